What follows belongs to an exercise in optimizing a design on an open flow for a short achievable clock period and few clock cycles; a production flow would make more cautious choices.
Where RTL was checked, it was by simulation tests only, not by an equivalence proof against the original.
The runs stand in the order in which they began. Some may have run side by side, so a run need not build on the results above it, and the first need not be the original design.
The series may have gaps, and a smaller design here may also do less where the tests do not look.
Function not checked in run 4: the RTL went through the layout flow alone.
Power is estimated from default activity; no workload was simulated.

===== flow/run.sh =====
#!/bin/bash
# synth_recipe.tcl (not shown) runs the flow's synth.tcl, then flattens the netlist and writes it again
# the make line also repeats each setting of config.mk as NAME=value (left out here)
make -C /OpenROAD-flow-scripts/flow DESIGN_CONFIG=/design/flow/config.mk WORK_HOME=/design/flow/orfs CLKGATE_MAP_FILE= SYNTH_SCRIPT=/design/flow/synth_recipe.tcl finish

===== flow/config.mk =====
export PLATFORM = sky130hd
export DESIGN_NAME = sigma_cpu
export DESIGN_NICKNAME = sigma_cpu
export VERILOG_FILES = /design/flow/design.v
export SDC_FILE = /design/flow/constraint.sdc
export NUM_CORES = 4
export LEC_CHECK = 0
export CAP_MARGIN = 20
export CORE_MARGIN = 2
export CORE_UTILIZATION = 40
export PLACE_DENSITY = 0.6
export SLEW_MARGIN = 20

===== flow/constraint.sdc =====
create_clock -name core_clock -period 10.0 [get_ports {clock}]
set_input_delay 2.0000 -clock core_clock [delete_from_list [all_inputs] [get_ports {clock}]]
set_output_delay 2.0000 -clock core_clock [all_outputs]
set_load 0.01 [all_outputs]

===== flow/design.v =====
module sigma_register_file
(
    input  logic        clock,
    input  logic        reset,
    input  logic [0:3]  read_index_a,
    input  logic [0:3]  read_index_b,
    output logic [0:31] read_data_a,
    output logic [0:31] read_data_b,
    input  logic        write_strobe,
    input  logic [0:3]  write_index,
    input  logic [0:31] write_data
);
    localparam int register_count = 16;
    logic [0:31] registers [register_count];
    always_ff @(posedge clock or posedge reset) begin
        if (reset) begin
            for (int i = 0; i < register_count; i++) begin
                registers[i] <= '0;
            end
        end else if (write_strobe) begin
            registers[write_index] <= write_data;
        end
    end
    assign read_data_a = registers[read_index_a];
    assign read_data_b = registers[read_index_b];
endmodule
module sigma_divider
(
    input  logic        clock,
    input  logic        reset,
    input  logic        start,
    input  logic [0:31] dividend_high,
    input  logic [0:31] dividend_low,
    input  logic [0:31] divisor,
    output logic        done,
    output logic [0:31] quotient,
    output logic [0:31] remainder
);
    logic        busy;
    logic [4:0]  step_count;
    logic [0:31] divisor_held;
    logic [0:32] partial;
    logic [0:32] shifted;
    logic [0:32] stepped;
    logic [0:32] corrected;
    always_comb begin
        shifted = {partial[1:32], quotient[0]};
        if (partial[0]) begin
            stepped = shifted + {1'b0, divisor_held};
        end else begin
            stepped = shifted - {1'b0, divisor_held};
        end
        if (partial[0]) begin
            corrected = partial + {1'b0, divisor_held};
        end else begin
            corrected = partial;
        end
    end
    assign remainder = corrected[1:32];
    always_ff @(posedge clock or posedge reset) begin
        if (reset) begin
            busy <= 1'b0;
            step_count <= '0;
            done <= 1'b0;
        end else begin
            done <= 1'b0;
            if (start && !busy) begin
                busy <= 1'b1;
                step_count <= '0;
            end else if (busy) begin
                step_count <= step_count + 5'd1;
                if (step_count == 5'd31) begin
                    busy <= 1'b0;
                    done <= 1'b1;
                end
            end
        end
    end
    always_ff @(posedge clock) begin
        if (start && !busy) begin
            partial <= {1'b0, dividend_high};
            quotient <= dividend_low;
            divisor_held <= divisor;
        end else if (busy) begin
            partial <= stepped;
            quotient <= {quotient[1:31], ~stepped[0]};
        end
    end
endmodule
module sigma_sequencer
#(
    parameter logic [15:31] start_address = '0
) (
    input  logic         clock,
    input  logic         reset,
    input  logic [0:31]  memory_data,
    output logic [15:31] memory_address,
    output logic [0:31]  memory_write_data,
    output logic [0:3]   memory_byte_enables,
    output logic         halted,
    output logic [0:3]   read_index_a,
    output logic [0:3]   read_index_b,
    input  logic [0:31]  read_data_a,
    input  logic [0:31]  read_data_b,
    output logic         write_strobe,
    output logic [0:3]   write_index,
    output logic [0:31]  write_data,
    output logic         start,
    output logic [0:31]  dividend_high,
    output logic [0:31]  dividend_low,
    output logic [0:31]  divisor,
    input  logic         done,
    input  logic [0:31]  quotient,
    input  logic [0:31]  remainder
);
    localparam logic [1:7] ai      = 7'h20;
    localparam logic [1:7] li      = 7'h22;
    localparam logic [1:7] lw      = 7'h32;
    localparam logic [1:7] stw     = 7'h35;
    localparam logic [1:7] dw      = 7'h36;
    localparam logic [1:7] bal     = 7'h6A;
    localparam logic [1:7] lb      = 7'h72;
    localparam logic [1:7] stb     = 7'h75;
    localparam logic [2:0] fetch           = 3'd0;
    localparam logic [2:0] prepare_address = 3'd1;
    localparam logic [2:0] indirect_read   = 3'd2;
    localparam logic [2:0] index_add       = 3'd3;
    localparam logic [2:0] execute         = 3'd4;
    localparam logic [2:0] store_release   = 3'd5;
    localparam logic [2:0] divide_wait     = 3'd6;
    localparam logic [2:0] phase_halted    = 3'd7;
    logic [2:0]   phase;
    logic [15:31] program_address;
    logic [15:31] next_address;
    logic [15:31] effective_address;
    logic [0:31]  instruction;
    logic [0:31]  index_offset;
    logic [0:1]   byte_select;
    logic [0:31]  store_data;
    logic [0:3]   store_enables;
    logic         quotient_pending;
    logic [1:7]   opcode;
    logic [1:7]   fetched_opcode;
    logic [0:3]   operand_register;
    logic [0:31]  immediate;
    logic [0:31]  add_a;
    logic [0:31]  add_b;
    logic [0:31]  sum;
    logic [0:7]   loaded_byte;
    logic [15:31] request_address;
    assign opcode = instruction[1:7];
    assign fetched_opcode = memory_data[1:7];
    assign operand_register = instruction[8:11];
    assign immediate = {{12{instruction[12]}}, instruction[12:31]};
    assign halted = (phase == phase_halted);
    assign add_a = (phase == index_add) ? {15'd0, effective_address} : read_data_a;
    assign add_b = (phase == index_add) ? index_offset : immediate;
    assign sum = add_a + add_b;
    always_comb begin
        case (byte_select)
            2'd0: loaded_byte = memory_data[0:7];
            2'd1: loaded_byte = memory_data[8:15];
            2'd2: loaded_byte = memory_data[16:23];
            default: loaded_byte = memory_data[24:31];
        endcase
    end
    always_comb begin
        case (phase)
            indirect_read, execute, store_release: request_address = effective_address;
            default: request_address = program_address;
        endcase
    end
    assign memory_address = request_address;
    assign memory_write_data = store_data;
    assign memory_byte_enables = store_enables;
    assign read_index_a = operand_register;
    assign read_index_b = (phase == execute) ? (operand_register | 4'b0001)
                                             : {1'b0, instruction[12:14]};
    assign start = (phase == execute) && (opcode == dw);
    assign dividend_high = read_data_a;
    assign dividend_low = read_data_b;
    assign divisor = memory_data;
    always_comb begin
        write_strobe = 1'b0;
        write_index = operand_register;
        write_data = sum;
        if (phase == execute) begin
            case (opcode)
                li: begin
                    write_strobe = 1'b1;
                    write_data = immediate;
                end
                ai: write_strobe = 1'b1;
                lw: begin
                    write_strobe = 1'b1;
                    write_data = memory_data;
                end
                lb: begin
                    write_strobe = 1'b1;
                    write_data = {24'd0, loaded_byte};
                end
                bal: begin
                    write_strobe = 1'b1;
                    write_data = {15'd0, next_address};
                end
                default: write_strobe = 1'b0;
            endcase
        end else if (phase == divide_wait) begin
            write_strobe = done || quotient_pending;
            if (quotient_pending) begin
                write_index = operand_register | 4'b0001;
                write_data = quotient;
            end else begin
                write_data = remainder;
            end
        end
    end
    always_ff @(posedge clock or posedge reset) begin
        if (reset) begin
            phase <= fetch;
            program_address <= start_address;
            store_enables <= '0;
            quotient_pending <= 1'b0;
        end else begin
            case (phase)
                fetch: begin
                    case (fetched_opcode)
                        lw, lb, stw, stb, bal, dw: phase <= prepare_address;
                        default: phase <= execute;
                    endcase
                end
                prepare_address: phase <= instruction[0] ? indirect_read : index_add;
                indirect_read: phase <= index_add;
                index_add: phase <= execute;
                execute: begin
                    case (opcode)
                        li, ai, lw, lb: begin
                            program_address <= next_address;
                            phase <= fetch;
                        end
                        bal: begin
                            program_address <= effective_address;
                            phase <= fetch;
                        end
                        stw: begin
                            store_enables <= 4'b1111;
                            phase <= store_release;
                        end
                        stb: begin
                            store_enables <= 4'b1000 >> byte_select;
                            phase <= store_release;
                        end
                        dw: phase <= divide_wait;
                        default: phase <= phase_halted;
                    endcase
                end
                store_release: begin
                    store_enables <= '0;
                    program_address <= next_address;
                    phase <= fetch;
                end
                divide_wait: begin
                    if (quotient_pending) begin
                        quotient_pending <= 1'b0;
                        program_address <= next_address;
                        phase <= fetch;
                    end else if (done) begin
                        quotient_pending <= 1'b1;
                    end
                end
                default: phase <= phase_halted;
            endcase
        end
    end
    always_ff @(posedge clock or posedge reset) begin
        if (reset) begin
            effective_address <= '0;
        end else begin
            case (phase)
                prepare_address: effective_address <= instruction[15:31];
                indirect_read: effective_address <= memory_data[15:31];
                index_add: effective_address <= sum[15:31];
                default: ;
            endcase
        end
    end
    always_ff @(posedge clock) begin
        case (phase)
            fetch: begin
                instruction <= memory_data;
                next_address <= program_address + 17'd1;
            end
            prepare_address: begin
                byte_select <= '0;
                if (instruction[12:14] == 3'd0) begin
                    index_offset <= '0;
                end else if (opcode == lb || opcode == stb) begin
                    index_offset <= {2'b00, read_data_b[0:29]};
                    byte_select <= read_data_b[30:31];
                end else begin
                    index_offset <= read_data_b;
                end
            end
            execute: begin
                if (opcode == stb) begin
                    store_data <= {24'd0, read_data_a[24:31]} << (8 * (3 - byte_select));
                end else begin
                    store_data <= read_data_a;
                end
            end
            default: ;
        endcase
    end
endmodule
module sigma_cpu
#(
    parameter logic [15:31] start_address = '0
) (
    input  logic         clock,
    input  logic         reset,
    input  logic [0:31]  memory_data,
    output logic [15:31] memory_address,
    output logic [0:31]  memory_write_data,
    output logic [0:3]   memory_byte_enables,
    output logic         halted
);
    logic [0:3]  read_index_a;
    logic [0:3]  read_index_b;
    logic [0:31] read_data_a;
    logic [0:31] read_data_b;
    logic        write_strobe;
    logic [0:3]  write_index;
    logic [0:31] write_data;
    logic        divide_start;
    logic        divide_done;
    logic [0:31] dividend_high;
    logic [0:31] dividend_low;
    logic [0:31] divisor;
    logic [0:31] quotient;
    logic [0:31] remainder;
    sigma_sequencer #(
        .start_address(start_address)
    ) sequencer (
        .clock(clock),
        .reset(reset),
        .memory_data(memory_data),
        .memory_address(memory_address),
        .memory_write_data(memory_write_data),
        .memory_byte_enables(memory_byte_enables),
        .halted(halted),
        .read_index_a(read_index_a),
        .read_index_b(read_index_b),
        .read_data_a(read_data_a),
        .read_data_b(read_data_b),
        .write_strobe(write_strobe),
        .write_index(write_index),
        .write_data(write_data),
        .start(divide_start),
        .dividend_high(dividend_high),
        .dividend_low(dividend_low),
        .divisor(divisor),
        .done(divide_done),
        .quotient(quotient),
        .remainder(remainder)
    );
    sigma_register_file register_file (
        .clock(clock),
        .reset(reset),
        .read_index_a(read_index_a),
        .read_index_b(read_index_b),
        .read_data_a(read_data_a),
        .read_data_b(read_data_b),
        .write_strobe(write_strobe),
        .write_index(write_index),
        .write_data(write_data)
    );
    sigma_divider divider (
        .clock(clock),
        .reset(reset),
        .start(divide_start),
        .dividend_high(dividend_high),
        .dividend_low(dividend_low),
        .divisor(divisor),
        .done(divide_done),
        .quotient(quotient),
        .remainder(remainder)
    );
endmodule

==> summary.md, run 1 <==
| Metric | Value |
|---|---|
| Post-layout min period | between 7000 and 8000 ps |
| Total wire length | 177 mm |
| Layout area overhead | 12.5% |
| Tot Pwr | 0.0162 W |
| Clock Latency Late Sink | roughly 710 ps |
| Fin nets | 4,643 |
| Crit path DAT | 7740 ps |
| Post-synthesis sequential area ratio | 47.5% |
| CP startpoint | sequencer.instruction[10] |
| Tot GR Track Use | 31.5% |
| TNS Setup | 0 ps |
| Avg WL per Cell | 29.6 um |
| # rows | 120 |
| RD Place Congestion | 1.01 |
| First-pass GRT wire length | roughly 260 mm |
| Max Root-Sink Buffers | 3 |
| Setup violators final | 0 |
| Primary FF master, synth | dfrtp_1 |
| Ys Warns | 4 |
| Largest cells by area after synthesis | dfrtp_1 33%, edfxtp_1 15%, nand2_1 7.4%, o21ai_0 7.3%, a22oi_1 3.7% |
| Static Leak | around 20 nW |
| Drt first pass iters | 8 |
| Post-CTS Setup Bufs | 0 |
| Tcrit/Tclk final | 72.1% |
| IO buf count | 87 |
| RSZ-0062 raised after global routing | no |
| Status | finished clean |
| Largest area contributor in the netlist | dfrtp_1 |
| Boundary Pins | just under 90 |
| Max-Cap Viols | 0 |
| Antenna-violating nets left | 0 |
| Worst clock skew | 63.9 ps |
| Most frequent cells in the layout | 838 x nand2_1, 617 x o21ai_0, 560 x dfrtp_1, 219 x a21oi_1, 214 x a22oi_1 |
| WP data required | 10,530 ps |
| HP Start | register_file.registers[12][24] |
| Drt initial violations | a little over 5k |
| Worst slew pin tran | approximately 1300 ps |
| Drt via density | 6.46 |
| Final core utilization | 45.3% |
| Max rail drop VDD | 0.000265 V |
| Class of the worst hold path | flip-flop to flip-flop |
| Die ar. | 110,000 sq um |
| Slew Limit Headroom | between 10% and 20% |
| Clk root buf | clkbuf_16 |
| Die H | around 330 um |
| Synth cell types | 108 |
| Syn Area/Cell | 9.39 sq um |
| Synth top area share | 32.7% |
| Fraction of layout cells with a size suffix above 1 | 9.64% |
| Reg2reg start | sequencer.instruction[10] |
| Drt drc | 0 |
| Peak Freq | 139 MHz |
| Pin count of the biggest net entering global routing | around 170 |
| Post-detail-place hpwl | approximately 120 mm |
| Worst setup path class | flip-flop to flip-flop |
| Cts bufs inserted | about 90 |
| CP Capture Type | flip-flop |
| Vias in the first global route | 36.5k |
| Post_cts resized | 0 |
| Most common cell after layout, fill and taps aside | nand2_1 |
| CTS tree | done |
| Antenna violations before repair | 8 |
| Worst setup SP type | flip-flop |
| Clock slew at reported path FFs | 70 ps |
| Post-Synthesis Cells | 4,572 |
| Initial Util | 40.2% |
| Via Count | 38.7k |
| Setup slack after layout | 2790 ps |
| Chip Width | 332 um |
| Synth Cell Area | 42,900 sq um |
| Max Slew Vio Count | 0 |
| Ys async rst share | about 73% |
| Clock Sinks | a little under 800 |
| Cts-stage hold buffer count | 0 |
| Grt ovf | 0 |
| Number of synthesized flops with an enable pin | between 200 and 250 |
| Critical-path maximum fanout | 33 |
| CTS H-Tree Depth | 3 |
| Core Region | 107,000 sq um |
| Power per cell area | about 340 nW/um^2 |
| #FFs+latches synth | a little under 800 |
| DP Worst Slack | 3100 ps |
| Hold Fails Final Rpt | 0 |
-- kinds of logic after synthesis --
group	synth area share [%]
buffers and inverters	4.18
AND/OR/NAND/NOR	13.4
flip-flops	47.5
AO/OA/AOI/OAI	26.0
multiplexers	3.28
XOR/XNOR	2.65
adder cells (fa/ha/maj)	3.02
-- critical path, stage by stage (launching register included) --
cell and delay [ps]:
edfxtp_1 350, buf_4 530, buf_4 610, nand2b_1 530
nor2_4 210, buf_4 340, a22o_1 280, a221oi_1 230
nand3_1 100, o22a_1 370, nand2_1 140, nand2_1 60
ha_1 350, nand2_1 120, a211oi_4 260, o2111ai_2 220
a21oi_1 350, a21oi_2 180, nor4_2 300, mux2_1 180
nor2_1 60, a311oi_4 890, o21ai_0 240
-- synthesized netlist by cell type (87+ instances only) --
master      n
a22oi_1   214
clkbuf_1  281
a21oi_1   220
o21ai_0   626
dfrtp_1   561
edfxtp_1  211
ha_1       99
nand2_1   847
nor2_1    154
a221oi_1   87
mux2i_1    97
-- cell type report --
type                    instances  area [sq um]
fillers                     10200         58400
inverters                      55           210
flip-flops and latches        773         20400
repair buffers                200          1780
multi-input cells            3389         21000
well taps                    1403          1760
diodes                          3          7.51
clock buffers                 116          2420
clock inverters                50           732
-- report_power, final --
group | internal [W] | switching (W) | total, W | leakage, nW
clock network | 0.00209 | 0.00146 | 0.00355 | 1.52
registers | 0.00376 | 0.000414 | 0.00418 | 7.05
logic | 0.00259 | 0.00588 | 0.00847 | 11.7
total | 0.00844 | 0.00776 | 0.0162 | 20.3
-- state kept, by name (all words and copies together), names as in the netlist, 3 cells and up --
signal                       flops
divider.partial                 33
sequencer.next_address          17
divider.step_count               5
sequencer.program_address       17
sequencer.effective_address     17
divider.quotient                32
sequencer.index_offset          32
sequencer.store_enables          4
sequencer.instruction           32
register_file.registers        512
sequencer.phase                  3
divider.divisor_held            32
sequencer.store_data            32
-- metal layers --
| layer | part of all wire, % | track usage [%] | vias to the layer above |
|---|---|---|---|
| met1 | 39 | 41.7 | 19000 |
| met3 | 11 | 7.24 | 522 |
| met4 | 5.4 | 15.4 | 0 |
| li1 | - | - | 16800 |
| met5 | 0 | 0 | - |
| met2 | 44 | 48.5 | 2473 |
-- final timing paths --
path / slack [ps] / depth (start not counted) / endpoint
max in group asynchronous: 6560 / 4 / register_file.registers[5][28]
min: 480 / 2 / register_file.registers[12][24]
max: 2790 / 22 / register_file.registers[8][3]
min in group asynchronous: 1970 / 3 / register_file.registers[2][10]
min reg2reg: 480 / 2 / register_file.registers[12][24]
max reg2reg: 2790 / 22 / register_file.registers[8][3]
-- per-stage QoR --
step / cell area [sq um] / hold slack (ps) / instances
5_1_grt: 48300 / 504 / 5986
2_1_floorplan: 42900 / 449 / 4572
3_3_place_gp: 45100 / 462 / 5818
6_report: 48300 / 481 / 5989
4_1_cts: 48300 / 484 / 5985
3_5_place_dp: 45100 / 471 / 5819
Testbench counts, summed over its fixed seeds: cycles 33,371.
==> run 2: changes to the inputs <==
==> flow/design.v (replaced) <==
module sigma_register_file
(
    input  logic        clock,
    input  logic        reset,
    input  logic [0:3]  read_index_a,
    input  logic [0:3]  read_index_b,
    input  logic [0:3]  read_index_c,
    output logic [0:31] read_data_a,
    output logic [0:31] read_data_b,
    output logic [0:31] read_data_c,
    input  logic        write_strobe,
    input  logic [0:3]  write_index,
    input  logic [0:31] write_data,
    input  logic        divide_write_remainder,
    input  logic        divide_write_quotient,
    input  logic [0:3]  divide_index,
    input  logic [0:31] divide_remainder,
    input  logic [0:31] divide_quotient
);
    localparam int register_count = 16;
    logic [0:31] registers [register_count];
    always_ff @(posedge clock or posedge reset) begin
        if (reset) begin
            for (int i = 0; i < register_count; i++) begin
                registers[i] <= '0;
            end
        end else begin
            for (int i = 0; i < register_count; i++) begin
                if (write_strobe && (4'(i) == write_index)) begin
                    registers[i] <= write_data;
                end else if (divide_write_quotient && (4'(i) == (divide_index | 4'b0001))) begin
                    registers[i] <= divide_quotient;
                end else if (divide_write_remainder && (4'(i) == divide_index)) begin
                    registers[i] <= divide_remainder;
                end
            end
        end
    end
    assign read_data_a = registers[read_index_a];
    assign read_data_b = registers[read_index_b];
    assign read_data_c = registers[read_index_c];
endmodule
module sigma_divider
(
    input  logic        clock,
    input  logic        reset,
    input  logic        load,
    input  logic [0:31] dividend_high,
    input  logic [0:31] dividend_low,
    input  logic [0:3]  target,
    input  logic        start,
    input  logic [0:31] divisor,
    input  logic        cancel_remainder,
    input  logic        cancel_quotient,
    output logic        busy,
    output logic [0:3]  busy_register,
    output logic        pending_remainder,
    output logic        pending_quotient,
    output logic        write_remainder,
    output logic        write_quotient,
    output logic [0:31] quotient,
    output logic [0:31] remainder
);
    localparam logic [1:0] idle     = 2'd0;
    localparam logic [1:0] step     = 2'd1;
    localparam logic [1:0] finish   = 2'd2;
    localparam logic [1:0] multiply = 2'd3;
    logic [1:0]  phase;
    logic [2:0]  step_count;
    logic [31:0] partial;
    logic [31:0] low;
    logic [31:0] d;
    logic [31:0] dv;
    logic [35:0] m [16];
    logic [35:0] m3, m5, m7, m9, m11, m13, m15;
    logic [35:0] t;
    logic [36:0] diff [16];
    logic [16:0] ok;
    logic [15:0] pick;
    logic [31:0] next_partial;
    logic [3:0]  digit;
    assign busy = (phase != idle);
    assign write_remainder = (phase == finish) && pending_remainder;
    assign write_quotient = (phase == finish) && pending_quotient;
    assign quotient = low;
    assign remainder = partial;
    assign dv = divisor;
    always_ff @(posedge clock or posedge reset) begin
        if (reset) begin
            phase <= idle;
            step_count <= '0;
            pending_remainder <= 1'b0;
            pending_quotient <= 1'b0;
        end else begin
            if (cancel_remainder) pending_remainder <= 1'b0;
            if (cancel_quotient) pending_quotient <= 1'b0;
            case (phase)
                idle: begin
                    if (start) begin
                        phase <= multiply;
                        pending_remainder <= !busy_register[3];
                        pending_quotient <= 1'b1;
                    end
                    step_count <= '0;
                end
                multiply: phase <= step;
                step: begin
                    step_count <= step_count + 3'd1;
                    if (step_count == 3'd7) phase <= finish;
                end
                default: begin
                    phase <= idle;
                    pending_remainder <= 1'b0;
                    pending_quotient <= 1'b0;
                end
            endcase
        end
    end
    always_comb begin
        m[0] = '0;
        m[1] = {4'd0, d};
        m[2] = {3'd0, d, 1'b0};
        m[3] = m3;
        m[4] = {2'd0, d, 2'b0};
        m[5] = m5;
        m[6] = {m3[34:0], 1'b0};
        m[7] = m7;
        m[8] = {1'd0, d, 3'b0};
        m[9] = m9;
        m[10] = {m5[34:0], 1'b0};
        m[11] = m11;
        m[12] = {m3[33:0], 2'b0};
        m[13] = m13;
        m[14] = {m7[34:0], 1'b0};
        m[15] = m15;
    end
    always_comb begin
        t = {partial, low[31:28]};
        ok[0] = 1'b1;
        ok[16] = 1'b0;
        diff[0] = {1'b0, t};
        for (int k = 1; k < 16; k++) begin
            diff[k] = {1'b0, t} - {1'b0, m[k]};
            ok[k] = ~diff[k][36];
        end
        for (int k = 0; k < 16; k++) begin
            pick[k] = ok[k] & ~ok[k + 1];
        end
        next_partial = '0;
        digit = '0;
        for (int k = 0; k < 16; k++) begin
            next_partial = next_partial | ({32{pick[k]}} & diff[k][31:0]);
            digit = digit | ({4{pick[k]}} & 4'(k));
        end
    end
    always_ff @(posedge clock) begin
        if (load) begin
            partial <= dividend_high;
            low <= dividend_low;
            busy_register <= target;
        end else if (phase == step) begin
            partial <= next_partial;
            low <= {low[27:0], digit};
        end
        if (start && phase == idle) begin
            d <= dv;
        end
        if (phase == multiply) begin
            m3 <= {4'd0, d} + {3'd0, d, 1'b0};
            m5 <= {4'd0, d} + {2'd0, d, 2'b0};
            m7 <= {1'd0, d, 3'b0} - {4'd0, d};
            m9 <= {1'd0, d, 3'b0} + {4'd0, d};
            m11 <= {1'd0, d, 3'b0} + {3'd0, d, 1'b0} + {4'd0, d};
            m13 <= {1'd0, d, 3'b0} + {2'd0, d, 2'b0} + {4'd0, d};
            m15 <= {d, 4'b0} - {4'd0, d};
        end
    end
endmodule
module sigma_sequencer
#(
    parameter logic [15:31] start_address = '0
) (
    input  logic         clock,
    input  logic         reset,
    input  logic [0:31]  memory_data,
    output logic [15:31] memory_address,
    output logic [0:31]  memory_write_data,
    output logic [0:3]   memory_byte_enables,
    output logic         halted,
    output logic [0:3]   read_index_a,
    output logic [0:3]   read_index_b,
    output logic [0:3]   read_index_c,
    input  logic [0:31]  read_data_a,
    input  logic [0:31]  read_data_b,
    input  logic [0:31]  read_data_c,
    output logic         write_strobe,
    output logic [0:3]   write_index,
    output logic [0:31]  write_data,
    output logic         divide_load,
    output logic [0:31]  divide_high,
    output logic [0:3]   divide_target,
    output logic         divide_start,
    input  logic         divide_busy,
    input  logic [0:3]   divide_register,
    input  logic         divide_pending_remainder,
    input  logic         divide_pending_quotient,
    output logic         divide_cancel_remainder,
    output logic         divide_cancel_quotient,
    input  logic         divide_write_remainder,
    input  logic         divide_write_quotient,
    input  logic [0:31]  divide_quotient,
    input  logic [0:31]  divide_remainder
);
    localparam logic [1:7] ai      = 7'h20;
    localparam logic [1:7] li      = 7'h22;
    localparam logic [1:7] lw      = 7'h32;
    localparam logic [1:7] stw     = 7'h35;
    localparam logic [1:7] dw      = 7'h36;
    localparam logic [1:7] bal     = 7'h6A;
    localparam logic [1:7] lb      = 7'h72;
    localparam logic [1:7] stb     = 7'h75;
    localparam logic [1:0] run          = 2'd0;   
    localparam logic [1:0] pointer_read = 2'd1;   
    localparam logic [1:0] data_access  = 2'd2;   
    localparam logic [1:0] phase_halted = 2'd3;
    logic [1:0]   phase, phase_n;
    logic [15:31] address, address_n;
    logic [0:31]  instruction;
    logic         instruction_valid, instruction_valid_n;
    logic [15:31] next_address;
    logic [15:31] resume_address, resume_address_n;
    logic [0:31]  store_data, store_data_n;
    logic [0:3]   store_enables, store_enables_n;
    logic         halted_q, halted_n;
    logic         fetching;
    logic         fetched_jump;
    logic [15:31] follow_address;
    logic [0:31]  operand, operand_n, operand_fetch, operand_hold;
    logic [15:31] offset, offset_n, offset_fetch, offset_hold;
    logic [0:1]   lane, lane_n, lane_fetch, lane_hold;
    logic         op_load_word, op_load_byte, op_store_word, op_store_byte, op_divide, op_branch;
    logic         op_indexed;
    logic [0:3]   op_register;
    logic [0:1]   op_lane;
    logic [15:31] op_offset;
    logic         save_op;
    logic [1:7]   opcode;
    logic [0:3]   r;
    logic [0:2]   x;
    logic         is_li, is_ai, is_lw, is_lb, is_stw, is_stb, is_bal, is_dw, is_halt;
    logic         byte_op, indexed, stall, conflict, direct_jump;
    logic         hit_remainder, hit_quotient, reads_r, issue, writes_now;
    logic [15:31] effective_address;
    logic [0:31]  immediate;
    logic [0:31]  sum;
    logic [0:31]  early_data;
    logic [0:7]   loaded_byte;
    logic [0:31]  load_data;
    logic [15:31] pointer_address;
    logic [0:3]   fetched_r;
    logic [0:3]   fetched_x;
    logic         fetched_byte_op;
    assign opcode = instruction[1:7];
    assign r = instruction[8:11];
    assign x = instruction[12:14];
    assign is_li = (opcode == li);
    assign is_ai = (opcode == ai);
    assign is_lw = (opcode == lw);
    assign is_lb = (opcode == lb);
    assign is_stw = (opcode == stw);
    assign is_stb = (opcode == stb);
    assign is_bal = (opcode == bal);
    assign is_dw = (opcode == dw);
    assign is_halt = !(is_li || is_ai || is_lw || is_lb || is_stw || is_stb || is_bal || is_dw);
    assign byte_op = is_lb || is_stb;
    assign indexed = (x != 3'd0);
    assign direct_jump = is_bal && !instruction[0] && !indexed;
    assign fetched_r = memory_data[8:11];
    assign fetched_x = {1'b0, memory_data[12:14]};
    assign fetched_byte_op = (memory_data[1:7] == lb) || (memory_data[1:7] == stb);
    assign read_index_a = fetched_r;
    assign read_index_b = fetched_x;
    assign read_index_c = r | 4'b0001;
    assign effective_address = instruction[15:31] + offset;
    assign immediate = {{12{instruction[12]}}, instruction[12:31]};
    assign sum = operand + immediate;
    assign divide_high = operand;
    assign divide_target = r;
    assign hit_remainder = divide_pending_remainder && (r == divide_register);
    assign hit_quotient = divide_pending_quotient && (r == (divide_register | 4'b0001));
    assign reads_r = is_ai || is_stw || is_stb;
    assign conflict = (reads_r && (hit_remainder || hit_quotient)) ||
                      (indexed && divide_pending_remainder && ({1'b0, x} == divide_register)) ||
                      (indexed && divide_pending_quotient &&
                       ({1'b0, x} == (divide_register | 4'b0001)));
    assign stall = divide_busy && (conflict || is_dw || is_halt);
    assign issue = (phase == run) && instruction_valid && !stall;
    assign divide_cancel_remainder = issue && hit_remainder;
    assign divide_cancel_quotient = issue && hit_quotient;
    always_comb begin
        case (op_lane)
            2'd0: loaded_byte = memory_data[0:7];
            2'd1: loaded_byte = memory_data[8:15];
            2'd2: loaded_byte = memory_data[16:23];
            default: loaded_byte = memory_data[24:31];
        endcase
    end
    assign load_data = op_load_byte ? {24'd0, loaded_byte} : memory_data;
    assign pointer_address = memory_data[15:31];
    assign fetched_jump = (memory_data[0:7] == {1'b0, bal}) && (memory_data[12:14] == 3'd0);
    assign follow_address = fetched_jump ? memory_data[15:31] : address + 17'd1;
    assign memory_address = address;
    assign memory_write_data = store_data;
    assign memory_byte_enables = store_enables;
    assign halted = halted_q;
    assign fetching = (phase == run) && (!instruction_valid || !stall);
    assign writes_now = instruction_valid && (is_li || is_ai || is_bal);
    assign early_data = is_li ? immediate : is_ai ? sum : {15'd0, next_address};
    always_comb begin
        phase_n = phase;
        address_n = address;
        instruction_valid_n = instruction_valid;
        resume_address_n = resume_address;
        store_data_n = store_data;
        store_enables_n = '0;
        halted_n = halted_q;
        save_op = 1'b0;
        write_strobe = 1'b0;
        write_index = r;
        write_data = early_data;
        divide_load = 1'b0;
        divide_start = 1'b0;
        case (phase)
            run: begin
                if (!instruction_valid) begin
                    instruction_valid_n = 1'b1;
                    address_n = follow_address;
                end else if (!stall) begin
                    if (is_li || is_ai || direct_jump) begin
                        write_strobe = 1'b1;
                        address_n = follow_address;
                    end else if (is_halt) begin
                        phase_n = phase_halted;
                        halted_n = 1'b1;
                    end else begin
                        save_op = 1'b1;
                        store_data_n = is_stb ? {4{operand[24:31]}} : operand;
                        divide_load = is_dw;
                        resume_address_n = follow_address;
                        if (is_bal) begin
                            write_strobe = 1'b1;
                            instruction_valid_n = 1'b0;
                        end
                        if (instruction[0]) begin
                            address_n = instruction[15:31];
                            phase_n = pointer_read;
                        end else begin
                            address_n = effective_address;
                            if (!is_bal) begin
                                phase_n = data_access;
                                store_enables_n = is_stw ? 4'b1111 :
                                                  is_stb ? (4'b1000 >> lane) : 4'b0000;
                            end
                        end
                    end
                end
            end
            pointer_read: begin
                address_n = op_indexed ? pointer_address + op_offset : pointer_address;
                if (op_branch) begin
                    phase_n = run;
                end else begin
                    phase_n = data_access;
                    store_enables_n = op_store_word ? 4'b1111 :
                                      op_store_byte ? (4'b1000 >> op_lane) : 4'b0000;
                end
            end
            data_access: begin
                write_strobe = op_load_word || op_load_byte;
                write_index = op_register;
                write_data = load_data;
                divide_start = op_divide;
                address_n = resume_address;
                phase_n = run;
            end
            default: begin
                phase_n = phase_halted;
                halted_n = 1'b1;
            end
        endcase
    end
    always_comb begin
        if (writes_now && (fetched_r == r)) begin
            operand_fetch = early_data;
        end else if (divide_write_quotient && (fetched_r == (divide_register | 4'b0001))) begin
            operand_fetch = divide_quotient;
        end else if (divide_write_remainder && (fetched_r == divide_register)) begin
            operand_fetch = divide_remainder;
        end else begin
            operand_fetch = read_data_a;
        end
    end
    always_comb begin
        logic [0:31] xv;
        if (writes_now && (fetched_x == r)) begin
            xv = early_data;
        end else if (divide_write_quotient && (fetched_x == (divide_register | 4'b0001))) begin
            xv = divide_quotient;
        end else if (divide_write_remainder && (fetched_x == divide_register)) begin
            xv = divide_remainder;
        end else begin
            xv = read_data_b;
        end
        offset_fetch = '0;
        lane_fetch = '0;
        if (fetched_x != 4'd0) begin
            if (fetched_byte_op) begin
                offset_fetch = xv[13:29];
                lane_fetch = xv[30:31];
            end else begin
                offset_fetch = xv[15:31];
            end
        end
    end
    always_comb begin
        logic        load_now;
        logic [0:31] xv;
        logic        x_hit;
        load_now = (phase == data_access) && (op_load_word || op_load_byte);
        if (load_now && (r == op_register)) begin
            operand_hold = load_data;
        end else if (divide_write_quotient && (r == (divide_register | 4'b0001))) begin
            operand_hold = divide_quotient;
        end else if (divide_write_remainder && (r == divide_register)) begin
            operand_hold = divide_remainder;
        end else begin
            operand_hold = operand;
        end
        x_hit = 1'b1;
        if (load_now && ({1'b0, x} == op_register)) begin
            xv = load_data;
        end else if (divide_write_quotient && ({1'b0, x} == (divide_register | 4'b0001))) begin
            xv = divide_quotient;
        end else if (divide_write_remainder && ({1'b0, x} == divide_register)) begin
            xv = divide_remainder;
        end else begin
            xv = '0;
            x_hit = 1'b0;
        end
        offset_hold = offset;
        lane_hold = lane;
        if (x_hit && indexed) begin
            if (byte_op) begin
                offset_hold = xv[13:29];
                lane_hold = xv[30:31];
            end else begin
                offset_hold = xv[15:31];
                lane_hold = '0;
            end
        end
    end
    assign operand_n = fetching ? operand_fetch : operand_hold;
    assign offset_n = fetching ? offset_fetch : offset_hold;
    assign lane_n = fetching ? lane_fetch : lane_hold;
    always_ff @(posedge clock or posedge reset) begin
        if (reset) begin
            phase <= run;
            address <= start_address;
            instruction_valid <= 1'b0;
            store_enables <= '0;
            halted_q <= 1'b0;
        end else begin
            phase <= phase_n;
            address <= address_n;
            instruction_valid <= instruction_valid_n;
            store_enables <= store_enables_n;
            halted_q <= halted_n;
        end
    end
    always_ff @(posedge clock) begin
        if (fetching) begin
            instruction <= memory_data;
            next_address <= address + 17'd1;
        end
        operand <= operand_n;
        offset <= offset_n;
        lane <= lane_n;
        resume_address <= resume_address_n;
        store_data <= store_data_n;
        if (save_op) begin
            op_load_word <= is_lw;
            op_load_byte <= is_lb;
            op_store_word <= is_stw;
            op_store_byte <= is_stb;
            op_divide <= is_dw;
            op_branch <= is_bal;
            op_indexed <= indexed;
            op_register <= r;
            op_lane <= lane;
            op_offset <= offset;
        end
    end
endmodule
module sigma_cpu
#(
    parameter logic [15:31] start_address = '0
) (
    input  logic         clock,
    input  logic         reset,
    input  logic [0:31]  memory_data,
    output logic [15:31] memory_address,
    output logic [0:31]  memory_write_data,
    output logic [0:3]   memory_byte_enables,
    output logic         halted
);
    logic [0:3]  read_index_a;
    logic [0:3]  read_index_b;
    logic [0:3]  read_index_c;
    logic [0:31] read_data_a;
    logic [0:31] read_data_b;
    logic [0:31] read_data_c;
    logic        write_strobe;
    logic [0:3]  write_index;
    logic [0:31] write_data;
    logic        divide_load;
    logic [0:31] divide_high;
    logic [0:3]  divide_target;
    logic        divide_start;
    logic        divide_busy;
    logic [0:3]  divide_register;
    logic        divide_pending_remainder;
    logic        divide_pending_quotient;
    logic        divide_cancel_remainder;
    logic        divide_cancel_quotient;
    logic        divide_write_remainder;
    logic        divide_write_quotient;
    logic [0:31] quotient;
    logic [0:31] remainder;
    sigma_sequencer #(
        .start_address(start_address)
    ) sequencer (
        .clock(clock),
        .reset(reset),
        .memory_data(memory_data),
        .memory_address(memory_address),
        .memory_write_data(memory_write_data),
        .memory_byte_enables(memory_byte_enables),
        .halted(halted),
        .read_index_a(read_index_a),
        .read_index_b(read_index_b),
        .read_index_c(read_index_c),
        .read_data_a(read_data_a),
        .read_data_b(read_data_b),
        .read_data_c(read_data_c),
        .write_strobe(write_strobe),
        .write_index(write_index),
        .write_data(write_data),
        .divide_load(divide_load),
        .divide_high(divide_high),
        .divide_target(divide_target),
        .divide_start(divide_start),
        .divide_busy(divide_busy),
        .divide_register(divide_register),
        .divide_pending_remainder(divide_pending_remainder),
        .divide_pending_quotient(divide_pending_quotient),
        .divide_cancel_remainder(divide_cancel_remainder),
        .divide_cancel_quotient(divide_cancel_quotient),
        .divide_write_remainder(divide_write_remainder),
        .divide_write_quotient(divide_write_quotient),
        .divide_quotient(quotient),
        .divide_remainder(remainder)
    );
    sigma_register_file register_file (
        .clock(clock),
        .reset(reset),
        .read_index_a(read_index_a),
        .read_index_b(read_index_b),
        .read_index_c(read_index_c),
        .read_data_a(read_data_a),
        .read_data_b(read_data_b),
        .read_data_c(read_data_c),
        .write_strobe(write_strobe),
        .write_index(write_index),
        .write_data(write_data),
        .divide_write_remainder(divide_write_remainder),
        .divide_write_quotient(divide_write_quotient),
        .divide_index(divide_register),
        .divide_remainder(remainder),
        .divide_quotient(quotient)
    );
    sigma_divider divider (
        .clock(clock),
        .reset(reset),
        .load(divide_load),
        .dividend_high(divide_high),
        .dividend_low(read_data_c),
        .target(divide_target),
        .start(divide_start),
        .divisor(memory_data),
        .busy(divide_busy),
        .cancel_remainder(divide_cancel_remainder),
        .cancel_quotient(divide_cancel_quotient),
        .busy_register(divide_register),
        .pending_remainder(divide_pending_remainder),
        .pending_quotient(divide_pending_quotient),
        .write_remainder(divide_write_remainder),
        .write_quotient(divide_write_quotient),
        .quotient(quotient),
        .remainder(remainder)
    );
endmodule
==> flow/flow/run.sh (new file) <==
#!/bin/bash
# The standard layout, with the timing repair aiming further below the clock period
set -euo pipefail
bash standard.sh SETUP_SLACK_MARGIN=7 finish > flow.log 2>&1
==> flow/standard.sh (new file) <==
#!/bin/bash
# synth_recipe.tcl (not shown) runs the flow's synth.tcl, then flattens the netlist and writes it again
# the make line also repeats each setting of config.mk as NAME=value (left out here)
make -C /OpenROAD-flow-scripts/flow DESIGN_CONFIG=/design/flow/config.mk WORK_HOME=/design/flow/orfs CLKGATE_MAP_FILE= SYNTH_SCRIPT=/design/flow/synth_recipe.tcl "${@:-finish}"
--- a/flow/config.mk
+++ b/flow/config.mk
@@ -9,4 +9,6 @@
 export CORE_MARGIN = 2
 export CORE_UTILIZATION = 40
 export PLACE_DENSITY = 0.6
+export SETUP_SLACK_MARGIN = 5
 export SLEW_MARGIN = 20
+export TNS_END_PERCENT = 100
removed: flow/run.sh
==> run 2 against run 1 <==
  * The run now fails in global routing (5_1_grt)
  * Synthesized cell count up 140%
  * Area after synthesis up 120%
==> summary.md, run 2 <==
| Metric | Value |
|---|---|
| Area share of xor/xnor cells in the synthesized design | 5.92% (was 2.65%) |
| Largest family of logic cells by synthesized area | compound AO/OA/AOI/OAI gates (unchanged) |
| Adder-Cell Fraction of Synth Area | 11.8% (was 3.02%) |
| Post-synthesis compound-gate area fraction | 26.9% (was 26.0%) |
| Synth cell types | 98 (was 108) |
| #FFs+latches synth | 1,058 (was 773) |
| Number of synthesized flops with an enable pin | 514 (was 211) |
| CTS H-Tree Depth | 4 (was 3) |
| Synth top area share | 16.0% (was 32.7%) |
| Ys async rst share | 51.4% (was 72.6%) |
| Chip Width | 494 um (was 332 um) |
| Clk root buf | clkbuf_16 (unchanged) |
| Pin count of the biggest net entering global routing | 75 |
| Cts bufs inserted | 134 (was 88) |
| Tool error | [ERROR GRT-0232] Routing congestion too high. Check the congestion heatmap in the GUI. |
| Syn Area/Cell | 8.62 sq um (was 9.39 sq um) |
| Die H | 494 um (was 332 um) |
| Failing step | global routing (5_1_grt) |
| Synth Cell Area | 96,200 sq um (was 42,900 sq um) |
| # rows | 180 (was 120) |
| Boundary Pins | 88 (unchanged) |
| RD Place Congestion | 1.06 (was 1.01) |
| Ys Warns | 6 (was 4) |
| Primary FF master, synth | dfrtp_1 (unchanged) |
| Max Root-Sink Buffers | 3 (unchanged) |
| Post-synthesis sequential area ratio | 30.2% (was 47.5%) |
| Grt ovf | 7 |
| Cts-stage hold buffer count | 0 (unchanged) |
| Clock Sinks | 1,058 (was 773) |
| Post-detail-place hpwl | 345 mm (was 115 mm) |
| Post-Synthesis Cells | 11.2k (was 4,572) |
| Mux share of post-synthesis cell area | 7.17% (was 3.28%) |
| IO buf count | 87 (unchanged) |
| Synth cell count leaders | 1,035 x nand2_1, 940 x o21ai_0, 877 x a21oi_1 (was 847 x nand2_1, 626 x o21ai_0, 561 x dfrtp_1) |
| Largest cells by area after synthesis | edfxtp_1 16%, dfrtp_1 14%, ha_1 10%, mux2i_1 5.1%, o21ai_0 4.9% (was dfrtp_1 33%, edfxtp_1 15%, nand2_1 7.4%, o21ai_0 7.3%, a22oi_1 3.7%) |
| Simple-Gate Fraction of Synth Area | 13.5% (was 13.4%) |
| Count leader, synth | nand2_1 (unchanged) |
| Largest area contributor in the netlist | edfxtp_1 (was dfrtp_1) |
| Initial Util | 40.1% (was 40.2%) |
| Tot GR Track Use | 58.4% |
| Status | stopped before the end (was finished clean) |
[run 2: cell count changes after synthesis, sizes merged, moves of 303 or more]
cell | before | now
ha | 99 | 789
a21oi | 225 | 880
xnor2 | 71 | 436
inv | 55 | 483
o211ai | 16 | 368
mux2i | 97 | 494
edfxtp | 211 | 514
nor2 | 156 | 764
[run 2: what timing repair did]
action | 4_1_cts
resized for setup | 2904
hold endpoints to repair | 0
gates cloned | 188
pin swaps | 724
endpoints found under the setup margin | 1560
setup buffers | 817
[run 2: routing by layer]
metal  global-route usage (%)  GRT overflow
met1                     58.1             0
met2                     71.9             0
met3                     46.8             0
met4                     55.1             3
met5                     31.7             4
[run 2: cell families after synthesis]
| group | count (synthesis) |
|---|---|
| adder cells (fa/ha/maj) | 865 |
| XOR/XNOR | 650 |
| buffers and inverters | 1148 |
| AO/OA/AOI/OAI | 3959 |
| flip-flops | 1058 |
| multiplexers | 648 |
| AND/OR/NAND/NOR | 2836 |
[run 2: how the worst min path moves through the flow]
stage	startpoint	end	slack, ps	cells after the start
after floorplan	sequencer.offset[16]	sequencer.op_offset[16]	430	0
after global placement	sequencer.halted_q	sequencer.halted_q	460	1
after detailed placement	sequencer.halted_q	sequencer.halted_q	480	1
after CTS	sequencer.offset[28]	sequencer.op_offset[28]	490	0
[run 2: power groups by stage]
| stage | Sequential (W) | Clock, W | Combinational, W |
|---|---|---|---|
| 3_5_place_dp | 0.00808 | 0 | 0.0218 |
| 2_1_floorplan | 0.00748 | 0 | 0.0144 |
| 4_1_cts | 0.00788 | 0.00516 | 0.0263 |
| 3_3_place_gp | 0.00807 | 0 | 0.0217 |
[run 2: metrics by stage]
step / util [%] / instances / area (sq um) / worst slack [ps]
after floorplan: - / 11200 / 96800 / 600
after global placement: 42.3 / 14100 / 101000 / 3210
after detailed placement: 42.3 / 14100 / 101000 / 3760
after CTS: 53.2 / 15300 / 128000 / 5380
Testbench counts for the RTL of run 2, summed over its fixed seeds: cycles 11,938.
==> run 3: changes to the inputs <==
==> flow/run.sh (new file) <==
#!/bin/bash
# synth_recipe.tcl (not shown) runs the flow's synth.tcl, then flattens the netlist and writes it again
# the make line also repeats each setting of config.mk as NAME=value (left out here)
make -C /OpenROAD-flow-scripts/flow DESIGN_CONFIG=/design/flow/config.mk WORK_HOME=/design/flow/orfs CLKGATE_MAP_FILE= SYNTH_SCRIPT=/design/flow/synth_recipe.tcl finish
removed: flow/flow/run.sh
removed: flow/standard.sh
==> run 3 against run 2 <==
  * Now clean on timing, DRC and antenna
  * Area after synthesis unchanged
  * Synthesized cell count unchanged
==> summary.md, run 3 <==
| Metric | Value |
|---|---|
| Status | finished clean (was stopped before the end) |
| Worst clock skew | between 60 and 70 ps |
| Clock slew at reported path FFs | 70 ps |
| Synth top area share | 16.0% (unchanged) |
| # rows | 180 (unchanged) |
| Primary FF master, synth | dfrtp_1 (unchanged) |
| Worst setup path class | flip-flop to flip-flop |
| Die ar. | 244,000 sq um |
| Chip Width | 494 um (unchanged) |
| Static Leak | between 40 and 50 nW |
| Most common cell after layout, fill and taps aside | nand2_1 |
| Number of synthesized flops with an enable pin | 514 (unchanged) |
| Met1 Use GR | 47.3% |
| TNS Setup | 0 ps |
| Fin area | 109,000 sq um |
| WP data required | 10,590 ps |
| Cts bufs inserted | 137 (was 134) |
| Critical-path maximum fanout | 28 |
| CP startpoint | divider.partial[24] |
| Comb power frac | 64.7% |
| Biggest register | register_file.registers |
| Worst setup SP type | flip-flop |
| Synth cell types | 98 (unchanged) |
| Tot GR Track Use | 40.4% |
| Drt first pass iters | 9 |
| Largest cells by area after synthesis | edfxtp_1 16%, dfrtp_1 14%, ha_1 10%, mux2i_1 5.1%, o21ai_0 4.9% (unchanged) |
| Drt drc | 0 |
| Drt initial violations | 14.9k |
| Post-detail-place hpwl | 355 mm (was 345 mm) |
| Sequential power share | a little over a fifth |
| Hold Fails Final Rpt | 0 |
| Core Region | between 200,000 and 250,000 sq um |
| Most frequent cells in the layout | 1,019 x nand2_1, 920 x o21ai_0, 858 x a21oi_1, 783 x ha_1, 730 x nor2_1 |
| Max rail drop VDD | 0.000191 V |
| Reg2reg start | divider.partial[24] |
| Fin nets | 12.1k |
| Pin count of the biggest net entering global routing | between 150 and 200 |
| Avg WL per Cell | 35.4 um |
| Synth Cell Area | 96,200 sq um (unchanged) |
| Top Usage Layer GRT | met2 |
| First-pass GRT wire length | 708 mm |
| Vias in the first global route | 94.3k |
| Clk root buf | clkbuf_16 (unchanged) |
| Pint | between 0.015 and 0.02 W |
| Layout area overhead | 12.9% |
| Fraction of layout cells with a size suffix above 1 | 10.1% |
| Initial Util | 40.1% (unchanged) |
| Switching share of total power | between 50% and 60% |
| Antenna-violating nets left | 0 |
| Post-Synthesis Cells | 11.2k (unchanged) |
| Total wire length | 513 mm |
| Max Root-Sink Buffers | 3 (unchanged) |
| Post-synthesis sequential area ratio | 30.2% (unchanged) |
| Die H | 494 um (unchanged) |
| Via Count | 99.7k |
| Tcrit/Tclk final | 51.6% |
| Cts-stage hold buffer count | 0 (unchanged) |
| RD Place Congestion | 1.08 (was 1.06) |
| Met2 Use GR | 60.7% |
| Drt via density | 6.88 |
| Boundary Pins | 88 (unchanged) |
| Max Slew Vio Count | 0 |
| RSZ-0062 raised after global routing | no |
| Antenna violations before repair | 44 |
| Grt met3 use | 13.2% |
| CTS tree | done |
| CTS H-Tree Depth | 4 (unchanged) |
| Syn Area/Cell | 8.62 sq um (unchanged) |
| Post-layout min period | 5160 ps |
| Clk network pwr share | 13.7% |
| HP Start | sequencer.halted_q |
| DP Cell Count | 14.1k (about the same) |
| Clock Sinks | 1,058 (unchanged) |
| Final core utilization | 45.3% |
| Max reg flops | 512 |
| IO buf count | 87 (unchanged) |
| Power per cell area | about 350 nW/um^2 |
| Clock Latency Late Sink | 860 ps |
| Count leader, synth | nand2_1 (unchanged) |
| Setup violators final | 0 |
| Cell Area, Placed | 101,000 sq um (about the same) |
| Synth cell count leaders | 1,035 x nand2_1, 940 x o21ai_0, 877 x a21oi_1 (unchanged) |
| #FFs+latches synth | 1,058 (unchanged) |
| Slew Limit Headroom | 10.3% |
| Grt ovf | 0 |
| Switching pwr | between 0.015 and 0.02 W |
| Crit path DAT | 5740 ps |
| Peak Freq | between 150 and 200 MHz |
| Ys async rst share | 51.4% (unchanged) |
| Largest registers | register_file.registers x512, divider.m11 x36, divider.m13 x35 |
| Largest area contributor in the netlist | edfxtp_1 (unchanged) |
| Class of the worst hold path | flip-flop to flip-flop |
| Non-Filler Instances | 14.5k |
| Worst slew pin tran | 1330 ps |
| Max-Cap Viols | 0 |
| Tot Pwr | 0.0376 W |
| CP Capture Type | flip-flop |
| Ys Warns | 6 (unchanged) |
-- run 3: cell counts after synthesis --
No cell type changed its count.
-- run 3: layout make-up --
cell class | count | area [sq um]
Antenna cell | 28 | 70.1
Fill cell | 23200 | 131000
Tap cell | 3185 | 3990
Inverter | 488 | 1940
Multi-Input combinational cell | 8958 | 64400
Sequential cell | 1058 | 29000
Clock buffer | 192 | 3880
Timing Repair Buffer | 514 | 4630
Clock inverter | 59 | 614
-- run 3: logic make-up after synthesis --
| kind of cell | count (synthesis) | synth area share [%] |
|---|---|---|
| AO/OA/AOI/OAI | 3959 | 26.9 |
| AND/OR/NAND/NOR | 2836 | 13.5 |
| buffers and inverters | 1148 | 4.49 |
| flip-flops | 1058 | 30.2 |
| adder cells (fa/ha/maj) | 865 | 11.8 |
| XOR/XNOR | 650 | 5.92 |
| multiplexers | 648 | 7.17 |
-- run 3: worst paths after layout --
check                                           endpoint  slack (ps)  cells past startpoint
max in group asynchronous  register_file.registers[3][4]        6410                      4
min in group asynchronous  register_file.registers[8][7]        1620                      2
hold / removal                        sequencer.halted_q         470                      1
setup / recovery                     divider.partial[17]        4840                     14
hold reg to reg                       sequencer.halted_q         470                      1
setup reg to reg                     divider.partial[17]        4840                     14
-- run 3: per-layer routing --
layer	up-vias	share of wire, %
li1	41800	-
met1	48200	35
met2	7387	42
met3	2350	12
met4	36	10
met5	-	0.065
-- run 3: power groups by stage --
stage          Combinational, W  Clock (W)  Sequential (W)
2_1_floorplan            0.0143          0         0.00749
3_3_place_gp             0.0220          0         0.00809
3_5_place_dp             0.0222          0         0.00809
4_1_cts                  0.0228    0.00517         0.00799
5_1_grt                  0.0254    0.00533         0.00818
6_report                 0.0243    0.00517         0.00813
-- run 3: stage by stage --
stage          hold slack, ps  setup slack (ps)
3_3_place_gp              461              2840
5_1_grt                   477              4980
2_1_floorplan             431               600
6_report                  470              4840
4_1_cts                   474              4840
3_5_place_dp              461              3720
-- run 3: critical path, stage by stage, from the launching register on --
cell and delay [ps]:
edfxtp_1 660, buf_6 560, ha_1 330, nand2_1 110, nor4_2 770, a21oi_1 160
nand2_1 270, a31oi_2 110, and2_1 260, buf_4 270, a221oi_1 380, o21ai_0 210
a221oi_2 300, nand4_1 240, o22a_1 220
-- run 3: timing repair --
action                                 in CTS  in global routing
setup endpoints to repair                 128                249
cloned                                      0                  4
endpoints found under the hold margin       0                  0
gates resized for setup                   159                142
pin swaps                                  18                 33
setup buffers                              55                 76
==> run 4: changes to the inputs <==
--- a/flow/design.v
+++ b/flow/design.v
@@ -8,9 +8,12 @@
     output logic [0:31] read_data_a,
     output logic [0:31] read_data_b,
     output logic [0:31] read_data_c,
-    input  logic        write_strobe,
-    input  logic [0:3]  write_index,
-    input  logic [0:31] write_data,
+    input  logic        early_write,
+    input  logic [0:3]  early_index,
+    input  logic [0:31] early_data,
+    input  logic        load_write,
+    input  logic [0:3]  load_index,
+    input  logic [0:31] load_data,
     input  logic        divide_write_remainder,
     input  logic        divide_write_quotient,
     input  logic [0:3]  divide_index,
@@ -26,8 +29,10 @@
             end
         end else begin
             for (int i = 0; i < register_count; i++) begin
-                if (write_strobe && (4'(i) == write_index)) begin
-                    registers[i] <= write_data;
+                if (early_write && (4'(i) == early_index)) begin
+                    registers[i] <= early_data;
+                end else if (load_write && (4'(i) == load_index)) begin
+                    registers[i] <= load_data;
                 end else if (divide_write_quotient && (4'(i) == (divide_index | 4'b0001))) begin
                     registers[i] <= divide_quotient;
                 end else if (divide_write_remainder && (4'(i) == divide_index)) begin
@@ -134,14 +139,17 @@
         m[14] = {m7[34:0], 1'b0};
         m[15] = m15;
     end
+    logic [31:0] dlow [16];
     always_comb begin
         t = {partial, low[31:28]};
         ok[0] = 1'b1;
         ok[16] = 1'b0;
-        diff[0] = {1'b0, t};
+        dlow[0] = t[31:0];
+        diff[0] = '0;
         for (int k = 1; k < 16; k++) begin
-            diff[k] = {1'b0, t} - {1'b0, m[k]};
-            ok[k] = ~diff[k][36];
+            ok[k] = (t >= m[k]);
+            dlow[k] = t[31:0] - m[k][31:0];
+            diff[k] = '0;
         end
         for (int k = 0; k < 16; k++) begin
             pick[k] = ok[k] & ~ok[k + 1];
@@ -149,7 +157,7 @@
         next_partial = '0;
         digit = '0;
         for (int k = 0; k < 16; k++) begin
-            next_partial = next_partial | ({32{pick[k]}} & diff[k][31:0]);
+            next_partial = next_partial | ({32{pick[k]}} & dlow[k]);
             digit = digit | ({4{pick[k]}} & 4'(k));
         end
     end
@@ -164,14 +172,14 @@
         end
         if (start && phase == idle) begin
             d <= dv;
+            m3 <= {4'd0, dv} + {3'd0, dv, 1'b0};
         end
         if (phase == multiply) begin
-            m3 <= {4'd0, d} + {3'd0, d, 1'b0};
             m5 <= {4'd0, d} + {2'd0, d, 2'b0};
             m7 <= {1'd0, d, 3'b0} - {4'd0, d};
             m9 <= {1'd0, d, 3'b0} + {4'd0, d};
-            m11 <= {1'd0, d, 3'b0} + {3'd0, d, 1'b0} + {4'd0, d};
-            m13 <= {1'd0, d, 3'b0} + {2'd0, d, 2'b0} + {4'd0, d};
+            m11 <= {1'd0, d, 3'b0} + m3;
+            m13 <= {d, 4'b0} - m3;
             m15 <= {d, 4'b0} - {4'd0, d};
         end
     end
@@ -193,9 +201,12 @@
     input  logic [0:31]  read_data_a,
     input  logic [0:31]  read_data_b,
     input  logic [0:31]  read_data_c,
-    output logic         write_strobe,
-    output logic [0:3]   write_index,
-    output logic [0:31]  write_data,
+    output logic         early_write,
+    output logic [0:3]   early_index,
+    output logic [0:31]  early_data,
+    output logic         load_write,
+    output logic [0:3]   load_index,
+    output logic [0:31]  load_data,
     output logic         divide_load,
     output logic [0:31]  divide_high,
     output logic [0:3]   divide_target,
@@ -224,10 +235,10 @@
     localparam logic [1:0] data_access  = 2'd2;   
     localparam logic [1:0] phase_halted = 2'd3;
     logic [1:0]   phase, phase_n;
-    logic [15:31] address, address_n;
+    logic [15:31] address, address_n, address_decoded;
+    logic [15:31] pointer_target;
     logic [0:31]  instruction;
     logic         instruction_valid, instruction_valid_n;
-    logic [15:31] next_address;
     logic [15:31] resume_address, resume_address_n;
     logic [0:31]  store_data, store_data_n;
     logic [0:3]   store_enables, store_enables_n;
@@ -235,7 +246,9 @@
     logic         fetching;
     logic         fetched_jump;
     logic [15:31] follow_address;
+    logic [15:31] address_plus_one;
     logic [0:31]  operand, operand_n, operand_fetch, operand_hold;
+    logic [0:31]  immediate, immediate_fetch;
     logic [15:31] offset, offset_n, offset_fetch, offset_hold;
     logic [0:1]   lane, lane_n, lane_fetch, lane_hold;
     logic         op_load_word, op_load_byte, op_store_word, op_store_byte, op_divide, op_branch;
@@ -249,16 +262,14 @@
     logic [0:2]   x;
     logic         is_li, is_ai, is_lw, is_lb, is_stw, is_stb, is_bal, is_dw, is_halt;
     logic         byte_op, indexed, stall, conflict, direct_jump;
-    logic         hit_remainder, hit_quotient, reads_r, issue, writes_now;
+    logic         hit_remainder, hit_quotient, reads_r, issue, writes_now, load_now;
     logic [15:31] effective_address;
-    logic [0:31]  immediate;
     logic [0:31]  sum;
-    logic [0:31]  early_data;
     logic [0:7]   loaded_byte;
-    logic [0:31]  load_data;
     logic [15:31] pointer_address;
     logic [0:3]   fetched_r;
     logic [0:3]   fetched_x;
+    logic [1:7]   fetched_opcode;
     logic         fetched_byte_op;
     assign opcode = instruction[1:7];
     assign r = instruction[8:11];
@@ -277,12 +288,12 @@
     assign direct_jump = is_bal && !instruction[0] && !indexed;
     assign fetched_r = memory_data[8:11];
     assign fetched_x = {1'b0, memory_data[12:14]};
-    assign fetched_byte_op = (memory_data[1:7] == lb) || (memory_data[1:7] == stb);
+    assign fetched_opcode = memory_data[1:7];
+    assign fetched_byte_op = (fetched_opcode == lb) || (fetched_opcode == stb);
     assign read_index_a = fetched_r;
     assign read_index_b = fetched_x;
     assign read_index_c = r | 4'b0001;
     assign effective_address = instruction[15:31] + offset;
-    assign immediate = {{12{instruction[12]}}, instruction[12:31]};
     assign sum = operand + immediate;
     assign divide_high = operand;
     assign divide_target = r;
@@ -307,38 +318,41 @@
     end
     assign load_data = op_load_byte ? {24'd0, loaded_byte} : memory_data;
     assign pointer_address = memory_data[15:31];
+    assign pointer_target = op_indexed ? pointer_address + op_offset : pointer_address;
+    assign address_plus_one = address + 17'd1;
     assign fetched_jump = (memory_data[0:7] == {1'b0, bal}) && (memory_data[12:14] == 3'd0);
-    assign follow_address = fetched_jump ? memory_data[15:31] : address + 17'd1;
+    assign follow_address = fetched_jump ? memory_data[15:31] : address_plus_one;
     assign memory_address = address;
     assign memory_write_data = store_data;
     assign memory_byte_enables = store_enables;
     assign halted = halted_q;
     assign fetching = (phase == run) && (!instruction_valid || !stall);
     assign writes_now = instruction_valid && (is_li || is_ai || is_bal);
-    assign early_data = is_li ? immediate : is_ai ? sum : {15'd0, next_address};
+    assign early_write = issue && (is_li || is_ai || is_bal);
+    assign early_index = r;
+    assign early_data = sum;
+    assign load_now = (phase == data_access) && (op_load_word || op_load_byte);
+    assign load_write = load_now;
+    assign load_index = op_register;
     always_comb begin
         phase_n = phase;
-        address_n = address;
+        address_decoded = address;
         instruction_valid_n = instruction_valid;
         resume_address_n = resume_address;
         store_data_n = store_data;
         store_enables_n = '0;
         halted_n = halted_q;
         save_op = 1'b0;
-        write_strobe = 1'b0;
-        write_index = r;
-        write_data = early_data;
         divide_load = 1'b0;
         divide_start = 1'b0;
         case (phase)
             run: begin
                 if (!instruction_valid) begin
                     instruction_valid_n = 1'b1;
-                    address_n = follow_address;
+                    address_decoded = follow_address;
                 end else if (!stall) begin
                     if (is_li || is_ai || direct_jump) begin
-                        write_strobe = 1'b1;
-                        address_n = follow_address;
+                        address_decoded = follow_address;
                     end else if (is_halt) begin
                         phase_n = phase_halted;
                         halted_n = 1'b1;
@@ -348,14 +362,13 @@
                         divide_load = is_dw;
                         resume_address_n = follow_address;
                         if (is_bal) begin
-                            write_strobe = 1'b1;
                             instruction_valid_n = 1'b0;
                         end
                         if (instruction[0]) begin
-                            address_n = instruction[15:31];
+                            address_decoded = instruction[15:31];
                             phase_n = pointer_read;
                         end else begin
-                            address_n = effective_address;
+                            address_decoded = effective_address;
                             if (!is_bal) begin
                                 phase_n = data_access;
                                 store_enables_n = is_stw ? 4'b1111 :
@@ -366,7 +379,6 @@
                 end
             end
             pointer_read: begin
-                address_n = op_indexed ? pointer_address + op_offset : pointer_address;
                 if (op_branch) begin
                     phase_n = run;
                 end else begin
@@ -376,11 +388,8 @@
                 end
             end
             data_access: begin
-                write_strobe = op_load_word || op_load_byte;
-                write_index = op_register;
-                write_data = load_data;
                 divide_start = op_divide;
-                address_n = resume_address;
+                address_decoded = resume_address;
                 phase_n = run;
             end
             default: begin
@@ -389,9 +398,14 @@
             end
         endcase
     end
+    assign address_n = (phase == pointer_read) ? pointer_target : address_decoded;
     always_comb begin
-        if (writes_now && (fetched_r == r)) begin
-            operand_fetch = early_data;
+        if (fetched_opcode == li) begin
+            operand_fetch = '0;
+        end else if (fetched_opcode == bal) begin
+            operand_fetch = {15'd0, address_plus_one};
+        end else if (writes_now && (fetched_r == r)) begin
+            operand_fetch = sum;
         end else if (divide_write_quotient && (fetched_r == (divide_register | 4'b0001))) begin
             operand_fetch = divide_quotient;
         end else if (divide_write_remainder && (fetched_r == divide_register)) begin
@@ -399,11 +413,13 @@
         end else begin
             operand_fetch = read_data_a;
         end
+        immediate_fetch = (fetched_opcode == bal) ? 32'd0 :
+                          {{12{memory_data[12]}}, memory_data[12:31]};
     end
     always_comb begin
         logic [0:31] xv;
         if (writes_now && (fetched_x == r)) begin
-            xv = early_data;
+            xv = sum;
         end else if (divide_write_quotient && (fetched_x == (divide_register | 4'b0001))) begin
             xv = divide_quotient;
         end else if (divide_write_remainder && (fetched_x == divide_register)) begin
@@ -423,11 +439,11 @@
         end
     end
     always_comb begin
-        logic        load_now;
         logic [0:31] xv;
         logic        x_hit;
-        load_now = (phase == data_access) && (op_load_word || op_load_byte);
-        if (load_now && (r == op_register)) begin
+        if (is_li || is_bal) begin
+            operand_hold = operand;
+        end else if (load_now && (r == op_register)) begin
             operand_hold = load_data;
         end else if (divide_write_quotient && (r == (divide_register | 4'b0001))) begin
             operand_hold = divide_quotient;
@@ -480,7 +496,7 @@
     always_ff @(posedge clock) begin
         if (fetching) begin
             instruction <= memory_data;
-            next_address <= address + 17'd1;
+            immediate <= immediate_fetch;
         end
         operand <= operand_n;
         offset <= offset_n;
@@ -519,9 +535,12 @@
     logic [0:31] read_data_a;
     logic [0:31] read_data_b;
     logic [0:31] read_data_c;
-    logic        write_strobe;
-    logic [0:3]  write_index;
-    logic [0:31] write_data;
+    logic        early_write;
+    logic [0:3]  early_index;
+    logic [0:31] early_data;
+    logic        load_write;
+    logic [0:3]  load_index;
+    logic [0:31] load_data;
     logic        divide_load;
     logic [0:31] divide_high;
     logic [0:3]  divide_target;
@@ -552,9 +571,12 @@
         .read_data_a(read_data_a),
         .read_data_b(read_data_b),
         .read_data_c(read_data_c),
-        .write_strobe(write_strobe),
-        .write_index(write_index),
-        .write_data(write_data),
+        .early_write(early_write),
+        .early_index(early_index),
+        .early_data(early_data),
+        .load_write(load_write),
+        .load_index(load_index),
+        .load_data(load_data),
         .divide_load(divide_load),
         .divide_high(divide_high),
         .divide_target(divide_target),
@@ -579,9 +601,12 @@
         .read_data_a(read_data_a),
         .read_data_b(read_data_b),
         .read_data_c(read_data_c),
-        .write_strobe(write_strobe),
-        .write_index(write_index),
-        .write_data(write_data),
+        .early_write(early_write),
+        .early_index(early_index),
+        .early_data(early_data),
+        .load_write(load_write),
+        .load_index(load_index),
+        .load_data(load_data),
         .divide_write_remainder(divide_write_remainder),
         .divide_write_quotient(divide_write_quotient),
         .divide_index(divide_register),
==> flow/flow/run.sh (new file) <==
#!/bin/bash
# The standard layout, with the timing repair aiming further below the clock period
set -euo pipefail
bash standard.sh SETUP_SLACK_MARGIN=7 finish > flow.log 2>&1
==> flow/standard.sh (new file) <==
#!/bin/bash
# synth_recipe.tcl (not shown) runs the flow's synth.tcl, then flattens the netlist and writes it again
# the make line also repeats each setting of config.mk as NAME=value (left out here)
make -C /OpenROAD-flow-scripts/flow DESIGN_CONFIG=/design/flow/config.mk WORK_HOME=/design/flow/orfs CLKGATE_MAP_FILE= SYNTH_SCRIPT=/design/flow/synth_recipe.tcl "${@:-finish}"
removed: flow/run.sh
==> run 4 against run 3 <==
  * The run now fails in global routing (5_1_grt)
  * Area after synthesis rose by 3.3%
  * Synthesized cell count rose by 8.5%
==> summary.md, run 4 <==
| Metric | Value |
|---|---|
| RD Place Congestion | 1.04 (was 1.08) |
| Synth top area share | 15.8% (was 16.0%) |
| Clk root buf | clkbuf_16 (unchanged) |
| Ys async rst share | 51.0% (was 51.4%) |
| Ys Warns | 7 (was 6) |
| Cell Area, Placed | 105,000 sq um (was 101,000 sq um) |
| DP Cell Count | 15.0k (was 14.1k) |
| Synth cell types | 92 (was 98) |
| Largest area contributor in the netlist | edfxtp_1 (unchanged) |
| Status | stopped before the end (was finished clean) |
| Pin count of the biggest net entering global routing | 77 |
| Chip Width | 502 um (was 494 um) |
| Cts-stage hold buffer count | 0 (unchanged) |
| Synth cell count leaders | 1,377 x nand2_1, 1,214 x o21ai_0, 819 x a21oi_1 (was 1,035 x nand2_1, 940 x o21ai_0, 877 x a21oi_1) |
| Largest cells by area after synthesis | edfxtp_1 16%, dfrtp_1 14%, ha_1 10%, o211ai_1 6.2%, o21ai_0 6.1% (was edfxtp_1 16%, dfrtp_1 14%, ha_1 10%, mux2i_1 5.1%, o21ai_0 4.9%) |
| Clock Sinks | 1,066 (was 1,058) |
| Failing step | global routing (5_1_grt) |
| Boundary Pins | 88 (unchanged) |
| Die H | 502 um (was 494 um) |
| CTS H-Tree Depth | 4 (unchanged) |
| Count leader, synth | nand2_1 (unchanged) |
| Synth Cell Area | 99,400 sq um (was 96,200 sq um) |
| Cts bufs inserted | 142 (was 137) |
| # rows | 182 (was 180) |
| Syn Area/Cell | 8.20 sq um (was 8.62 sq um) |
| Grt ovf | 1 |
| Primary FF master, synth | dfrtp_1 (unchanged) |
| #FFs+latches synth | 1,066 (was 1,058) |
| Initial Util | 40.3% (was 40.1%) |
| Number of synthesized flops with an enable pin | 522 (was 514) |
| Max Root-Sink Buffers | 3 (unchanged) |
| Tot GR Track Use | 52.9% |
| Post-detail-place hpwl | 395 mm (was 355 mm) |
| Post-Synthesis Cells | 12.1k (was 11.2k) |
| Tool error | [ERROR GRT-0232] Routing congestion too high. Check the congestion heatmap in the GUI. |
| Post-synthesis sequential area ratio | 29.5% (was 30.2%) |
| IO buf count | 87 (unchanged) |
run 4: changes by cell type after synthesis, sizes merged, moves of 56 or more:
cell    before   now
o21ai      963  1231
mux2i      494   311
clkbuf     589   777
nand2     1035  1377
fa          76    20
a21oi      880   820
o211ai     368   818
run 4: power groups by stage:
stage / clock, W / sequential, W / combinational (W)
after global placement: 0 / 0.00826 / 0.0236
after floorplan: 0 / 0.00760 / 0.0145
after CTS: 0.00544 / 0.00808 / 0.0293
after detailed placement: 0 / 0.00828 / 0.0236
run 4: worst min path at each step:
stage                              start                 endpoint  slack (ps)  cells past startpoint
CTS                   sequencer.halted_q       sequencer.halted_q         520                      1
detailed placement    sequencer.halted_q       sequencer.halted_q         510                      1
global placement      sequencer.halted_q       sequencer.halted_q         500                      1
floorplan           sequencer.offset[16]  sequencer.op_offset[16]         430                      0
run 4: cells by family after synthesis:
group	count (synthesis)	share of synthesized area, %
muxes	393	4.06
adders and majority gates	830	10.6
and+or+nand+nor	3216	14.7
xor gates and xnor gates	679	5.99
DFF	1066	29.5
buffers and inverters	1374	5.21
AOI/OAI and AO/OA	4558	30.0
run 4: timing repair:
item	in CTS
endpoints found under the setup margin	1585
hold endpoints to repair	0
pin swaps	760
gates cloned	84
setup buffers	640
resized for setup	2522
run 4: stage by stage:
| stage | hold slack (ps) | utilization [%] | setup slack [ps] | total power [W] |
|---|---|---|---|---|
| 4_1_cts | 521 | 51.1 | 5410 | 0.0428 |
| 3_5_place_dp | 513 | 42.5 | 3470 | 0.0318 |
| 3_3_place_gp | 501 | 42.4 | 2690 | 0.0319 |
| 2_1_floorplan | 433 | - | 600 | 0.0221 |
run 4: metal layers:
| layer | global-route usage, % | overflow |
|---|---|---|
| met5 | 9.12 | 0 |
| met3 | 26.7 | 0 |
| met4 | 56.3 | 0 |
| met1 | 54.8 | 0 |
| met2 | 73.3 | 1 |
==> run 5: changes to the inputs <==
--- a/flow/design.v
+++ b/flow/design.v
@@ -139,6 +139,20 @@
         m[14] = {m7[34:0], 1'b0};
         m[15] = m15;
     end
+    logic [15:1] ok_w;
+    logic [31:0] dlow_w [16];
+    for (genvar k = 1; k < 16; k++) begin : compare
+        sigma_divider_compare cmp (.a(t), .b(m[k]), .ge(ok_w[k]));
+        sigma_divider_subtract sub (.a(t[31:0]), .b(m[k][31:0]), .difference(dlow_w[k]));
+    end
+    logic [35:0] m3_w, m5_w, m7_w, m9_w, m11_w, m13_w, m15_w;
+    sigma_adder #(.width(36)) add3 (.a({4'd0, dv}), .b({3'd0, dv, 1'b0}), .sum(m3_w));
+    sigma_adder #(.width(36)) add5 (.a({4'd0, d}), .b({2'd0, d, 2'b0}), .sum(m5_w));
+    sigma_adder #(.width(36)) add9 (.a({1'd0, d, 3'b0}), .b({4'd0, d}), .sum(m9_w));
+    sigma_adder #(.width(36)) add11 (.a({1'd0, d, 3'b0}), .b(m3), .sum(m11_w));
+    sigma_subtractor #(.width(36)) sub7 (.a({1'd0, d, 3'b0}), .b({4'd0, d}), .difference(m7_w));
+    sigma_subtractor #(.width(36)) sub13 (.a({d, 4'b0}), .b(m3), .difference(m13_w));
+    sigma_subtractor #(.width(36)) sub15 (.a({d, 4'b0}), .b({4'd0, d}), .difference(m15_w));
     logic [31:0] dlow [16];
     always_comb begin
         t = {partial, low[31:28]};
@@ -147,8 +161,8 @@
         dlow[0] = t[31:0];
         diff[0] = '0;
         for (int k = 1; k < 16; k++) begin
-            ok[k] = (t >= m[k]);
-            dlow[k] = t[31:0] - m[k][31:0];
+            ok[k] = ok_w[k];
+            dlow[k] = dlow_w[k];
             diff[k] = '0;
         end
         for (int k = 0; k < 16; k++) begin
@@ -172,18 +186,68 @@
         end
         if (start && phase == idle) begin
             d <= dv;
-            m3 <= {4'd0, dv} + {3'd0, dv, 1'b0};
+            m3 <= m3_w;
         end
         if (phase == multiply) begin
-            m5 <= {4'd0, d} + {2'd0, d, 2'b0};
-            m7 <= {1'd0, d, 3'b0} - {4'd0, d};
-            m9 <= {1'd0, d, 3'b0} + {4'd0, d};
-            m11 <= {1'd0, d, 3'b0} + m3;
-            m13 <= {d, 4'b0} - m3;
-            m15 <= {d, 4'b0} - {4'd0, d};
+            m5 <= m5_w;
+            m7 <= m7_w;
+            m9 <= m9_w;
+            m11 <= m11_w;
+            m13 <= m13_w;
+            m15 <= m15_w;
         end
     end
 endmodule
+module sigma_divider_compare
+(
+    input  logic [35:0] a,
+    input  logic [35:0] b,
+    output logic        ge
+);
+    logic [3:0] gt, eq;
+    for (genvar g = 0; g < 4; g++) begin : group
+        sigma_compare9 c (.a(a[9*g +: 9]), .b(b[9*g +: 9]), .gt(gt[g]), .eq(eq[g]));
+    end
+    assign ge = gt[3] || (eq[3] && (gt[2] || (eq[2] && (gt[1] || (eq[1] && (gt[0] || eq[0]))))));
+endmodule
+module sigma_compare9
+(
+    input  logic [8:0] a,
+    input  logic [8:0] b,
+    output logic       gt,
+    output logic       eq
+);
+    assign gt = (a > b);
+    assign eq = (a == b);
+endmodule
+module sigma_divider_subtract
+(
+    input  logic [31:0] a,
+    input  logic [31:0] b,
+    output logic [31:0] difference
+);
+    assign difference = a - b;
+endmodule
+module sigma_subtractor
+#(
+    parameter int width = 36
+) (
+    input  logic [width-1:0] a,
+    input  logic [width-1:0] b,
+    output logic [width-1:0] difference
+);
+    assign difference = a - b;
+endmodule
+module sigma_adder
+#(
+    parameter int width = 32
+) (
+    input  logic [width-1:0] a,
+    input  logic [width-1:0] b,
+    output logic [width-1:0] sum
+);
+    assign sum = a + b;
+endmodule
 module sigma_sequencer
 #(
     parameter logic [15:31] start_address = '0
@@ -267,6 +331,9 @@
     logic [0:31]  sum;
     logic [0:7]   loaded_byte;
     logic [15:31] pointer_address;
+    logic [0:8]   decoded, decoded_fetch;
+    logic         decoded_byte_op, decoded_indexed, decoded_direct_jump, decoded_writes;
+    logic         decoded_reads_r;
     logic [0:3]   fetched_r;
     logic [0:3]   fetched_x;
     logic [1:7]   fetched_opcode;
@@ -274,32 +341,37 @@
     assign opcode = instruction[1:7];
     assign r = instruction[8:11];
     assign x = instruction[12:14];
-    assign is_li = (opcode == li);
-    assign is_ai = (opcode == ai);
-    assign is_lw = (opcode == lw);
-    assign is_lb = (opcode == lb);
-    assign is_stw = (opcode == stw);
-    assign is_stb = (opcode == stb);
-    assign is_bal = (opcode == bal);
-    assign is_dw = (opcode == dw);
-    assign is_halt = !(is_li || is_ai || is_lw || is_lb || is_stw || is_stb || is_bal || is_dw);
-    assign byte_op = is_lb || is_stb;
-    assign indexed = (x != 3'd0);
-    assign direct_jump = is_bal && !instruction[0] && !indexed;
+    assign {is_li, is_ai, is_lw, is_lb, is_stw, is_stb, is_bal, is_dw, is_halt} = decoded;
+    assign byte_op = decoded_byte_op;
+    assign indexed = decoded_indexed;
+    assign direct_jump = decoded_direct_jump;
     assign fetched_r = memory_data[8:11];
     assign fetched_x = {1'b0, memory_data[12:14]};
     assign fetched_opcode = memory_data[1:7];
     assign fetched_byte_op = (fetched_opcode == lb) || (fetched_opcode == stb);
+    always_comb begin
+        logic f_li, f_ai, f_lw, f_lb, f_stw, f_stb, f_bal, f_dw;
+        f_li = (fetched_opcode == li);
+        f_ai = (fetched_opcode == ai);
+        f_lw = (fetched_opcode == lw);
+        f_lb = (fetched_opcode == lb);
+        f_stw = (fetched_opcode == stw);
+        f_stb = (fetched_opcode == stb);
+        f_bal = (fetched_opcode == bal);
+        f_dw = (fetched_opcode == dw);
+        decoded_fetch = {f_li, f_ai, f_lw, f_lb, f_stw, f_stb, f_bal, f_dw,
+                         !(f_li || f_ai || f_lw || f_lb || f_stw || f_stb || f_bal || f_dw)};
+    end
     assign read_index_a = fetched_r;
     assign read_index_b = fetched_x;
     assign read_index_c = r | 4'b0001;
-    assign effective_address = instruction[15:31] + offset;
-    assign sum = operand + immediate;
+    sigma_adder #(.width(17)) effective_adder (.a(instruction[15:31]), .b(offset), .sum(effective_address));
+    sigma_adder #(.width(32)) immediate_adder (.a(operand), .b(immediate), .sum(sum));
     assign divide_high = operand;
     assign divide_target = r;
     assign hit_remainder = divide_pending_remainder && (r == divide_register);
     assign hit_quotient = divide_pending_quotient && (r == (divide_register | 4'b0001));
-    assign reads_r = is_ai || is_stw || is_stb;
+    assign reads_r = decoded_reads_r;
     assign conflict = (reads_r && (hit_remainder || hit_quotient)) ||
                       (indexed && divide_pending_remainder && ({1'b0, x} == divide_register)) ||
                       (indexed && divide_pending_quotient &&
@@ -318,7 +390,7 @@
     end
     assign load_data = op_load_byte ? {24'd0, loaded_byte} : memory_data;
     assign pointer_address = memory_data[15:31];
-    assign pointer_target = op_indexed ? pointer_address + op_offset : pointer_address;
+    sigma_adder #(.width(17)) pointer_adder (.a(pointer_address), .b(op_indexed ? op_offset : 17'd0), .sum(pointer_target));
     assign address_plus_one = address + 17'd1;
     assign fetched_jump = (memory_data[0:7] == {1'b0, bal}) && (memory_data[12:14] == 3'd0);
     assign follow_address = fetched_jump ? memory_data[15:31] : address_plus_one;
@@ -327,8 +399,8 @@
     assign memory_byte_enables = store_enables;
     assign halted = halted_q;
     assign fetching = (phase == run) && (!instruction_valid || !stall);
-    assign writes_now = instruction_valid && (is_li || is_ai || is_bal);
-    assign early_write = issue && (is_li || is_ai || is_bal);
+    assign writes_now = instruction_valid && decoded_writes;
+    assign early_write = issue && decoded_writes;
     assign early_index = r;
     assign early_data = sum;
     assign load_now = (phase == data_access) && (op_load_word || op_load_byte);
@@ -400,19 +472,24 @@
     end
     assign address_n = (phase == pointer_read) ? pointer_target : address_decoded;
     always_comb begin
+        logic        pass_early, pass_quotient, pass_remainder;
+        logic [0:31] passed;
+        pass_early = writes_now && (fetched_r == r);
+        pass_quotient = divide_write_quotient && (fetched_r == (divide_register | 4'b0001));
+        pass_remainder = divide_write_remainder && (fetched_r == divide_register);
         if (fetched_opcode == li) begin
-            operand_fetch = '0;
+            passed = '0;
         end else if (fetched_opcode == bal) begin
-            operand_fetch = {15'd0, address_plus_one};
-        end else if (writes_now && (fetched_r == r)) begin
-            operand_fetch = sum;
-        end else if (divide_write_quotient && (fetched_r == (divide_register | 4'b0001))) begin
-            operand_fetch = divide_quotient;
-        end else if (divide_write_remainder && (fetched_r == divide_register)) begin
-            operand_fetch = divide_remainder;
+            passed = {15'd0, address_plus_one};
+        end else if (pass_early) begin
+            passed = sum;
+        end else if (pass_quotient) begin
+            passed = divide_quotient;
         end else begin
-            operand_fetch = read_data_a;
+            passed = divide_remainder;
         end
+        operand_fetch = ((fetched_opcode == li) || (fetched_opcode == bal) || pass_early ||
+                         pass_quotient || pass_remainder) ? passed : read_data_a;
         immediate_fetch = (fetched_opcode == bal) ? 32'd0 :
                           {{12{memory_data[12]}}, memory_data[12:31]};
     end
@@ -497,6 +574,14 @@
         if (fetching) begin
             instruction <= memory_data;
             immediate <= immediate_fetch;
+            decoded <= decoded_fetch;
+            decoded_byte_op <= fetched_byte_op;
+            decoded_indexed <= (memory_data[12:14] != 3'd0);
+            decoded_direct_jump <= fetched_jump;
+            decoded_writes <= (fetched_opcode == li) || (fetched_opcode == ai) ||
+                              (fetched_opcode == bal);
+            decoded_reads_r <= (fetched_opcode == ai) || (fetched_opcode == stw) ||
+                               (fetched_opcode == stb);
         end
         operand <= operand_n;
         offset <= offset_n;
--- a/flow/config.mk
+++ b/flow/config.mk
@@ -11,4 +11,5 @@
 export PLACE_DENSITY = 0.6
 export SETUP_SLACK_MARGIN = 5
 export SLEW_MARGIN = 20
+export SYNTH_HIERARCHICAL = 1
 export TNS_END_PERCENT = 100
==> run 5 against run 4 <==
  * The run again fails in global routing (5_1_grt)
  * Synthesized cell count rose by 32%
  * Area after synthesis rose by 31%
==> summary.md, run 5 <==
| Metric | Value |
|---|---|
| Ys Warns | 17 (was 7) |
| Pin count of the biggest net entering global routing | 100 |
| Status | stopped before the end (unchanged) |
| Grt ovf | 1 |
| # rows | 209 (was 182) |
| Initial Util | 40.3% (about the same) |
| Tool error | [ERROR GRT-0232] Routing congestion too high. Check the congestion heatmap in the GUI. (unchanged) |
| IO buf count | 87 (unchanged) |
| Max Root-Sink Buffers | 4 (was 3) |
| Tot GR Track Use | between 50% and 60% |
| CTS H-Tree Depth | 4 (unchanged) |
| Cts bufs inserted | 146 (was 142) |
| Cts-stage hold buffer count | 0 (unchanged) |
| Syn Area/Cell | 8.18 sq um (was 8.20 sq um) |
| Boundary Pins | 88 (unchanged) |
| Synth Cell Area | 131,000 sq um (was 99,400 sq um) |
| Post-detail-place hpwl | 537 mm (was 395 mm) |
| Die H | 575 um (was 502 um) |
| RD Place Congestion | 1.13 (was 1.04) |
| Post-Synthesis Cells | 16.0k (was 12.1k) |
| Clk root buf | clkbuf_16 (unchanged) |
| Chip Width | 575 um (was 502 um) |
| Failing step | global routing (5_1_grt) (unchanged) |
| Cell Area, Placed | 138,000 sq um (was 105,000 sq um) |
run 5: metrics by stage:
| step | setup WS [ps] | total power [W] | cells | util, % | hold WS [ps] |
|---|---|---|---|---|---|
| after detailed placement | 4110 | 0.0400 | 19900 | 42.4 | 410 |
| after floorplan | 1050 | 0.0272 | 16100 | - | 400 |
| after CTS | 5850 | 0.0529 | 21400 | 52.6 | 424 |
| after global placement | 4160 | 0.0400 | 19900 | 42.4 | 404 |
run 5: metal layers:
metal | GRT overflow | GRT usage [%]
met1 | 0 | 63.9
met2 | 1 | 67.6
met3 | 0 | 44.0
met4 | 0 | 43.9
met5 | 0 | 32.1
run 5: power by group through the flow:
stage,sequential [W],combinational (W),clock (W)
after detailed placement,0.00881,0.0312,0
after global placement,0.00886,0.0312,0
after CTS,0.00856,0.0388,0.00562
after floorplan,0.00794,0.0193,0
run 5: how the worst min path moves through the flow:
stage | from | end | slack [ps]
floorplan | sequencer.decoded[3] | sequencer.op_load_byte | 400
CTS | sequencer.decoded[3] | sequencer.op_load_byte | 420
detailed placement | sequencer.decoded[3] | sequencer.op_load_byte | 410
global placement | sequencer.decoded[3] | sequencer.op_load_byte | 400
run 5: what timing repair did:
action	in CTS
setup buffers	997
setup endpoints to repair	1588
gates resized for setup	3356
pin swaps	806
cloned	231
Testbench counts for the RTL of run 5, summed over its fixed seeds: cycles 11,938.
==> run 6: changes to the inputs <==
--- a/flow/config.mk
+++ b/flow/config.mk
@@ -7,8 +7,8 @@
 export LEC_CHECK = 0
 export CAP_MARGIN = 20
 export CORE_MARGIN = 2
-export CORE_UTILIZATION = 40
-export PLACE_DENSITY = 0.6
+export CORE_UTILIZATION = 30
+export PLACE_DENSITY = 0.55
 export SETUP_SLACK_MARGIN = 5
 export SLEW_MARGIN = 20
 export SYNTH_HIERARCHICAL = 1
==> run 6 against run 5 <==
  * The run again fails in global routing (5_1_grt)
  * Synthesized cell count stayed put
  * Area after synthesis stayed put
==> summary.md, run 6 <==
| Metric | Value |
|---|---|
| Cts bufs inserted | 150 (was 146) |
| DP Worst Slack | 4280 ps (was 4110 ps) |
| Clk root buf | clkbuf_16 (unchanged) |
| Max Root-Sink Buffers | 4 (unchanged) |
| Ys Warns | 17 (unchanged) |
| Grt ovf | 2 |
| Chip Width | 664 um (was 575 um) |
| Initial Util | 30.1% (was 40.3%) |
| Post-Synthesis Cells | 16.0k (unchanged) |
| Pin count of the biggest net entering global routing | ~120 |
| Syn Area/Cell | 8.18 sq um (unchanged) |
| Tool error | [ERROR GRT-0232] Routing congestion too high. Check the congestion heatmap in the GUI. (unchanged) |
| IO buf count | 87 (unchanged) |
| Post-detail-place hpwl | 545 mm (was 537 mm) |
| RD Place Congestion | 1.17 (was 1.13) |
| Status | stopped before the end (unchanged) |
| Synth Cell Area | 131,000 sq um (unchanged) |
| Cts-stage hold buffer count | 0 (unchanged) |
| Die H | 664 um (was 575 um) |
| Failing step | global routing (5_1_grt) (unchanged) |
| Boundary Pins | 88 (unchanged) |
| # rows | 242 (was 209) |
| Tot GR Track Use | 42.0% |
| CTS H-Tree Depth | 4 (unchanged) |
-- run 6: power groups by stage --
stage               sequential (W)  clock [W]  combinational, W
floorplan                  0.00794          0            0.0193
global placement           0.00896          0            0.0309
detailed placement         0.00890          0            0.0310
CTS                        0.00872    0.00569            0.0377
-- run 6: layer usage --
| layer | overflow | global-route usage [%] |
|---|---|---|
| met1 | 1 | 46.3 |
| met2 | 1 | 52.1 |
| met3 | 0 | 29.8 |
| met4 | 0 | 33.7 |
| met5 | 0 | 18.4 |
-- run 6: timing repair --
item,in CTS
endpoints found under the setup margin,1583
setup buffers,1012
pin swaps,673
resized for setup,3247
gates cloned,205
-- run 6: worst max-delay path by stage --
stage,end,cells past startpoint
after floorplan,register_file.registers[0][0],1
after global placement,sequencer.offset[24],10
after detailed placement,sequencer.offset[26],10
after CTS,divider.partial[28],17
-- run 6: per-stage QoR --
step | cells | cell area [sq um]
after floorplan | 16100 | 132000
after global placement | 21400 | 139000
after detailed placement | 21400 | 139000
after CTS | 22800 | 171000

afterwards: timing with drivers on the ports:
No port has a modelled driver above. Below, the same layouts with a new extraction and two added sets of constraints.
Step 1 (the two cells are an assumption about what drives the block):
set clk [get_ports {clock}]
set_driving_cell -lib_cell sky130_fd_sc_hd__clkbuf_16 $clk
set_driving_cell -lib_cell sky130_fd_sc_hd__buf_2 [delete_from_list [all_inputs] $clk]
Step 2, shift: input delay + t, output delay - t, t = (earliest + latest rising clock arrival at the registers) / 2. This alone moves slack from input paths to output paths.
Three values: no drivers, after step 1, after step 2; two values: the first two.
run	shift t [ns]	slack for setup (ns)	worst slew at a driven data input, ns	pins driven straight from the clock port
run 1	0.749	2.792 / 2.792 / 2.792	0.03	1
run 3	0.925	4.843 / 4.843 / 4.047	0.06	1
After both steps every run listed still meets setup and hold. The setup slack of run 3, which loses most, moves by 0.000 ns with the drivers and by -0.796 ns with both steps.
